This design comes from an exercise in tuning for small area, a short achievable clock period and few clock cycles per item on the open sky130 flow, not from production work.
In this exercise RTL edits were held to simulation tests only and were not proved equivalent to the original.
Order is by start time. A run may have started before the one above it ended, and the first run may already hold edits.
Not every run is shown, and edits may drop behaviour that the tests do not exercise.

==> flow/design.v <==
`default_nettype none
package bch_pkg;
    localparam int gf_width    = 4;
    localparam int field_order = 15;
    localparam int t_max       = 3;
    localparam int num_synd    = 6;
    localparam int poly_len    = 7;
    typedef logic [gf_width-1:0] gf_exp_t;
    localparam gf_exp_t zero_exp = gf_exp_t'(15);
    typedef logic [poly_len*gf_width-1:0] poly_t;
    typedef logic [gf_width-1:0] loc_t;
    typedef enum logic [2:0] {
        s_idle,
        s_load,
        s_divide,
        s_update,
        s_search,
        s_output
    } ctrl_state_t;
    function automatic logic [gf_width-1:0] exp_to_vec(input gf_exp_t e);
        logic [gf_width-1:0] v;
        v = '0;
        if (e != zero_exp) begin
            v = 4'b0001;
            for (int i = 0; i < field_order - 1; i++) begin
                if (i < e) begin
                    v = {v[gf_width-2:0], 1'b0} ^ (v[gf_width-1] ? 4'b0011 : 4'b0000);
                end
            end
        end
        exp_to_vec = v;
    endfunction
    function automatic gf_exp_t vec_to_exp(input logic [gf_width-1:0] v);
        gf_exp_t e;
        e = zero_exp;
        for (int i = 0; i < field_order; i++) begin
            if (exp_to_vec(gf_exp_t'(i)) == v) begin
                e = gf_exp_t'(i);
            end
        end
        vec_to_exp = e;
    endfunction
    function automatic gf_exp_t gf_mul(input gf_exp_t a, input gf_exp_t b);
        logic [gf_width:0] sum;
        sum = {1'b0, a} + {1'b0, b};
        if (sum >= field_order) begin
            sum = sum - (gf_width + 1)'(field_order);
        end
        gf_mul = sum[gf_width-1:0];
        if (a == zero_exp || b == zero_exp) begin
            gf_mul = zero_exp;
        end
    endfunction
endpackage
`default_nettype wire
`timescale 1ns/1ps
`default_nettype none
module bch_ctrl (
    input  logic clk,
    input  logic rst_n,
    input  logic in_valid,
    input  logic solve_done,
    input  logic search_done,
    input  logic out_done,
    output logic div_en,
    output logic update_en,
    output logic search_en,
    output logic out_en,
    output logic clear
);
    bch_pkg::ctrl_state_t state;
    bch_pkg::ctrl_state_t state_next;
    always_ff @(posedge clk or negedge rst_n) begin
        if (!rst_n) begin
            state <= bch_pkg::s_idle;
        end else begin
            state <= state_next;
        end
    end
    always_comb begin
        state_next = state;
        case (state)
            bch_pkg::s_idle: begin
                if (in_valid) begin
                    state_next = bch_pkg::s_load;
                end
            end
            bch_pkg::s_load: begin
                if (!in_valid) begin
                    state_next = bch_pkg::s_divide;
                end
            end
            bch_pkg::s_divide: state_next = bch_pkg::s_update;
            bch_pkg::s_update: begin
                state_next = solve_done ? bch_pkg::s_search : bch_pkg::s_divide;
            end
            bch_pkg::s_search: begin
                if (search_done) begin
                    state_next = bch_pkg::s_output;
                end
            end
            bch_pkg::s_output: begin
                if (out_done) begin
                    state_next = bch_pkg::s_idle;
                end
            end
            default: state_next = bch_pkg::s_idle;
        endcase
    end
    assign div_en    = (state == bch_pkg::s_divide);
    assign update_en = (state == bch_pkg::s_update);
    assign search_en = (state == bch_pkg::s_search);
    assign out_en    = (state == bch_pkg::s_output);
    assign clear     = out_en && out_done;
endmodule
`default_nettype wire
`timescale 1ns/1ps
`default_nettype none
module gf_poly_divider (
    input  bch_pkg::poly_t dividend,
    input  bch_pkg::poly_t divisor,
    output bch_pkg::poly_t quotient
);
    int                  div_deg;
    logic                div_nonzero;
    bch_pkg::gf_exp_t             lead_inv;
    logic [bch_pkg::gf_width-1:0] rem [bch_pkg::poly_len];
    bch_pkg::gf_exp_t             q_coef;
    int                  shift;
    always_comb begin
        div_deg     = 0;
        div_nonzero = 1'b0;
        for (int i = 0; i < bch_pkg::poly_len; i++) begin
            if (divisor[(i)*bch_pkg::gf_width +: bch_pkg::gf_width] != bch_pkg::zero_exp) begin
                div_deg     = i;
                div_nonzero = 1'b1;
            end
        end
        if (divisor[(div_deg)*bch_pkg::gf_width +: bch_pkg::gf_width] == '0) begin
            lead_inv = '0;
        end else begin
            lead_inv = bch_pkg::gf_exp_t'(bch_pkg::field_order - int'(divisor[(div_deg)*bch_pkg::gf_width +: bch_pkg::gf_width]));
        end
    end
    always_comb begin
        q_coef   = bch_pkg::zero_exp;
        shift    = 0;
        quotient = {bch_pkg::poly_len{bch_pkg::zero_exp}};
        for (int k = 0; k < bch_pkg::poly_len; k++) begin
            rem[k] = bch_pkg::exp_to_vec(dividend[(k)*bch_pkg::gf_width +: bch_pkg::gf_width]);
        end
        for (int i = bch_pkg::poly_len - 1; i >= 0; i--) begin
            if (div_nonzero && i >= div_deg) begin
                shift           = i - div_deg;
                q_coef          = bch_pkg::gf_mul(bch_pkg::vec_to_exp(rem[i]), lead_inv);
                quotient[(shift)*bch_pkg::gf_width +: bch_pkg::gf_width] = q_coef;
                for (int k = 0; k < bch_pkg::poly_len; k++) begin
                    if (k >= shift) begin
                        rem[k] = rem[k] ^ bch_pkg::exp_to_vec(bch_pkg::gf_mul(q_coef, divisor[(k - shift)*bch_pkg::gf_width +: bch_pkg::gf_width]));
                    end
                end
            end
        end
    end
endmodule
`default_nettype wire
`timescale 1ns/1ps
`default_nettype none
module euclid_poly_update (
    input  bch_pkg::poly_t prev_poly,
    input  bch_pkg::poly_t cur_poly,
    input  bch_pkg::poly_t quotient,
    output bch_pkg::poly_t next_poly
);
    logic [bch_pkg::gf_width-1:0] acc [bch_pkg::poly_len];
    always_comb begin
        for (int k = 0; k < bch_pkg::poly_len; k++) begin
            acc[k] = bch_pkg::exp_to_vec(prev_poly[(k)*bch_pkg::gf_width +: bch_pkg::gf_width]);
        end
        for (int a = 0; a < bch_pkg::poly_len; a++) begin
            for (int b = 0; b < bch_pkg::poly_len; b++) begin
                if (a + b < bch_pkg::poly_len) begin
                    acc[a+b] = acc[a+b] ^ bch_pkg::exp_to_vec(bch_pkg::gf_mul(quotient[(a)*bch_pkg::gf_width +: bch_pkg::gf_width], cur_poly[(b)*bch_pkg::gf_width +: bch_pkg::gf_width]));
                end
            end
        end
        for (int k = 0; k < bch_pkg::poly_len; k++) begin
            next_poly[(k)*bch_pkg::gf_width +: bch_pkg::gf_width] = bch_pkg::vec_to_exp(acc[k]);
        end
    end
endmodule
`default_nettype wire
`timescale 1ns/1ps
`default_nettype none
module key_equation_solver (
    input  logic             clk,
    input  logic             rst_n,
    input  logic             in_valid,
    input  bch_pkg::gf_exp_t in_syndrome,
    input  logic             div_en,
    input  logic             update_en,
    input  logic             clear,
    output logic             solve_done,
    output bch_pkg::poly_t   sigma
);
    bch_pkg::poly_t omega_prev;
    bch_pkg::poly_t omega_cur;
    bch_pkg::poly_t sigma_prev;
    bch_pkg::poly_t sigma_cur;
    bch_pkg::poly_t quotient_d;
    bch_pkg::poly_t quotient_q;
    bch_pkg::poly_t omega_next;
    bch_pkg::poly_t sigma_next;
    logic  omega_low;
    logic  sigma_low;
    function automatic bch_pkg::poly_t monomial(input int deg);
        bch_pkg::poly_t p;
        p      = {bch_pkg::poly_len{bch_pkg::zero_exp}};
        p[(deg)*bch_pkg::gf_width +: bch_pkg::gf_width] = '0;
        monomial = p;
    endfunction
    always_ff @(posedge clk or negedge rst_n) begin
        if (!rst_n) begin
            omega_prev <= monomial(bch_pkg::num_synd);
            omega_cur  <= {bch_pkg::poly_len{bch_pkg::zero_exp}};
            sigma_prev <= {bch_pkg::poly_len{bch_pkg::zero_exp}};
            sigma_cur  <= monomial(0);
        end else if (clear) begin
            omega_prev <= monomial(bch_pkg::num_synd);
            omega_cur  <= {bch_pkg::poly_len{bch_pkg::zero_exp}};
            sigma_prev <= {bch_pkg::poly_len{bch_pkg::zero_exp}};
            sigma_cur  <= monomial(0);
        end else if (in_valid) begin
            omega_cur <= {bch_pkg::zero_exp, in_syndrome, omega_cur[(bch_pkg::poly_len-1)*bch_pkg::gf_width-1:bch_pkg::gf_width]};
        end else if (update_en) begin
            omega_prev <= omega_cur;
            omega_cur  <= omega_next;
            sigma_prev <= sigma_cur;
            sigma_cur  <= sigma_next;
        end
    end
    gf_poly_divider u_divider (
        .dividend (omega_prev),
        .divisor  (omega_cur),
        .quotient (quotient_d)
    );
    always_ff @(posedge clk) begin
        if (div_en) begin
            quotient_q <= quotient_d;
        end
    end
    euclid_poly_update u_omega_update (
        .prev_poly (omega_prev),
        .cur_poly  (omega_cur),
        .quotient  (quotient_q),
        .next_poly (omega_next)
    );
    euclid_poly_update u_sigma_update (
        .prev_poly (sigma_prev),
        .cur_poly  (sigma_cur),
        .quotient  (quotient_q),
        .next_poly (sigma_next)
    );
    always_comb begin
        omega_low = 1'b1;
        sigma_low = 1'b1;
        for (int i = bch_pkg::t_max; i < bch_pkg::poly_len; i++) begin
            if (omega_next[(i)*bch_pkg::gf_width +: bch_pkg::gf_width] != bch_pkg::zero_exp) begin
                omega_low = 1'b0;
            end
        end
        for (int i = bch_pkg::t_max + 1; i < bch_pkg::poly_len; i++) begin
            if (sigma_next[(i)*bch_pkg::gf_width +: bch_pkg::gf_width] != bch_pkg::zero_exp) begin
                sigma_low = 1'b0;
            end
        end
    end
    assign solve_done = update_en && omega_low && sigma_low;
    assign sigma      = sigma_cur;
endmodule
`default_nettype wire
`timescale 1ns/1ps
`default_nettype none
module chien_search (
    input  logic           clk,
    input  logic           rst_n,
    input  bch_pkg::poly_t sigma,
    input  logic           search_en,
    input  logic           out_en,
    input  logic           clear,
    output logic           search_done,
    output logic           out_done,
    output logic           out_valid,
    output bch_pkg::loc_t  out_location
);
    bch_pkg::loc_t                pos;
    logic [1:0]          root_cnt;
    logic [1:0]          beat_cnt;
    bch_pkg::loc_t                slots [bch_pkg::t_max];
    logic [bch_pkg::gf_width-1:0] eval_sum;
    logic                is_root;
    function automatic bch_pkg::gf_exp_t term_exp(input int i, input bch_pkg::loc_t p);
        int r;
        r = (i * int'(p)) % bch_pkg::field_order;
        term_exp = bch_pkg::gf_exp_t'(bch_pkg::field_order - r);
        if (r == 0) begin
            term_exp = '0;
        end
    endfunction
    always_comb begin
        eval_sum = '0;
        for (int i = 0; i <= bch_pkg::t_max; i++) begin
            eval_sum = eval_sum ^ bch_pkg::exp_to_vec(bch_pkg::gf_mul(sigma[(i)*bch_pkg::gf_width +: bch_pkg::gf_width], term_exp(i, pos)));
        end
    end
    assign is_root = (eval_sum == '0);
    assign search_done = search_en &&
                         ((is_root && root_cnt == 2'(bch_pkg::t_max - 1)) || pos == bch_pkg::loc_t'(bch_pkg::field_order - 1));
    assign out_done    = out_en && (beat_cnt == 2'(bch_pkg::t_max - 1));
    always_ff @(posedge clk or negedge rst_n) begin
        if (!rst_n) begin
            pos      <= '0;
            root_cnt <= '0;
            beat_cnt <= '0;
            for (int i = 0; i < bch_pkg::t_max; i++) begin
                slots[i] <= bch_pkg::zero_exp;
            end
        end else if (clear) begin
            pos      <= '0;
            root_cnt <= '0;
            beat_cnt <= '0;
            for (int i = 0; i < bch_pkg::t_max; i++) begin
                slots[i] <= bch_pkg::zero_exp;
            end
        end else begin
            if (search_en) begin
                pos <= pos + 1'b1;
                if (is_root) begin
                    slots[root_cnt] <= pos;
                    root_cnt        <= root_cnt + 1'b1;
                end
            end
            if (out_en) begin
                beat_cnt <= beat_cnt + 1'b1;
            end
        end
    end
    always_ff @(posedge clk or negedge rst_n) begin
        if (!rst_n) begin
            out_valid    <= 1'b0;
            out_location <= '0;
        end else begin
            out_valid    <= out_en;
            out_location <= out_en ? slots[beat_cnt] : '0;
        end
    end
endmodule
`default_nettype wire
`timescale 1ns/1ps
`default_nettype none
module bch_decoder (
    input  logic             clk,
    input  logic             rst_n,
    input  logic             in_valid,
    input  bch_pkg::gf_exp_t in_syndrome,
    output logic             out_valid,
    output bch_pkg::loc_t    out_location
);
    logic  div_en;
    logic  update_en;
    logic  search_en;
    logic  out_en;
    logic  clear;
    logic  solve_done;
    logic  search_done;
    logic  out_done;
    bch_pkg::poly_t sigma;
    bch_ctrl u_ctrl (
        .clk         (clk),
        .rst_n       (rst_n),
        .in_valid    (in_valid),
        .solve_done  (solve_done),
        .search_done (search_done),
        .out_done    (out_done),
        .div_en      (div_en),
        .update_en   (update_en),
        .search_en   (search_en),
        .out_en      (out_en),
        .clear       (clear)
    );
    key_equation_solver u_solver (
        .clk         (clk),
        .rst_n       (rst_n),
        .in_valid    (in_valid),
        .in_syndrome (in_syndrome),
        .div_en      (div_en),
        .update_en   (update_en),
        .clear       (clear),
        .solve_done  (solve_done),
        .sigma       (sigma)
    );
    chien_search u_search (
        .clk          (clk),
        .rst_n        (rst_n),
        .sigma        (sigma),
        .search_en    (search_en),
        .out_en       (out_en),
        .clear        (clear),
        .search_done  (search_done),
        .out_done     (out_done),
        .out_valid    (out_valid),
        .out_location (out_location)
    );
endmodule
`default_nettype wire
==> flow/run.sh <==
#!/bin/bash
# synth_recipe.tcl (not shown) runs the flow's synth.tcl, then flattens the netlist and writes it again
# the make line also repeats each setting of config.mk as NAME=value (left out here)
make -C /OpenROAD-flow-scripts/flow DESIGN_CONFIG=/design/flow/config.mk WORK_HOME=/design/flow/orfs CLKGATE_MAP_FILE= SYNTH_SCRIPT=/design/flow/synth_recipe.tcl finish
==> flow/config.mk <==
export PLATFORM = sky130hd
export DESIGN_NAME = bch_decoder
export DESIGN_NICKNAME = bch_decoder
export VERILOG_FILES = /design/flow/design.v
export SDC_FILE = /design/flow/constraint.sdc
export NUM_CORES = 4
export LEC_CHECK = 0
export CAP_MARGIN = 20
export CORE_MARGIN = 2
export CORE_UTILIZATION = 40
export SLEW_MARGIN = 20
==> flow/constraint.sdc <==
create_clock -name core_clock -period 60.0 [get_ports {clk}]
set_input_delay 12.0000 -clock core_clock [delete_from_list [all_inputs] [get_ports {clk}]]
set_output_delay 12.0000 -clock core_clock [all_outputs]
set_load 0.01 [all_outputs]
==> summary.txt, run 1 <==
Seq. cell area: 4492 um^2
Synth cell types: 137
Die Y: 494.0 um
Worst setup EP type: flop
fillers: 25.62k
row count: 179
Post-Syn Instances: 15.25k
Rel. slew slack: 0.1652
Core Area: 238300 um^2
Tmin final: 55510 ps
Critical-path top delay cell: dfstp_2
Critical Path AT: 55790 ps
Initial Utilization: 0.4030
Root Driver: clkbuf_16
share of flip-flops with an asynchronous set or reset: 0.8333
clk sink count: 168
most common cell after layout, fill and taps aside: nand2_1
area delta synth->final: 3.410%
fin crit share: 0.9252
Simple-Gate Fraction of Synth Area: 0.2832
Routed WL: 342000 um
H-tree level count: 4
multi-input logic area: 87620 um^2
part of the Yosys area used for sequential elements: 0.04674
post-detail-place hpwl: 265100 um
worst skew pair latency: 570 ps
Final ANT Viol Nets: 0
Max-Cap Viols: 0
EDFF count, synth: 28
total track usage: 0.2637
Final Max Slew Viols: 0
I/O pin cnt: 12
f_max: 18.01 MHz
complex-gate fraction of the synthesized area: 0.3588
Critical Path Source Type: flop
wire length per cell: 19.04 um
GRT overflow: 0
drt pass-1 iters: 7
most frequent cells in the layout: nand2_1 (2081), nor2_1 (2048), a21oi_1 (1645)
final core occ: 0.4168
Final GP Congestion: 1.032
die area: 244100 um^2
Yosys warnings: 8
Final #Nets: 15.46k
CTS Buf Count: 17
area of the mapped netlist: 96050 um^2
ys flop type: dfstp_2
Final Hold Fails: 0
layout cell share with drive strength beyond 1: 0.04553
XOR/XNOR share of the synthesized area: 0.09669
Adder-Cell Fraction of Synth Area: 0.09662
first-pass GRT wire length: 532900 um
post-synthesis mux area share: 0.07566
Port Buf Inserts: 11
TritonCTS clock tree: built
Post-Route Setup TNS: 0 ps
drt first-iter violations: 11.40k
Critical path buffers and inverters: 11
Least-Margin Pin Slew: 1244 ps
via count: 111.8k
vias in the first global route: 95.39k
outcome: finished clean
largest family of logic cells by synthesized area: compound AO/OA/AOI/OAI gates
Worst Path Required: 60270 ps
Hold WC Path Type: flop to flop
Die W: 494.0 um
synthesized flop and latch total: 168
largest net degree at the start of global routing: 56
clk_skew: 27.21 ps
CP Class: flop to flop
initial antenna violation count: 13
Setup-failing EPs final: 0
Crit Path Max Fanout: 39
clk slew on worst S/H paths: 80 ps
DR vias/cell: 6.225
Hold-fix buffers, CTS: 0
Avg Cell Area, Syn: 6.297 um^2
CP peak stage delay: 890 ps
Bufs on Longest Clock Path: 2
unrepaired setup endpoints after global routing: false
crit-path leading delay family: compound AO/OA/AOI/OAI gates
Residual DRC: 0
Mapped Nets: 15.95k
==> metal layers <==
metal | wire (um) | track usage | share of wire | vias up
met5 | 26 | 0 | 0.000076 | -
met4 | 12820 | 0.09576 | 0.037 | 4
met3 | 25220 | 0.03318 | 0.074 | 542
met2 | 146900 | 0.4072 | 0.43 | 3988
met1 | 157000 | 0.3724 | 0.46 | 52030
li1 | - | - | - | 55230
==> cell usage after synthesis (89+ instances only) <==
| library cell | number | area, um^2 |
|---|---|---|
| nor2b_1 | 141 | 882.1 |
| or3_1 | 94 | 588.1 |
| xor2_1 | 299 | 2619 |
| o22ai_1 | 214 | 1339 |
| nor2_1 | 2052 | 7702 |
| a31oi_1 | 226 | 1414 |
| dfstp_2 | 116 | 3048 |
| ha_1 | 596 | 7457 |
| a21o_1 | 314 | 2357 |
| nor3_1 | 397 | 1987 |
| clkbuf_1 | 563 | 2113 |
| nand2b_1 | 209 | 1308 |
| o221ai_1 | 110 | 963.4 |
| o21ai_1 | 122 | 610.6 |
| a21oi_1 | 1647 | 8243 |
| o21ai_0 | 1331 | 6661 |
| and2_1 | 194 | 1214 |
| fa_1 | 89 | 1782 |
| mux2i_1 | 528 | 5285 |
| a211oi_1 | 189 | 1419 |
| nand2_1 | 2084 | 7823 |
| a22oi_1 | 115 | 863.3 |
| o21a_1 | 112 | 840.8 |
| a221oi_1 | 100 | 875.8 |
| nand3_1 | 363 | 1817 |
| o211ai_1 | 233 | 1749 |
| mux2_2 | 158 | 1779 |
| or2_2 | 109 | 681.9 |
| xnor2_1 | 750 | 6569 |
| inv_1 | 407 | 1528 |
| nand4_1 | 89 | 556.8 |
==> through the flow <==
| stage | cell area [um^2] | hold slack [ps] | setup WS, ps | cells |
|---|---|---|---|---|
| 3_3_place_gp | 98640 | 489.9 | 5290 | 17920 |
| 5_1_grt | 99310 | 526.0 | 37.08 | 17950 |
| 4_1_cts | 99230 | 506.1 | 4223 | 17950 |
| 3_5_place_dp | 98640 | 494.6 | 4313 | 17920 |
| 2_1_floorplan | 96050 | 481.4 | 12350 | 15250 |
| 6_report | 99320 | 503.9 | 4486 | 17960 |
==> logic make-up (layout without fill, tap and decap cells) <==
family | after synthesis | in the layout
buffers and inverters | 1059 | 589
AOI/OAI and AO/OA | 5496 | 5496
muxes | 696 | 696
other | 0 | 10
DFF | 168 | 168
xor gates and xnor gates | 1054 | 1054
and+or+nand+nor | 6091 | 6091
adders and majority gates | 689 | 689
==> layout make-up <==
cell class                      count  share of cell area
Clock buffer                       19            0.004359
Antenna cell                       10           0.0002519
Multi-Input combinational cell  14030              0.8822
Tap cell                         3167             0.03990
Clock inverter                     13            0.001575
Sequential cell                   168             0.04522
Inverter                          419             0.01586
Timing Repair Buffer              138             0.01067
==> final timing paths <==
path	depth (start not counted)	start	endpoint	slack [ps]
min	2	u_search.slots[0][2]	u_search.slots[0][2]	500
max reg2reg	206	u_solver.omega_cur[5]	u_solver.quotient_q[18]	4490
min reg2reg	2	u_search.slots[0][2]	u_search.slots[0][2]	500
max	206	u_solver.omega_cur[5]	u_solver.quotient_q[18]	4490
max in group asynchronous	3	rst_n	u_solver.omega_prev[25]	46510
min in group asynchronous	1	rst_n	u_search.out_location[3]	11380
==> registers in the layout, indices dropped and copies added, names as in the netlist <==
signal                 flops
u_search.pos               4
u_solver.omega_prev       28
u_search.root_cnt          2
u_search.slots            12
u_search.beat_cnt          2
u_solver.sigma_prev       28
u_solver.quotient_q       28
u_search.out_valid         1
u_ctrl.state               3
u_solver.omega_cur        28
u_solver.sigma_cur        28
u_search.out_location      4
==> what timing repair did <==
action	CTS	global route
endpoints found under the setup margin	0	24
resized for setup	0	10
setup buffers	0	0
==> tightest hold or removal path: cells and delay by family (launching register included) <==
family	cells	cell delay, ps
flip-flops	1	370
AO/OA/AOI/OAI	1	80
AND/OR/NAND/NOR	1	50
Testbench counts, summed over its fixed seeds: cycles 112,703, blocks 4,000.
Power of run 1 is not shown: default switching activity piles up to over one toggle a cycle in this logic, so the estimate is an artifact.
==> run 2, diff against run 1 <==
==> flow/design.v (replaced) <==
`default_nettype none
package bch_pkg;
    localparam int gf_width = 4;
    typedef logic [gf_width-1:0] gf_exp_t;
    typedef logic [gf_width-1:0] gf_vec_t;
    typedef logic [gf_width-1:0] loc_t;
    localparam gf_exp_t zero_exp = gf_exp_t'(15);
    function automatic gf_vec_t exp_to_vec(input gf_exp_t e);
        gf_vec_t v;
        v = 4'b0001;
        for (int i = 0; i < 14; i++) begin
            if (i < e) v = {v[2:0], 1'b0} ^ (v[3] ? 4'b0011 : 4'b0000);
        end
        if (e == zero_exp) v = 4'b0000;
        exp_to_vec = v;
    endfunction
    function automatic gf_vec_t gf_mul(input gf_vec_t a, input gf_vec_t b);
        logic [6:0] p;
        p = '0;
        for (int i = 0; i < 4; i++) begin
            if (b[i]) p = p ^ (7'(a) << i);
        end
        for (int i = 6; i >= 4; i--) begin
            if (p[i]) p = p ^ (7'b0010011 << (i - 4));
        end
        gf_mul = p[3:0];
    endfunction
    function automatic gf_vec_t gf_sq(input gf_vec_t a);
        gf_sq = gf_mul(a, a);
    endfunction
    function automatic gf_vec_t gf_inv(input gf_vec_t a);
        gf_vec_t a2, a4, a8;
        a2 = gf_sq(a);
        a4 = gf_sq(a2);
        a8 = gf_sq(a4);
        gf_inv = gf_mul(gf_mul(a8, a4), a2);
    endfunction
endpackage
`default_nettype wire
`timescale 1ns/1ps
`default_nettype none
module bch_decoder (
    input  logic             clk,
    input  logic             rst_n,
    input  logic             in_valid,
    input  bch_pkg::gf_exp_t in_syndrome,
    output logic             out_valid,
    output bch_pkg::loc_t    out_location
);
    logic [2:0]       syn_cnt;
    bch_pkg::gf_exp_t s1_exp;
    bch_pkg::gf_exp_t s3_exp;
    bch_pkg::gf_exp_t s5_exp;
    logic [1:0]       beats_left;
    logic             fire;
    always_ff @(posedge clk or negedge rst_n) begin
        if (!rst_n) begin
            syn_cnt <= '0;
        end else if (in_valid) begin
            syn_cnt <= (syn_cnt == 3'd5) ? 3'd0 : syn_cnt + 3'd1;
        end
    end
    always_ff @(posedge clk) begin
        if (in_valid && syn_cnt == 3'd0) s1_exp <= in_syndrome;
        if (in_valid && syn_cnt == 3'd2) s3_exp <= in_syndrome;
        if (in_valid && syn_cnt == 3'd4) s5_exp <= in_syndrome;
    end
    assign fire = in_valid && (syn_cnt == 3'd5);
    bch_pkg::gf_vec_t s1, s3, s5, s1_sq, det, num, sig2, sig3;
    logic [14:0]      is_root;
    always_comb begin
        s1    = bch_pkg::exp_to_vec(s1_exp);
        s3    = bch_pkg::exp_to_vec(s3_exp);
        s5    = bch_pkg::exp_to_vec(s5_exp);
        s1_sq = bch_pkg::gf_sq(s1);
        det   = bch_pkg::gf_mul(s1_sq, s1) ^ s3;
        num   = bch_pkg::gf_mul(s1_sq, s3) ^ s5;
        sig2  = bch_pkg::gf_mul(num, bch_pkg::gf_inv(det));
        sig3  = det ^ bch_pkg::gf_mul(s1, sig2);
        for (int i = 0; i < 15; i++) begin
            is_root[i] = ((bch_pkg::exp_to_vec(4'((3 * i) % 15))
                         ^ bch_pkg::gf_mul(s1, bch_pkg::exp_to_vec(4'((2 * i) % 15)))
                         ^ bch_pkg::gf_mul(sig2, bch_pkg::exp_to_vec(4'(i)))
                         ^ sig3) == 4'b0000);
        end
    end
    bch_pkg::loc_t next_loc;
    always_comb begin
        next_loc = 4'd15;
        for (int i = 14; i >= 0; i--) begin
            if (is_root[i] && (fire || 4'(i) > out_location)) next_loc = 4'(i);
        end
    end
    always_ff @(posedge clk or negedge rst_n) begin
        if (!rst_n) begin
            beats_left   <= '0;
            out_valid    <= 1'b0;
            out_location <= '0;
        end else if (fire) begin
            beats_left   <= 2'd2;
            out_valid    <= 1'b1;
            out_location <= next_loc;
        end else if (beats_left != 2'd0) begin
            beats_left   <= beats_left - 2'd1;
            out_valid    <= 1'b1;
            out_location <= next_loc;
        end else begin
            out_valid    <= 1'b0;
            out_location <= '0;
        end
    end
endmodule
`default_nettype wire
==> summary.txt, run 2 <==
Synth cell types: 113
initial antenna violation count: 0
crit-path leading delay family: simple AND/OR/NAND/NOR gates
CTS Buf Count: 3
area of the mapped netlist: 8185 um^2
Critical-path top delay cell: clkdlybuf4s50_1
critical path's most frequent cell: nand2_1
share of flip-flops with an asynchronous set or reset: 0.4545
Mapped Nets: 1088
Critical path buffers and inverters: 1
Port Buf Inserts: 11
fillers: 2091
Die Y: 147.1 um
Final ANT Viol Nets: 0
Synth top cells by count: xnor2_1 (123), nor2_1 (95), nand2_1 (94)
row count: 52
vias in the first global route: 7075
Worst Path Required: 60130 ps
layout cell share with drive strength beyond 1: 0.07941
Synth area leader: xnor2_1
Die W: 147.1 um
Post-Syn Instances: 1062
Root Driver: clkbuf_16
Tmin final: 14480 ps
die area: 21620 um^2
Routed WL: 21840 um
wire length per cell: 16.93 um
Setup-failing EPs final: 0
Residual DRC: 0
CP Class: input pin to flop
post-detail-place hpwl: 15960 um
Critical Path Source Type: input pin
first-pass GRT wire length: 36730 um
area share of the largest cell type after synthesis: 0.1316
Final Hold Fails: 0
Core Area: 20170 um^2
Bufs on Longest Clock Path: 2
Critical Path AT: 14600 ps
f_max: 69.08 MHz
synthesized flop and latch total: 22
ys flop type: edfxtp_1
Hold WC Path Type: flop to flop
Max-Cap Viols: 0
Hold-fix buffers, CTS: 0
Initial Utilization: 0.4058
postcts setup bufs: 0
I/O pin cnt: 12
Worst setup EP type: flop
Least-Margin Pin Slew: 1033 ps
Yosys warnings: 1
drt first-iter violations: 572
Final #Nets: 1047
DR vias/cell: 5.991
crit-path cells: clkdlybuf4s50_1, nor2b_1, nand3_1, and2_1, nand2_1, nand2_1, a211oi_1, o21ai_0, a2111oi_2, o22ai_1
Rel. slew slack: 0.3081
clk slew on worst S/H paths: 60 ps
Final GP Congestion: 0.9363
outcome: finished clean
largest net degree at the start of global routing: 36
worst skew pair latency: 260 ps
area delta synth->final: 3.241%
total track usage: 0.1988
TritonCTS clock tree: built
clk_skew: 4.197 ps
via count: 7728
unrepaired setup endpoints after global routing: false
most frequent cell after synthesis: xnor2_1
Area contributors post-synth: xnor2_1 (13%), xnor3_1 (6.6%), xor2_1 (4.8%)
Post-Route Setup TNS: 0 ps
Final Max Slew Viols: 0
ant diodes: 0
EDFF count, synth: 12
drt pass-1 iters: 5
Crit Path Max Fanout: 9
post-CTS sizing: 0
most frequent cells in the layout: xnor2_1 (123), nor2_1 (95), nand2_1 (94)
GRT overflow: 0
most common cell after layout, fill and taps aside: xnor2_1
Avg Cell Area, Syn: 7.707 um^2
CP peak stage delay: 550 ps
clk sink count: 22
H-tree level count: 1
Worst R2R Setup Slack: 45770 ps
part of the Yosys area used for sequential elements: 0.07459
fin crit share: 0.2413
## run 2: area by class of cell
cell class,count,area (um^2),share of cell area
Clock buffer,3,75.07,0.008884
Clock inverter,1,3.754,0.0004442
Inverter,34,127.6,0.01510
Multi-Input combinational cell,934,7073,0.8370
Sequential cell,22,610.6,0.07225
Tap cell,270,337.8,0.03998
Timing Repair Buffer,26,222.7,0.02635
## run 2: worst reg2reg max path, delay by kind of cell, from the launching register on
| kind | cells | cell delay, ps |
|---|---|---|
| fa+ha+maj | 4 | 1850 |
| xor+xnor | 11 | 4420 |
| simple gates | 9 | 2250 |
| mux | 1 | 410 |
| buf+inv | 4 | 1240 |
| flops | 1 | 740 |
| compound gates | 11 | 3160 |
## run 2: final timing paths
kind                              endpoint  cells past startpoint           from
min reg2reg                  beats_left[1]                      2  beats_left[1]
max in group asynchronous       syn_cnt[0]                      1          rst_n
max                        out_location[0]                     10       in_valid
min                          beats_left[1]                      2  beats_left[1]
min in group asynchronous  out_location[2]                      1          rst_n
max reg2reg                out_location[0]                     40      s1_exp[3]
## run 2: logic make-up after synthesis
group | Yosys count | share of synthesized area
multiplexers | 20 | 0.02583
XOR/XNOR | 211 | 0.2955
buffers and inverters | 106 | 0.06129
AO/OA/AOI/OAI | 280 | 0.2570
flip-flops | 22 | 0.07460
adder cells (fa/ha/maj) | 19 | 0.02904
AND/OR/NAND/NOR | 404 | 0.2568
## run 2: through the flow
stage	hold WS [ps]	cell area (um^2)	util	setup WS [ps]	std cells
global placement	488.5	8372	0.4151	45370	1286
finish	499.4	8451	0.4190	45520	1290
global route	564.0	8451	0.4190	44750	1290
floorplan	469.9	8185	-	46160	1062
detailed placement	490.1	8372	0.4151	45260	1286
CTS	504.7	8451	0.4190	45520	1290
## run 2: layer usage
metal	part of all wire	vias up	global-route usage
met4	0.012	0	0.02933
met2	0.47	227	0.3320
met1	0.48	3661	0.2901
met3	0.044	22	0.01087
met5	0	-	0
li1	-	3818	-
Testbench counts for the RTL of run 2, summed over its fixed seeds: cycles 32,000, blocks 4,000.
Power of run 2 is left out for the same reason.
==> run 3, diff against run 2 <==
--- a/flow/design.v
+++ b/flow/design.v
@@ -48,40 +48,59 @@
     output bch_pkg::loc_t    out_location
 );
     logic [2:0]       syn_cnt;
-    bch_pkg::gf_exp_t s1_exp;
-    bch_pkg::gf_exp_t s3_exp;
-    bch_pkg::gf_exp_t s5_exp;
+    bch_pkg::gf_vec_t in_vec;
+    bch_pkg::gf_vec_t s1;        
+    bch_pkg::gf_vec_t det;       
+    bch_pkg::gf_vec_t num;       
+    bch_pkg::gf_vec_t s1_cube;
+    bch_pkg::gf_vec_t s1_fifth;
     logic [1:0]       beats_left;
     logic             fire;
     always_ff @(posedge clk or negedge rst_n) begin
         if (!rst_n) begin
             syn_cnt <= '0;
-        end else if (in_valid) begin
+        end else if (syn_cnt == 3'd0) begin
+            syn_cnt <= in_valid ? 3'd1 : 3'd0;
+        end else begin
             syn_cnt <= (syn_cnt == 3'd5) ? 3'd0 : syn_cnt + 3'd1;
         end
     end
+    always_comb begin
+        in_vec   = bch_pkg::exp_to_vec(in_syndrome);
+        s1_cube  = bch_pkg::gf_mul(bch_pkg::gf_sq(s1), s1);
+        s1_fifth = bch_pkg::gf_mul(bch_pkg::gf_sq(bch_pkg::gf_sq(s1)), s1);
+    end
     always_ff @(posedge clk) begin
-        if (in_valid && syn_cnt == 3'd0) s1_exp <= in_syndrome;
-        if (in_valid && syn_cnt == 3'd2) s3_exp <= in_syndrome;
-        if (in_valid && syn_cnt == 3'd4) s5_exp <= in_syndrome;
+        if (syn_cnt == 3'd0 && beats_left == 2'd0) s1 <= in_vec;
+        if (syn_cnt == 3'd2) det <= in_vec ^ s1_cube;
+        if (syn_cnt == 3'd4) num <= in_vec ^ s1_fifth;
     end
-    assign fire = in_valid && (syn_cnt == 3'd5);
-    bch_pkg::gf_vec_t s1, s3, s5, s1_sq, det, num, sig2, sig3;
+    assign fire = (syn_cnt == 3'd5);
+    bch_pkg::gf_vec_t p, sig2, sig3, xv;
+    bch_pkg::gf_vec_t tk [4];
+    bch_pkg::gf_vec_t lo_sum [4];
+    bch_pkg::gf_vec_t hi_sum [4];
     logic [14:0]      is_root;
     always_comb begin
-        s1    = bch_pkg::exp_to_vec(s1_exp);
-        s3    = bch_pkg::exp_to_vec(s3_exp);
-        s5    = bch_pkg::exp_to_vec(s5_exp);
-        s1_sq = bch_pkg::gf_sq(s1);
-        det   = bch_pkg::gf_mul(s1_sq, s1) ^ s3;
-        num   = bch_pkg::gf_mul(s1_sq, s3) ^ s5;
-        sig2  = bch_pkg::gf_mul(num, bch_pkg::gf_inv(det));
-        sig3  = det ^ bch_pkg::gf_mul(s1, sig2);
+        p    = bch_pkg::gf_mul(num, bch_pkg::gf_inv(det));
+        sig2 = bch_pkg::gf_sq(s1) ^ p;
+        sig3 = det ^ s1_cube ^ bch_pkg::gf_mul(s1, p);
+        for (int k = 0; k < 4; k++) begin
+            tk[k] = bch_pkg::gf_mul(s1, bch_pkg::exp_to_vec(4'(2 * k)))
+                  ^ bch_pkg::gf_mul(sig2, bch_pkg::exp_to_vec(4'(k)));
+        end
+        lo_sum[0] = 4'b0000;
+        lo_sum[1] = tk[0];
+        lo_sum[2] = tk[1];
+        lo_sum[3] = tk[0] ^ tk[1];
+        hi_sum[0] = sig3;
+        hi_sum[1] = sig3 ^ tk[2];
+        hi_sum[2] = sig3 ^ tk[3];
+        hi_sum[3] = sig3 ^ tk[2] ^ tk[3];
         for (int i = 0; i < 15; i++) begin
-            is_root[i] = ((bch_pkg::exp_to_vec(4'((3 * i) % 15))
-                         ^ bch_pkg::gf_mul(s1, bch_pkg::exp_to_vec(4'((2 * i) % 15)))
-                         ^ bch_pkg::gf_mul(sig2, bch_pkg::exp_to_vec(4'(i)))
-                         ^ sig3) == 4'b0000);
+            xv = bch_pkg::exp_to_vec(4'(i));
+            is_root[i] = ((lo_sum[xv[1:0]] ^ hi_sum[xv[3:2]])
+                          == bch_pkg::exp_to_vec(4'((3 * i) % 15)));
         end
     end
     bch_pkg::loc_t next_loc;
==> flow/flow/run.sh (new file) <==
#!/bin/bash
# Own layout flow: the standard synthesis, then the combinational logic
# is re-mapped by ABC with an area-oriented script (the standard synthesis
# extracts half adders from the GF(16) XOR logic and upsizes for a 60 ps
# target). Registers are kept exactly as the standard synthesis made them.
# Then the standard layout from floorplan to finish.
set -euo pipefail
here=$(pwd)
R=$here/orfs/results/${FLOW_PLATFORM}/bch_decoder/base
bash standard.sh synth > $here/synth_standard.log 2>&1
cp $R/1_2_yosys.v $here/1_2_yosys.standard.v
STD_NETLIST=$here/1_2_yosys.standard.v OUT_NETLIST=$here/1_2_yosys.remapped.v \
  yosys -c $here/flow/remap.tcl > $here/remap.log 2>&1
cp $here/1_2_yosys.remapped.v $R/1_2_yosys.v
rm -f $R/1_synth.odb $R/1_synth.sdc
bash standard.sh "BUFFER_PORTS_ARGS=-buffer_cell sky130_fd_sc_hd__buf_2" finish > $here/layout.log 2>&1
==> flow/flow/remap.tcl (new file) <==
yosys -import
set lib $::env(FLOW_HOME)/platforms/sky130hd/lib/sky130_fd_sc_hd__tt_025C_1v80.lib
# Cell models: combinational cells as logic, sequential cells kept whole
read_liberty -ignore_miss_func $lib
read_verilog $::env(STD_NETLIST)
hierarchy -top $::env(FLOW_TOP)
# Keep every flip-flop and latch cell whole, so the registers stay as the
# standard synthesis made them
set fh [open $::env(STD_NETLIST)]
set text [read $fh]
close $fh
set seq [lsort -unique [regexp -all -inline {sky130_fd_sc_hd__(?:df|edf|sdf|sedf|dl)[a-z0-9_]*} $text]]
puts "sequential cells: $seq"
blackbox {*}$seq
flatten
select $::env(FLOW_TOP)
write_verilog -noattr -selected $::env(OUT_NETLIST).generic.v
select -clear
design -reset
read_liberty -lib $lib
read_verilog $::env(OUT_NETLIST).generic.v
hierarchy -top $::env(FLOW_TOP)
techmap
opt -purge
set du {}
foreach c {probe_p_8 probec_p_8 lpflow_bleeder_1 lpflow_clkbufkapwr_1 lpflow_clkbufkapwr_16 lpflow_clkbufkapwr_2 lpflow_clkbufkapwr_4 lpflow_clkbufkapwr_8 lpflow_clkinvkapwr_1 lpflow_clkinvkapwr_16 lpflow_clkinvkapwr_2 lpflow_clkinvkapwr_4 lpflow_clkinvkapwr_8 lpflow_decapkapwr_12 lpflow_decapkapwr_3 lpflow_decapkapwr_4 lpflow_decapkapwr_6 lpflow_decapkapwr_8 lpflow_inputiso0n_1 lpflow_inputiso0p_1 lpflow_inputiso1n_1 lpflow_inputiso1p_1 lpflow_inputisolatch_1 lpflow_isobufsrc_1 lpflow_isobufsrc_16 lpflow_isobufsrc_2 lpflow_isobufsrc_4 lpflow_isobufsrc_8 lpflow_isobufsrckapwr_16 lpflow_lsbuf_lh_hl_isowell_tap_1 lpflow_lsbuf_lh_hl_isowell_tap_2 lpflow_lsbuf_lh_hl_isowell_tap_4 lpflow_lsbuf_lh_isowell_4 lpflow_lsbuf_lh_isowell_tap_1 lpflow_lsbuf_lh_isowell_tap_2 lpflow_lsbuf_lh_isowell_tap_4} {
  lappend du -dont_use sky130_fd_sc_hd__$c
}
abc -liberty $lib {*}$du
opt_clean -purge
splitnets
opt_clean -purge
hilomap -singleton -hicell sky130_fd_sc_hd__conb_1 HI -locell sky130_fd_sc_hd__conb_1 LO
insbuf -buf sky130_fd_sc_hd__buf_4 A X
opt_clean -purge
check
stat -liberty $lib
select $::env(FLOW_TOP)
write_verilog -noattr -nohex -nodec -selected $::env(OUT_NETLIST)
==> flow/standard.sh (new file) <==
#!/bin/bash
# synth_recipe.tcl (not shown) runs the flow's synth.tcl, then flattens the netlist and writes it again
# the make line also repeats each setting of config.mk as NAME=value (left out here)
make -C /OpenROAD-flow-scripts/flow DESIGN_CONFIG=/design/flow/config.mk WORK_HOME=/design/flow/orfs CLKGATE_MAP_FILE= SYNTH_SCRIPT=/design/flow/synth_recipe.tcl "${@:-finish}"
removed: flow/run.sh
==> summary.txt, run 3 <==
Final Hold Fails: 0
vias in the first global route: 2394
TritonCTS clock tree: built
Die Y: 90.79 um
Critical-path top delay cell: dfrtp_1
Critical Path Source Type: flop
Mapped Nets: 366
Post-Syn Instances: 359
drt pass-1 iters: 4
Worst Path Required: 48000 ps
CP peak stage delay: 520 ps
Yosys warnings: 4
CP Launch Point: out_location[3]
Max-Cap Viols: 0
Hold-fix buffers, CTS: 0
Place WS: 46850 ps
GRT overflow: 0
Initial Utilization: 0.4132
f_max: 77.01 MHz
fin crit share: 0.2164
Least-Margin Pin Slew: 900.7 ps
clk slew on worst S/H paths: 90 ps
die area: 8243 um^2
postcts setup bufs: 0
Worst Hold Launch: beats_left[0]
final setup margin: 47010 ps
area of the mapped netlist: 3013 um^2
I/O pin cnt: 12
Final #Nets: 378
FF-to-FF Start: det[3]
Die W: 90.79 um
Final ANT Viol Nets: 0
CTS Buf Count: 3
crit-path cells: buf_2
Worst setup EP type: output port
Root Driver: clkbuf_8
outcome: finished clean
Tmin final: 12990 ps
Crit Path Max Fanout: 9
Routed WL: 7231 um
Setup-failing EPs final: 0
layout cell share with drive strength beyond 1: 0.04054
Bufs on Longest Clock Path: 2
Avg Cell Area, Syn: 8.392 um^2
via count: 2562
row count: 31
post-detail-place hpwl: 5647 um
Port Buf Inserts: 11
wire length per cell: 15.42 um
initial antenna violation count: 0
DR vias/cell: 5.463
CP Class: flop to output port
Post-Route Setup TNS: 0 ps
post-CTS sizing: 0
Residual DRC: 0
Final Max Slew Viols: 0
clk_skew: 3.631 ps
Critical Path AT: 990 ps
crit-path leading delay family: flip-flops
largest net degree at the start of global routing: 18
drt first-iter violations: 144
area delta synth->final: 7.309%
total track usage: 0.1803
final core occ: 0.4434
Core Area: 7292 um^2
worst skew pair latency: 270 ps
H-tree level count: 1
most common cell after layout, fill and taps aside: xnor2_1
most frequent cells in the layout: xnor2_1 (68), xor2_1 (38), nand2_1 (36)
Final GP Congestion: 0.9275
ant diodes: 0
Rel. slew slack: 0.3975
clk sink count: 22
Critical path buffers and inverters: 1
Hold WC Path Type: flop to flop
first-pass GRT wire length: 12150 um
unrepaired setup endpoints after global routing: false
run 3: final timing paths:
| check | endpoint | slack (ps) | cells after the start |
|---|---|---|---|
| setup / recovery | out_location[3] | 47010 | 1 |
| max in group asynchronous | beats_left[1] | 48240 | 1 |
| hold / removal | beats_left[0] | 450 | 1 |
| hold reg to reg | beats_left[0] | 450 | 1 |
| setup reg to reg | out_location[0] | 54250 | 18 |
| min in group asynchronous | syn_cnt[1] | 11570 | 1 |
run 3: through the flow:
step / area [um^2] / hold slack (ps) / cells
final: 3233 / 447.0 / 469
after global placement: 3162 / 432.0 / 465
after CTS: 3233 / 450.3 / 469
after floorplan: 3013 / 421.7 / 359
after global routing: 3233 / 485.3 / 469
after detailed placement: 3162 / 438.3 / 465
run 3: area by class of cell:
class	instances	area, um^2
multi-input combinational	323	2335
inverter	10	37.54
tap	99	123.9
clock inverter	1	30.03
clock buffer	3	41.29
timing repair buffer	11	55.05
fill	767	4059
sequential	22	610.6
run 3: routing by layer:
layer | vias up | wire (um) | track usage
met4 | 0 | 91 | 0.03662
met5 | - | 0 | 0
met1 | 1182 | 3446 | 0.2575
li1 | 1284 | - | -
met2 | 86 | 3320 | 0.2998
met3 | 10 | 373 | 0.01419
Testbench counts for the RTL of run 3, summed over its fixed seeds: cycles 32,000, blocks 4,000.
Power of run 3 is left out for the same reason.
==> run 4, diff against run 3 <==
--- a/flow/design.v
+++ b/flow/design.v
@@ -47,22 +47,21 @@
     output logic             out_valid,
     output bch_pkg::loc_t    out_location
 );
-    logic [2:0]       syn_cnt;
+    logic [2:0]       phase;
     bch_pkg::gf_vec_t in_vec;
     bch_pkg::gf_vec_t s1;        
     bch_pkg::gf_vec_t det;       
     bch_pkg::gf_vec_t num;       
     bch_pkg::gf_vec_t s1_cube;
     bch_pkg::gf_vec_t s1_fifth;
-    logic [1:0]       beats_left;
     logic             fire;
     always_ff @(posedge clk or negedge rst_n) begin
         if (!rst_n) begin
-            syn_cnt <= '0;
-        end else if (syn_cnt == 3'd0) begin
-            syn_cnt <= in_valid ? 3'd1 : 3'd0;
+            phase <= '0;
+        end else if (phase == 3'd0) begin
+            phase <= in_valid ? 3'd1 : 3'd0;
         end else begin
-            syn_cnt <= (syn_cnt == 3'd5) ? 3'd0 : syn_cnt + 3'd1;
+            phase <= phase + 3'd1;
         end
     end
     always_comb begin
@@ -71,11 +70,11 @@
         s1_fifth = bch_pkg::gf_mul(bch_pkg::gf_sq(bch_pkg::gf_sq(s1)), s1);
     end
     always_ff @(posedge clk) begin
-        if (syn_cnt == 3'd0 && beats_left == 2'd0) s1 <= in_vec;
-        if (syn_cnt == 3'd2) det <= in_vec ^ s1_cube;
-        if (syn_cnt == 3'd4) num <= in_vec ^ s1_fifth;
+        if (phase == 3'd0) s1 <= in_vec;
+        if (phase == 3'd2) det <= in_vec ^ s1_cube;
+        if (phase == 3'd4) num <= in_vec ^ s1_fifth;
     end
-    assign fire = (syn_cnt == 3'd5);
+    assign fire = (phase == 3'd5);
     bch_pkg::gf_vec_t p, sig2, sig3, xv;
     bch_pkg::gf_vec_t tk [4];
     bch_pkg::gf_vec_t lo_sum [4];
@@ -112,15 +111,9 @@
     end
     always_ff @(posedge clk or negedge rst_n) begin
         if (!rst_n) begin
-            beats_left   <= '0;
             out_valid    <= 1'b0;
             out_location <= '0;
-        end else if (fire) begin
-            beats_left   <= 2'd2;
-            out_valid    <= 1'b1;
-            out_location <= next_loc;
-        end else if (beats_left != 2'd0) begin
-            beats_left   <= beats_left - 2'd1;
+        end else if (phase >= 3'd5) begin
             out_valid    <= 1'b1;
             out_location <= next_loc;
         end else begin
--- a/flow/flow/remap.tcl
+++ b/flow/flow/remap.tcl
@@ -26,7 +26,7 @@
 foreach c {probe_p_8 probec_p_8 lpflow_bleeder_1 lpflow_clkbufkapwr_1 lpflow_clkbufkapwr_16 lpflow_clkbufkapwr_2 lpflow_clkbufkapwr_4 lpflow_clkbufkapwr_8 lpflow_clkinvkapwr_1 lpflow_clkinvkapwr_16 lpflow_clkinvkapwr_2 lpflow_clkinvkapwr_4 lpflow_clkinvkapwr_8 lpflow_decapkapwr_12 lpflow_decapkapwr_3 lpflow_decapkapwr_4 lpflow_decapkapwr_6 lpflow_decapkapwr_8 lpflow_inputiso0n_1 lpflow_inputiso0p_1 lpflow_inputiso1n_1 lpflow_inputiso1p_1 lpflow_inputisolatch_1 lpflow_isobufsrc_1 lpflow_isobufsrc_16 lpflow_isobufsrc_2 lpflow_isobufsrc_4 lpflow_isobufsrc_8 lpflow_isobufsrckapwr_16 lpflow_lsbuf_lh_hl_isowell_tap_1 lpflow_lsbuf_lh_hl_isowell_tap_2 lpflow_lsbuf_lh_hl_isowell_tap_4 lpflow_lsbuf_lh_isowell_4 lpflow_lsbuf_lh_isowell_tap_1 lpflow_lsbuf_lh_isowell_tap_2 lpflow_lsbuf_lh_isowell_tap_4} {
   lappend du -dont_use sky130_fd_sc_hd__$c
 }
-abc -liberty $lib {*}$du
+abc -liberty $lib {*}$du -script "+strash;dc2;dc2;dch,-f;amap"
 opt_clean -purge
 splitnets
 opt_clean -purge
==> summary.txt, run 4 <==
Port Buf Inserts: 11
layout cell share with drive strength beyond 1: 0.03879
multi-input logic area: 1767 um^2
DR vias/cell: 6.004
Mapped Nets: 458
Final Hold Fails: 0
crit-path cells: buf_2, clkinv_1, a211oi_1, a21oi_1, o21ai_0, clkinv_1, o22ai_1
first-pass GRT wire length: 13790 um
CTS Buf Count: 3
I/O pin cnt: 12
Final #Nets: 472
wire length per cell: 15.25 um
f_max: 76.89 MHz
CP Class: input pin to flop
post-detail-place hpwl: 6807 um
Die W: 85.91 um
ant diodes: 0
Root Driver: clkbuf_8
Critical-path top delay cell: a211oi_1
Final ANT Viol Nets: 0
DRT met1 WL: 3858 um
CP peak stage delay: 250 ps
most frequent cells in the layout: nor2_1 (107), clkinv_1 (86), o22ai_1 (69)
Critical Path AT: 13110 ps
Core Area: 6422 um^2
fin crit share: 0.2168
row count: 29
Max-Cap Viols: 0
Tmin final: 13010 ps
area of the mapped netlist: 2684 um^2
Residual DRC: 0
Crit. path cell count: 7
WL met3: 550 um
clk sink count: 20
via count: 3248
area delta synth->final: 7.273%
die area: 7381 um^2
vias in the first global route: 2870
r2r worst-path depth: 36
Critical path buffers and inverters: 3
Rel. slew slack: 0.3385
worst skew pair latency: 260 ps
postcts setup bufs: 0
critical path's most frequent cell: clkinv_1
Hold-fix buffers, CTS: 0
Post-Syn Instances: 451
GRT overflow: 0
post-CTS sizing: 0
clk_skew: 2.451 ps
H-tree level count: 1
Die Y: 85.91 um
largest net degree at the start of global routing: 13
TritonCTS clock tree: built
Avg Cell Area, Syn: 5.951 um^2
Hold WC Path Type: flop to flop
Least-Margin Pin Slew: 981.9 ps
Worst Path Required: 60100 ps
outcome: finished clean
Final Max Slew Viols: 0
Final GP Congestion: 0.9836
Initial Utilization: 0.4179
Critical Path Source Type: input pin
Post-Route Setup TNS: 0 ps
met2 wire length: 3647 um
clk slew on worst S/H paths: 70 ps
Setup-failing EPs final: 0
Crit Path Max Fanout: 7
fillers: 694
Bufs on Longest Clock Path: 2
Max Used Layer: met4
Routed WL: 8252 um
Worst setup EP type: flop
hold path cells: 1
Seq. cell area: 560.5 um^2
drt pass-1 iters: 5
crit-path leading delay family: compound AO/OA/AOI/OAI gates
drt first-iter violations: 268
initial antenna violation count: 0
most common cell after layout, fill and taps aside: nor2_1
total track usage: 0.2318
Yosys warnings: 4
unrepaired setup endpoints after global routing: false
-- run 4: cell count changes in the layout (fill, tap and decap cells not counted), sizes merged, moves of 15 or more --
| cell | previous run | this run |
|---|---|---|
| xor2 | 38 | 1 |
| xnor2 | 68 | 0 |
| o22ai | 2 | 69 |
| clkinv | 10 | 86 |
| a21oi | 14 | 44 |
| nor2 | 34 | 107 |
| nand2 | 36 | 21 |
-- run 4: layer usage --
| metal | GRT usage | vias to the layer above |
|---|---|---|
| met4 | 0.06494 | 0 |
| met1 | 0.3300 | 1407 |
| met5 | 0 | - |
| met2 | 0.3679 | 131 |
| li1 | - | 1689 |
| met3 | 0.02984 | 21 |
-- run 4: worst paths after layout --
path                                   end  slack [ps]           start
setup / recovery                    num[1]       46990  in_syndrome[1]
hold / removal                    phase[0]         510        phase[0]
setup reg to reg           out_location[0]       52660          det[1]
hold reg to reg                   phase[0]         510        phase[0]
max in group asynchronous         phase[1]       48270           rst_n
min in group asynchronous  out_location[0]       11570           rst_n
-- run 4: final cells by class --
class / instances / share of cell area
flip-flops and latches: 20 / 0.1947
inverters: 86 / 0.1121
repair buffers: 14 / 0.02694
clock buffers: 4 / 0.01912
multi-input cells: 340 / 0.6136
well taps: 77 / 0.03346
-- run 4: through the flow --
step	setup slack [ps]	utilization	hold WS, ps	cells	instance area (um^2)
6_report	46990	0.4483	508.7	541	2879
5_1_grt	46800	0.4483	541.3	541	2879
4_1_cts	47010	0.4483	511.3	541	2879
3_5_place_dp	46740	0.4397	503.3	537	2824
3_3_place_gp	46850	0.4397	504.9	537	2824
2_1_floorplan	47110	-	468.8	451	2684
Testbench counts for the RTL of run 4, summed over its fixed seeds: cycles 32,000, blocks 4,000.
Power of run 4 is left out for the same reason.
==> run 5, diff against run 4 <==
--- a/flow/flow/remap.tcl
+++ b/flow/flow/remap.tcl
@@ -28,6 +28,8 @@
 }
 abc -liberty $lib {*}$du -script "+strash;dc2;dc2;dch,-f;amap"
 opt_clean -purge
+# Stronger drive for the output registers, which also feed the beat logic
+chtype -set sky130_fd_sc_hd__dfrtp_4 c:out_location* t:sky130_fd_sc_hd__dfrtp_1 %i
 splitnets
 opt_clean -purge
 hilomap -singleton -hicell sky130_fd_sc_hd__conb_1 HI -locell sky130_fd_sc_hd__conb_1 LO
--- a/flow/config.mk
+++ b/flow/config.mk
@@ -8,4 +8,5 @@
 export CAP_MARGIN = 20
 export CORE_MARGIN = 2
 export CORE_UTILIZATION = 40
+export CTS_CLUSTER_SIZE = 40
 export SLEW_MARGIN = 20
==> summary.txt, run 5 <==
Die Y: 86.14 um
Worst setup EP type: flop
Hold-fix buffers, CTS: 0
Critical Path AT: 13120 ps
Die W: 86.14 um
Core Area: 6422 um^2
outcome: finished clean
Avg Cell Area, Syn: 5.984 um^2
Final ANT Viol Nets: 0
clk slew on worst S/H paths: 80 ps
Placed Area: 2839 um^2
hold endpoint: phase[0]
Root Driver: clkbuf_8
placed insts: 537
GRT overflow: 0
wire length per cell: 15.28 um
die area: 7420 um^2
most common cell after layout, fill and taps aside: nor2_1
vias in the first global route: 2863
first-pass GRT wire length: 13720 um
post-detail-place hpwl: 6779 um
Final Hold Fails: 0
Initial Utilization: 0.4202
via count: 3296
Post-Route Setup TNS: 0 ps
hold path cells: 1
r2r worst-path depth: 36
worst skew pair latency: 260 ps
Tmin final: 13020 ps
Final Max Slew Viols: 0
Final #Nets: 472
Setup-failing EPs final: 0
largest net degree at the start of global routing: 13
clk sink count: 20
drt pass-1 iters: 6
unrepaired setup endpoints after global routing: false
clk_skew: 7.355 ps
Rel. slew slack: 0.3450
Worst R2R Setup Slack: 52720 ps
Least-Margin Pin Slew: 972.2 ps
Post-Syn Instances: 451
Worst Path Required: 60100 ps
most frequent cells in the layout: nor2_1 (107), clkinv_1 (86), o22ai_1 (69)
Bufs on Longest Clock Path: 2
drt first-iter violations: 290
Critical Path Source Type: input pin
ant diodes: 0
layout cell share with drive strength beyond 1: 0.04741
FF-to-FF Start: det[1]
f_max: 76.79 MHz
Final GP Congestion: 0.9918
post-CTS sizing: 0
CP Class: input pin to flop
area delta synth->final: 7.650%
I/O pin cnt: 12
Hold WC Path Type: flop to flop
fin area: 2905 um^2
Port Buf Inserts: 11
DR vias/cell: 6.092
total track usage: 0.2268
Mapped Nets: 458
Worst Hold Launch: phase[0]
fillers: 692
Crit Path Max Fanout: 6
area of the mapped netlist: 2699 um^2
postcts setup bufs: 0
Finished Layout Cells: 541
row count: 29
fin crit share: 0.2170
H-tree level count: 1
Routed WL: 8265 um
Max-Cap Viols: 0
Yosys warnings: 4
TritonCTS clock tree: built
RR Endpoint: out_location[0]
Residual DRC: 0
initial antenna violation count: 0
CTS Buf Count: 3
==> run 5: metal layers <==
metal / global-route usage / vias up / wire (um)
li1: - / 1670 / -
met1: 0.3294 / 1442 / 3843
met2: 0.3629 / 163 / 3581
met3: 0.02984 / 21 / 720
met4: 0.03896 / 0 / 120
met5: 0 / - / 0
==> run 5: how the worst max path moves through the flow <==
stage | cells past startpoint | end | slack (ps) | start
global route | 7 | num[1] | 46840 | in_syndrome[1]
finish | 6 | det[2] | 46980 | in_syndrome[0]
global placement | 7 | num[1] | 46850 | in_syndrome[1]
CTS | 6 | det[2] | 47000 | in_syndrome[0]
floorplan | 6 | num[1] | 47110 | in_syndrome[1]
detailed placement | 6 | det[2] | 46730 | in_syndrome[0]
==> run 5: critical path, stage by stage <==
cell	delay, ps
buf_2	140
nor2_1	180
a21oi_1	60
o21ai_0	350
clkinv_1	200
o22ai_1	190
==> run 5: layout make-up <==
class | count | area, um^2 | area share
multi-input cells | 340 | 1767 | 0.6081
flip-flops and latches | 20 | 575.6 | 0.1981
well taps | 77 | 96.34 | 0.03316
repair buffers | 14 | 77.57 | 0.02670
clock buffers | 4 | 66.31 | 0.02283
inverters | 86 | 322.8 | 0.1111
==> run 5: per-stage QoR <==
stage	util	hold slack (ps)	worst slack (ps)
floorplan	-	468.8	47110
global placement	0.4420	506.4	46850
detailed placement	0.4420	518.5	46730
CTS	0.4524	531.6	47000
global route	0.4524	568.4	46840
finish	0.4524	529.7	46980
Power of run 5 is left out for the same reason.
==> run 6, diff against run 5 <==
--- a/flow/design.v
+++ b/flow/design.v
@@ -48,6 +48,8 @@
     output bch_pkg::loc_t    out_location
 );
     logic [2:0]       phase;
+    logic             det_zero;
+    logic             beat;
     bch_pkg::gf_vec_t in_vec;
     bch_pkg::gf_vec_t s1;        
     bch_pkg::gf_vec_t det;       
@@ -60,6 +62,8 @@
             phase <= '0;
         end else if (phase == 3'd0) begin
             phase <= in_valid ? 3'd1 : 3'd0;
+        end else if (phase == 3'd6 && det_zero) begin
+            phase <= 3'd0;
         end else begin
             phase <= phase + 3'd1;
         end
@@ -74,7 +78,9 @@
         if (phase == 3'd2) det <= in_vec ^ s1_cube;
         if (phase == 3'd4) num <= in_vec ^ s1_fifth;
     end
-    assign fire = (phase == 3'd5);
+    assign det_zero = (det == 4'b0000);
+    assign fire     = det_zero ? (phase == 3'd4) : (phase == 3'd5);
+    assign beat     = (phase >= 3'd5) || fire;
     bch_pkg::gf_vec_t p, sig2, sig3, xv;
     bch_pkg::gf_vec_t tk [4];
     bch_pkg::gf_vec_t lo_sum [4];
@@ -113,7 +119,7 @@
         if (!rst_n) begin
             out_valid    <= 1'b0;
             out_location <= '0;
-        end else if (phase >= 3'd5) begin
+        end else if (beat) begin
             out_valid    <= 1'b1;
             out_location <= next_loc;
         end else begin
--- a/flow/flow/remap.tcl
+++ b/flow/flow/remap.tcl
@@ -28,8 +28,6 @@
 }
 abc -liberty $lib {*}$du -script "+strash;dc2;dc2;dch,-f;amap"
 opt_clean -purge
-# Stronger drive for the output registers, which also feed the beat logic
-chtype -set sky130_fd_sc_hd__dfrtp_4 c:out_location* t:sky130_fd_sc_hd__dfrtp_1 %i
 splitnets
 opt_clean -purge
 hilomap -singleton -hicell sky130_fd_sc_hd__conb_1 HI -locell sky130_fd_sc_hd__conb_1 LO
--- a/flow/config.mk
+++ b/flow/config.mk
@@ -8,5 +8,4 @@
 export CAP_MARGIN = 20
 export CORE_MARGIN = 2
 export CORE_UTILIZATION = 40
-export CTS_CLUSTER_SIZE = 40
 export SLEW_MARGIN = 20
==> summary.txt, run 6 <==
outcome: finished clean
Critical Path AT: 13140 ps
Tmin final: 13040 ps
Setup-failing EPs final: 0
clk sink count: 20
postcts setup bufs: 0
Mapped Nets: 464
drt first-iter violations: 296
TritonCTS clock tree: built
ant diodes: 0
Final #Nets: 477
clk_skew: 9.518 ps
Post-Route Setup TNS: 0 ps
fin crit share: 0.2174
via count: 3271
GRT overflow: 0
first-pass GRT wire length: 13610 um
Max-Cap Viols: 0
Yosys warnings: 4
Crit Path Max Fanout: 4
total track usage: 0.2270
Die Y: 86.48 um
f_max: 76.67 MHz
Bufs on Longest Clock Path: 2
Critical Path Source Type: input pin
Hold WC Path Type: flop to flop
Final Max Slew Viols: 0
Worst R2R Setup Slack: 52870 ps
Routed WL: 8202 um
Critical-path top delay cell: a31oi_1
CP peak stage delay: 270 ps
Core Area: 6681 um^2
initial antenna violation count: 0
Place WS: 46720 ps
most common cell after layout, fill and taps aside: nor2_1
fillers: 741
vias in the first global route: 2895
Port Buf Inserts: 11
Final GP Congestion: 0.9693
unrepaired setup endpoints after global routing: false
final setup margin: 46960 ps
post-CTS sizing: 0
Final ANT Viol Nets: 0
post-detail-place hpwl: 6797 um
placed insts: 545
largest net degree at the start of global routing: 15
Final Hold Fails: 0
Finished Layout Cells: 549
wire length per cell: 14.94 um
Hold-fix buffers, CTS: 0
area of the mapped netlist: 2721 um^2
Worst Path Required: 60100 ps
row count: 30
Least-Margin Pin Slew: 834.1 ps
Worst setup EP type: flop
DR vias/cell: 5.958
H-tree level count: 1
layout cell share with drive strength beyond 1: 0.03412
Residual DRC: 0
die area: 7479 um^2
Post-Syn Instances: 457
CP Class: input pin to flop
drt pass-1 iters: 5
CTS Buf Count: 3
most frequent cells in the layout: nor2_1 (103), clkinv_1 (91), o22ai_1 (70)
I/O pin cnt: 12
Die W: 86.48 um
Rel. slew slack: 0.4426
Avg Cell Area, Syn: 5.955 um^2
crit-path cells: buf_2, clkinv_1, nor2_1, clkinv_1, a31oi_1, clkinv_1, o22ai_1
Root Driver: clkbuf_8
area delta synth->final: 6.713%
critical path's most frequent cell: clkinv_1
Initial Utilization: 0.4073
WHS: 528.0 ps
worst skew pair latency: 260 ps
clk slew on worst S/H paths: 60 ps
run 6: layout make-up:
| type | count | area, um^2 | area share |
|---|---|---|---|
| clock buffers | 4 | 45.04 | 0.01551 |
| repair buffers | 13 | 70.07 | 0.02413 |
| flip-flops and latches | 20 | 560.5 | 0.1930 |
| inverters | 91 | 341.6 | 0.1176 |
| multi-input cells | 341 | 1787 | 0.6152 |
| well taps | 80 | 100.1 | 0.03447 |
run 6: critical path: cells and delay by family:
kind,cells,cell delay [ps]
and+or+nand+nor,1,220
buffers and inverters,4,460
AOI/OAI and AO/OA,2,460
run 6: metrics by stage:
stage / util / cell area (um^2)
after floorplan: - / 2721
after global placement: 0.4277 / 2858
after detailed placement: 0.4277 / 2858
after CTS: 0.4345 / 2903
after global routing: 0.4346 / 2904
final: 0.4346 / 2904
run 6: per-layer routing:
layer,vias to the layer above,part of all wire,global-route usage
li1,1707,-,-
met1,1437,0.46,0.3097
met2,103,0.46,0.3762
met3,24,0.041,0.02286
met4,0,0.033,0.07528
met5,-,0,0
run 6: worst paths after layout:
check                      depth (start not counted)         endpoint           start
setup reg to reg                                  32  out_location[0]          det[1]
min in group asynchronous                          1  out_location[1]           rst_n
hold reg to reg                                    1         phase[0]        phase[0]
setup / recovery                                   7           num[1]  in_syndrome[1]
max in group asynchronous                          1        out_valid           rst_n
hold / removal                                     1         phase[0]        phase[0]
Testbench counts for the RTL of run 6, summed over its fixed seeds: cycles 29,957, blocks 4,000.
Power of run 6 is left out for the same reason.
==> run 7, diff against run 6 <==
--- a/flow/flow/run.sh
+++ b/flow/flow/run.sh
@@ -13,4 +13,4 @@
   yosys -c $here/flow/remap.tcl > $here/remap.log 2>&1
 cp $here/1_2_yosys.remapped.v $R/1_2_yosys.v
 rm -f $R/1_synth.odb $R/1_synth.sdc
-bash standard.sh "BUFFER_PORTS_ARGS=-buffer_cell sky130_fd_sc_hd__buf_2" finish > $here/layout.log 2>&1
+bash standard.sh "BUFFER_PORTS_ARGS=-buffer_cell sky130_fd_sc_hd__buf_1" finish > $here/layout.log 2>&1
==> flow/flow/remap.tcl (replaced) <==
# Re-map the combinational logic of the standard synthesis netlist.
# Flip-flops stay the exact instances (names, cell types) that synthesis made.
yosys -import
set lib $::env(FLOW_HOME)/platforms/sky130hd/lib/sky130_fd_sc_hd__tt_025C_1v80.lib
set top $::env(FLOW_TOP)
set out $::env(OUT_NETLIST)

# Cell models: combinational cells as logic, sequential cells kept whole
read_liberty -ignore_miss_func $lib
read_verilog $::env(STD_NETLIST)
hierarchy -top $top
set fh [open $::env(STD_NETLIST)]
set text [read $fh]
close $fh
set seq [lsort -unique [regexp -all -inline {sky130_fd_sc_hd__(?:df|edf|sdf|sedf|dl)[a-z0-9_]*} $text]]
puts "sequential cells: $seq"
blackbox {*}$seq
flatten
select $top
write_verilog -noattr -selected $out.generic.v
select -clear

set du {}
foreach c {probe_p_8 probec_p_8 lpflow_bleeder_1 lpflow_clkbufkapwr_1 lpflow_clkbufkapwr_16 lpflow_clkbufkapwr_2 lpflow_clkbufkapwr_4 lpflow_clkbufkapwr_8 lpflow_clkinvkapwr_1 lpflow_clkinvkapwr_16 lpflow_clkinvkapwr_2 lpflow_clkinvkapwr_4 lpflow_clkinvkapwr_8 lpflow_decapkapwr_12 lpflow_decapkapwr_3 lpflow_decapkapwr_4 lpflow_decapkapwr_6 lpflow_decapkapwr_8 lpflow_inputiso0n_1 lpflow_inputiso0p_1 lpflow_inputiso1n_1 lpflow_inputiso1p_1 lpflow_inputisolatch_1 lpflow_isobufsrc_1 lpflow_isobufsrc_16 lpflow_isobufsrc_2 lpflow_isobufsrc_4 lpflow_isobufsrc_8 lpflow_isobufsrckapwr_16 lpflow_lsbuf_lh_hl_isowell_tap_1 lpflow_lsbuf_lh_hl_isowell_tap_2 lpflow_lsbuf_lh_hl_isowell_tap_4 lpflow_lsbuf_lh_isowell_4 lpflow_lsbuf_lh_isowell_tap_1 lpflow_lsbuf_lh_isowell_tap_2 lpflow_lsbuf_lh_isowell_tap_4} {
  lappend du -dont_use sky130_fd_sc_hd__$c
}

# A few area-oriented ABC scripts; the smallest result is kept
set scripts {
  {+strash;dc2;dc2;dch,-f;amap}
  {+strash;dc2;dc2;dch,-f;amap;strash;dch,-f;amap}
  {+strash;dc2;dc2;&get,-n;&dch,-f;&nf,-R,1000;&put}
  {+strash;dc2;dc2;&get,-n;&dc2;&dch,-f;&nf,-R,1000;&put}
}
set best_area 1e9
set i 0
foreach sc $scripts {
  design -reset
  read_liberty -lib $lib
  read_verilog $out.generic.v
  hierarchy -top $top
  techmap
  opt -purge
  abc -liberty $lib {*}$du -script $sc
  opt_clean -purge
  splitnets
  opt_clean -purge
  hilomap -singleton -hicell sky130_fd_sc_hd__conb_1 HI -locell sky130_fd_sc_hd__conb_1 LO
  insbuf -buf sky130_fd_sc_hd__buf_1 A X
  opt_clean -purge
  check -assert
  tee -o $out.stat$i.txt stat -liberty $lib
  set fh [open $out.stat$i.txt]
  set st [read $fh]
  close $fh
  regexp {Chip area for module[^:]*:\s*([0-9.]+)} $st -> area
  puts "script $i ($sc): area $area"
  select $top
  write_verilog -noattr -nohex -nodec -selected $out.cand$i.v
  select -clear
  if {$area < $best_area} {
    set best_area $area
    set best $i
  }
  incr i
}
puts "kept script $best, area $best_area"
file copy -force $out.cand$best.v $out
--- a/flow/config.mk
+++ b/flow/config.mk
@@ -8,4 +8,5 @@
 export CAP_MARGIN = 20
 export CORE_MARGIN = 2
 export CORE_UTILIZATION = 40
+export CTS_BUF_LIST = sky130_fd_sc_hd__clkbuf_4
 export SLEW_MARGIN = 20
==> summary.txt, run 7 <==
first-pass GRT wire length: 14020 um
FF-to-FF Start: det[1]
most common cell after layout, fill and taps aside: nor2_1
post-CTS sizing: 0
Worst Hold Launch: phase[0]
drt first-iter violations: 355
Bufs on Longest Clock Path: 2
Final ANT Viol Nets: 0
largest net degree at the start of global routing: 17
drt pass-1 iters: 7
Final Max Slew Viols: 0
CP Launch Point: in_syndrome[1]
H-tree level count: 1
Post-Syn Instances: 448
crit-path cells: buf_1, clkinv_1, nor2_1, a21oi_1, o32ai_1, o21ai_0
initial antenna violation count: 0
Avg Cell Area, Syn: 5.952 um^2
row count: 29
met2 usage: 0.3643
Final #Nets: 468
Final Hold Fails: 0
fillers: 689
Hold WC Path Type: flop to flop
Seq. cell area: 560.5 um^2
Tmin final: 13160 ps
clk sink count: 20
unrepaired setup endpoints after global routing: false
Critical Path Source Type: input pin
CP Class: input pin to flop
fin crit share: 0.2194
Worst setup EP type: flop
Residual DRC: 0
Critical Path AT: 13190 ps
Setup-failing EPs final: 0
vias in the first global route: 2926
Hold-fix buffers, CTS: 0
clk_skew: 8.525 ps
ant diodes: 0
CTS Buf Count: 3
final core occ: 0.4426
Least-Margin Pin Slew: 1095 ps
Mapped Nets: 455
CP peak stage delay: 480 ps
f_max: 75.98 MHz
clk slew on worst S/H paths: 110 ps
wire length per cell: 15.52 um
Worst Path Required: 60030 ps
total track usage: 0.2365
Max-Cap Viols: 0
layout cell share with drive strength beyond 1: 0.01087
Routed WL: 8334 um
Die W: 85.65 um
die area: 7335 um^2
Port Buf Inserts: 11
Root Driver: clkbuf_4
via count: 3305
I/O pin cnt: 12
Initial Utilization: 0.4175
Crit Path Max Fanout: 5
TritonCTS clock tree: built
multi-input logic area: 1798 um^2
worst skew pair latency: 300 ps
Yosys warnings: 4
busiest grt layer: met2
most frequent cells in the layout: nor2_1 (123), clkinv_1 (78), o22ai_1 (62)
Critical-path top delay cell: o32ai_1
Rel. slew slack: 0.2624
area delta synth->final: 6.007%
Critical path buffers and inverters: 2
Core Area: 6386 um^2
met1 Use GR: 0.3375
crit-path leading delay family: compound AO/OA/AOI/OAI gates
DR vias/cell: 6.155
Post-Route Setup TNS: 0 ps
area of the mapped netlist: 2666 um^2
post-detail-place hpwl: 6853 um
Final GP Congestion: 0.9967
GRT overflow: 0
met3 usage: 0.02695
postcts setup bufs: 0
outcome: finished clean
Die Y: 85.65 um
[run 7: through the flow]
step	hold WS (ps)	setup slack [ps]	std cells	instance area (um^2)
CTS	551.3	46880	537	2826
global placement	520.8	46620	533	2800
floorplan	482.8	46910	448	2666
global route	596.6	46650	537	2826
finish	548.6	46840	537	2826
detailed placement	531.7	46560	533	2800
[run 7: path summary, 6_finish.rpt]
path / slack (ps) / cells past startpoint / endpoint
setup / recovery: 46840 / 6 / det[0]
hold / removal: 550 / 1 / phase[0]
setup reg to reg: 52650 / 34 / out_location[0]
hold reg to reg: 550 / 1 / phase[0]
max in group asynchronous: 48110 / 1 / phase[1]
min in group asynchronous: 11590 / 1 / phase[2]
[run 7: per-layer routing]
metal | up-vias | routed length, um
met4 | 0 | 367
li1 | 1676 | -
met5 | - | 0
met2 | 171 | 3562
met3 | 33 | 723
met1 | 1425 | 3681
[run 7: worst register-to-register path, delay by kind of cell (launching register included)]
kind	cells	cell delay, ps
AND/OR/NAND/NOR	17	1510
AO/OA/AOI/OAI	12	4050
buffers and inverters	5	1130
flip-flops	1	510
[run 7: layout make-up]
cell class,instances,share of cell area
Clock inverter,1,0.001328
Inverter,77,0.1023
Multi-Input combinational cell,346,0.6361
Timing Repair Buffer,13,0.01992
Sequential cell,20,0.1983
Tap cell,77,0.03409
Clock buffer,3,0.007968
Power of run 7 is left out for the same reason.
==> run 8, diff against run 7 <==
--- a/flow/flow/run.sh
+++ b/flow/flow/run.sh
@@ -13,4 +13,4 @@
   yosys -c $here/flow/remap.tcl > $here/remap.log 2>&1
 cp $here/1_2_yosys.remapped.v $R/1_2_yosys.v
 rm -f $R/1_synth.odb $R/1_synth.sdc
-bash standard.sh "BUFFER_PORTS_ARGS=-buffer_cell sky130_fd_sc_hd__buf_1" finish > $here/layout.log 2>&1
+bash standard.sh "BUFFER_PORTS_ARGS=-buffer_cell sky130_fd_sc_hd__buf_1" "SETUP_SLACK_MARGIN=47.0" finish > $here/layout.log 2>&1
--- a/flow/flow/remap.tcl
+++ b/flow/flow/remap.tcl
@@ -29,8 +29,12 @@
 set scripts {
   {+strash;dc2;dc2;dch,-f;amap}
   {+strash;dc2;dc2;dch,-f;amap;strash;dch,-f;amap}
+  {+strash;dc2;dc2;dch,-f;amap,-m;strash;dch,-f;amap,-m}
+  {+strash;dch,-f;amap;strash;dch,-f;amap}
+  {+strash;dc2;dch,-f;amap;strash;dc2;dch,-f;amap}
   {+strash;dc2;dc2;&get,-n;&dch,-f;&nf,-R,1000;&put}
   {+strash;dc2;dc2;&get,-n;&dc2;&dch,-f;&nf,-R,1000;&put}
+  {+strash;dc2;dc2;dch,-f;amap;strash;&get,-n;&dch,-f;&nf,-R,1000;&put}
 }
 set best_area 1e9
 set i 0
==> summary.txt, run 8 <==
Core Area: 6386 um^2
Bufs on Longest Clock Path: 2
Critical Path AT: 12970 ps
clk slew on worst S/H paths: 100 ps
CP Class: input pin to flop
row count: 29
Final #Nets: 472
Crit. path cell count: 8
fin crit share: 0.2154
Mapped Nets: 455
Final Max Slew Viols: 0
drt first-iter violations: 380
Port Buf Inserts: 11
outcome: finished clean
Final GP Congestion: 1.001
Worst Path Required: 60040 ps
die area: 7335 um^2
Place WS: 46530 ps
final setup margin: 47080 ps
first-pass GRT wire length: 13800 um
most frequent cells in the layout: nor2_1 (120), clkinv_1 (74), o22ai_1 (62)
Hold WC Path Type: flop to flop
TritonCTS clock tree: built
initial antenna violation count: 0
DR vias/cell: 6.091
ant diodes: 0
f_max: 77.37 MHz
hold path cells: 1
drt pass-1 iters: 5
CTS Buf Count: 3
critical path's most frequent cell: buf_4
Final Hold Fails: 0
layout cell share with drive strength beyond 1: 0.04526
H-tree level count: 1
Routed WL: 8268 um
GRT overflow: 0
crit-path leading delay family: buffers and inverters
Final ANT Viol Nets: 0
r2r worst-path depth: 35
via count: 3295
Hold-fix buffers, CTS: 0
post-detail-place hpwl: 6734 um
area of the mapped netlist: 2666 um^2
Critical-path top delay cell: a222oi_1
clk_skew: 1.888 ps
Post-Syn Instances: 448
Crit Path Max Fanout: 4
Critical Path Source Type: input pin
Initial Utilization: 0.4175
Post-Route Setup TNS: 0 ps
clk sink count: 20
Die Y: 85.65 um
Rel. slew slack: 0.4608
Critical path buffers and inverters: 4
total track usage: 0.2321
CP peak stage delay: 230 ps
Root Driver: clkbuf_4
most common cell after layout, fill and taps aside: nor2_1
Setup-failing EPs final: 0
area delta synth->final: 8.588%
Yosys warnings: 4
Tmin final: 12920 ps
wire length per cell: 15.28 um
worst skew pair latency: 300 ps
Die W: 85.65 um
vias in the first global route: 2931
largest net degree at the start of global routing: 17
Avg Cell Area, Syn: 5.952 um^2
Max-Cap Viols: 0
crit-path cells: buf_2, clkinv_4, nor2_2, a21oi_1, a222oi_1, buf_4, buf_4, o22ai_1
Least-Margin Pin Slew: 800.4 ps
Residual DRC: 0
Worst setup EP type: flop
I/O pin cnt: 12
unrepaired setup endpoints after global routing: true
==> run 8: cell type report <==
cell class / count / area (um^2)
fillers: 688 / 3491
multi-input cells: 346 / 1826
flip-flops and latches: 20 / 560.5
inverters: 77 / 296.5
well taps: 77 / 96.34
repair buffers: 17 / 90.09
clock buffers: 3 / 22.52
clock inverters: 1 / 3.754
==> run 8: worst paths after layout <==
path | start | endpoint | slack, ps
max in group asynchronous | rst_n | out_valid | 48130
worst min register to register | phase[0] | phase[0] | 530
min in group asynchronous | rst_n | out_location[3] | 11590
worst max-delay path | in_syndrome[0] | num[2] | 47080
worst min-delay path | phase[0] | phase[0] | 530
worst max register to register | det[2] | out_location[0] | 52690
==> run 8: per-layer routing <==
layer,vias up,global-route usage,part of all wire
met1,1431,0.3414,0.46
met5,-,0,0
met4,0,0.05916,0.025
li1,1694,-,-
met2,148,0.3658,0.44
met3,22,0.02021,0.072
==> run 8: repair_timing <==
action / CTS / global route
cloned: 0 / 0
endpoints found under the setup margin: 5 / 8
setup buffers: 1 / 1
gates resized for setup: 2 / 5
pin swaps: 1 / 2
==> run 8: through the flow <==
step	cell area [um^2]	std cells	hold slack, ps	utilization
detailed placement	2838	535	524.0	0.4444
global route	2895	541	572.9	0.4534
floorplan	2689	448	482.8	-
global placement	2838	535	509.5	0.4444
CTS	2880	540	537.6	0.4510
finish	2895	541	532.5	0.4534
==> run 8: worst reg2reg max path, delay by kind of cell, from the launching register on <==
kind	cells	cell delay, ps
simple gates	15	1130
compound gates	14	4170
buf+inv	6	1370
flops	1	500
Power of run 8 is left out for the same reason.
==> run 9, diff against run 8 <==
--- a/flow/design.v
+++ b/flow/design.v
@@ -48,8 +48,6 @@
     output bch_pkg::loc_t    out_location
 );
     logic [2:0]       phase;
-    logic             det_zero;
-    logic             beat;
     bch_pkg::gf_vec_t in_vec;
     bch_pkg::gf_vec_t s1;        
     bch_pkg::gf_vec_t det;       
@@ -62,8 +60,6 @@
             phase <= '0;
         end else if (phase == 3'd0) begin
             phase <= in_valid ? 3'd1 : 3'd0;
-        end else if (phase == 3'd6 && det_zero) begin
-            phase <= 3'd0;
         end else begin
             phase <= phase + 3'd1;
         end
@@ -78,9 +74,7 @@
         if (phase == 3'd2) det <= in_vec ^ s1_cube;
         if (phase == 3'd4) num <= in_vec ^ s1_fifth;
     end
-    assign det_zero = (det == 4'b0000);
-    assign fire     = det_zero ? (phase == 3'd4) : (phase == 3'd5);
-    assign beat     = (phase >= 3'd5) || fire;
+    assign fire = (phase == 3'd5);
     bch_pkg::gf_vec_t p, sig2, sig3, xv;
     bch_pkg::gf_vec_t tk [4];
     bch_pkg::gf_vec_t lo_sum [4];
@@ -119,7 +113,7 @@
         if (!rst_n) begin
             out_valid    <= 1'b0;
             out_location <= '0;
-        end else if (beat) begin
+        end else if (phase >= 3'd5) begin
             out_valid    <= 1'b1;
             out_location <= next_loc;
         end else begin
--- a/flow/flow/run.sh
+++ b/flow/flow/run.sh
@@ -13,4 +13,4 @@
   yosys -c $here/flow/remap.tcl > $here/remap.log 2>&1
 cp $here/1_2_yosys.remapped.v $R/1_2_yosys.v
 rm -f $R/1_synth.odb $R/1_synth.sdc
-bash standard.sh "BUFFER_PORTS_ARGS=-buffer_cell sky130_fd_sc_hd__buf_1" "SETUP_SLACK_MARGIN=47.0" finish > $here/layout.log 2>&1
+bash standard.sh "BUFFER_PORTS_ARGS=-buffer_cell sky130_fd_sc_hd__buf_1" finish > $here/layout.log 2>&1
==> summary.txt, run 9 <==
Residual DRC: 0
Critical Path AT: 13210 ps
final core occ: 0.4360
fin crit share: 0.2177
Core Area: 6314 um^2
wire length per cell: 15.74 um
via count: 3233
DR vias/cell: 6.266
first-pass GRT wire length: 13370 um
clk slew on worst S/H paths: 110 ps
initial antenna violation count: 0
Mapped Nets: 435
Max-Cap Viols: 0
Die W: 84.62 um
most frequent cells in the layout: nor2_1 (98), clkinv_1 (75), o22ai_1 (55)
most common cell after layout, fill and taps aside: nor2_1
Port Buf Inserts: 11
Finished Layout Cells: 516
layout cell share with drive strength beyond 1: 0.009112
Post-Syn Instances: 428
I/O pin cnt: 12
Tmin final: 13060 ps
Root Driver: clkbuf_4
total track usage: 0.2258
final setup margin: 46940 ps
Hold WC Path Type: flop to flop
f_max: 76.57 MHz
CP Class: input pin to flop
Final #Nets: 447
vias in the first global route: 2872
Setup-failing EPs final: 0
Worst setup EP type: flop
clk_skew: 5.158 ps
Worst Path Required: 60150 ps
Rel. slew slack: 0.2501
die area: 7161 um^2
area delta synth->final: 5.871%
CTS Buf Count: 3
Final GP Congestion: 1.060
postcts setup bufs: 0
Bufs on Longest Clock Path: 2
Least-Margin Pin Slew: 1097 ps
Avg Cell Area, Syn: 6.075 um^2
Die Y: 84.62 um
worst skew pair latency: 300 ps
Yosys warnings: 4
outcome: finished clean
placed insts: 512
drt pass-1 iters: 6
ant diodes: 0
clk sink count: 20
H-tree level count: 1
drt first-iter violations: 333
Routed WL: 8123 um
Final Max Slew Viols: 0
row count: 29
unrepaired setup endpoints after global routing: false
Place WS: 46670 ps
Post-Route Setup TNS: 0 ps
post-detail-place hpwl: 6606 um
post-CTS sizing: 0
largest net degree at the start of global routing: 13
Crit Path Max Fanout: 7
Final ANT Viol Nets: 0
Hold-fix buffers, CTS: 0
fillers: 687
Initial Utilization: 0.4118
Critical Path Source Type: input pin
Final Hold Fails: 0
area of the mapped netlist: 2600 um^2
TritonCTS clock tree: built
GRT overflow: 0
[run 9: final cells by class]
cell class	count	area [um^2]	share of cell area
multi-input cells	329	1743	0.6332
flip-flops and latches	20	560.5	0.2036
inverters	74	277.8	0.1009
well taps	77	96.34	0.03500
repair buffers	12	48.80	0.01773
clock buffers	3	22.52	0.008182
clock inverters	1	3.754	0.001364
[run 9: path summary, 6_finish.rpt]
check / from / end / slack (ps) / cells after the start
worst max-delay path: in_syndrome[1] / num[1] / 46940 / 7
worst min-delay path: phase[0] / phase[0] / 470 / 1
worst max register to register: det[3] / out_location[0] / 52170 / 32
worst min register to register: phase[0] / phase[0] / 470 / 1
max in group asynchronous: rst_n / out_location[3] / 48120 / 1
min in group asynchronous: rst_n / out_location[1] / 11590 / 1
[run 9: per-layer routing]
layer	share of wire	global-route usage	vias up	routed length, um
met3	0.074	0.03835	41	599
met2	0.44	0.3644	173	3581
met4	0.047	0.09957	0	383
met1	0.44	0.2965	1405	3558
met5	0	0	-	0
li1	-	-	1614	-
[run 9: metrics by stage]
step,hold WS [ps],instance area (um^2)
after global routing,497.1,2753
after floorplan,429.7,2600
after global placement,447.1,2726
after detailed placement,452.4,2726
final,466.9,2753
after CTS,467.6,2753
[run 9: critical path: stages]
cell and delay, ps:
buf_1 220, clkinv_1 140, a211oi_1 290, a21oi_1 60, o21ai_0 160, clkinv_1 170
o22ai_1 170
Testbench counts for the RTL of run 9, summed over its fixed seeds: cycles 32,000, blocks 4,000.
Power of run 9 is left out for the same reason.
==> run 10, diff against run 9 <==
--- a/flow/design.v
+++ b/flow/design.v
@@ -48,6 +48,8 @@
     output bch_pkg::loc_t    out_location
 );
     logic [2:0]       phase;
+    logic             det_zero;
+    logic             beat;
     bch_pkg::gf_vec_t in_vec;
     bch_pkg::gf_vec_t s1;        
     bch_pkg::gf_vec_t det;       
@@ -60,6 +62,8 @@
             phase <= '0;
         end else if (phase == 3'd0) begin
             phase <= in_valid ? 3'd1 : 3'd0;
+        end else if (phase == 3'd6 && det_zero) begin
+            phase <= 3'd0;
         end else begin
             phase <= phase + 3'd1;
         end
@@ -74,7 +78,9 @@
         if (phase == 3'd2) det <= in_vec ^ s1_cube;
         if (phase == 3'd4) num <= in_vec ^ s1_fifth;
     end
-    assign fire = (phase == 3'd5);
+    assign det_zero = (det == 4'b0000);
+    assign fire     = det_zero ? (phase == 3'd4) : (phase == 3'd5);
+    assign beat     = (phase >= 3'd5) || fire;
     bch_pkg::gf_vec_t p, sig2, sig3, xv;
     bch_pkg::gf_vec_t tk [4];
     bch_pkg::gf_vec_t lo_sum [4];
@@ -113,7 +119,7 @@
         if (!rst_n) begin
             out_valid    <= 1'b0;
             out_location <= '0;
-        end else if (phase >= 3'd5) begin
+        end else if (beat) begin
             out_valid    <= 1'b1;
             out_location <= next_loc;
         end else begin
--- a/flow/flow/remap.tcl
+++ b/flow/flow/remap.tcl
@@ -69,4 +69,38 @@
   incr i
 }
 puts "kept script $best, area $best_area"
-file copy -force $out.cand$best.v $out
+
+# The syndrome input arrives late in the cycle: map again, for delay, the
+# few gates between it and the registers it feeds
+design -reset
+read_liberty -ignore_miss_func $lib
+read_verilog $out.cand$best.v
+hierarchy -top $top
+blackbox {*}$seq
+yosys cd $top
+set stops ""
+foreach c $seq { append stops ":-$c" {[Q]} }
+set expr "w:in_syndrome %co*$stops"
+foreach c $seq { append expr " t:$c %d" }
+select -set cone {*}$expr
+select -list @cone
+setattr -set keep_hierarchy 1 * @cone %d
+yosys cd
+flatten
+select -clear
+setattr -unset keep_hierarchy $top/*
+select $top
+write_verilog -noattr -selected $out.cone.v
+select -clear
+design -reset
+read_liberty -lib $lib
+read_verilog $out.cone.v
+hierarchy -top $top
+techmap
+opt -purge
+abc -liberty $lib {*}$du -script {+strash;balance;dch,-f;map,-a}
+opt_clean -purge
+check -assert
+tee -o $out.stat_final.txt stat -liberty $lib $top
+select $top
+write_verilog -noattr -nohex -nodec -selected $out
==> summary.txt, run 10 <==
outcome: finished clean
Worst Path Required: 60000 ps
Residual DRC: 0
die area: 7394 um^2
CTS Buf Count: 3
Seq. cell area: 560.5 um^2
Final #Nets: 470
Yosys warnings: 4
Critical Path Source Type: input pin
Final ANT Viol Nets: 0
via count: 3241
Die W: 85.99 um
fillers: 685
Initial Utilization: 0.4187
Final GP Congestion: 0.9731
CP peak stage delay: 540 ps
Post-Syn Instances: 448
CP Class: input pin to flop
drt pass-1 iters: 7
row count: 29
fin crit share: 0.2163
clk_skew: 6.397 ps
I/O pin cnt: 12
Root Driver: clkbuf_4
Max-Cap Viols: 0
crit-path cells: buf_1, nor2_1, o31ai_1, mux2i_1
Tmin final: 12980 ps
largest net degree at the start of global routing: 17
Placed Area: 2834 um^2
total track usage: 0.2272
layout cell share with drive strength beyond 1: 0.01515
TritonCTS clock tree: built
Mapped Nets: 455
Core Area: 6422 um^2
wire length per cell: 15.07 um
Rel. slew slack: 0.3588
Critical Path AT: 12980 ps
postcts setup bufs: 0
Crit Path Max Fanout: 5
initial antenna violation count: 0
Setup-failing EPs final: 0
fin area: 2860 um^2
Critical-path top delay cell: o31ai_1
H-tree level count: 1
Avg Cell Area, Syn: 6.002 um^2
Die Y: 85.99 um
vias in the first global route: 2919
clk sink count: 20
Hold WC Path Type: flop to flop
Final Max Slew Viols: 0
area of the mapped netlist: 2689 um^2
unrepaired setup endpoints after global routing: false
clk slew on worst S/H paths: 100 ps
Routed WL: 8125 um
ant diodes: 0
Port Buf Inserts: 11
Post-Route Setup TNS: 0 ps
GRT overflow: 0
DR vias/cell: 6.013
Worst setup EP type: flop
Hold-fix buffers, CTS: 0
post-CTS sizing: 0
worst skew pair latency: 290 ps
first-pass GRT wire length: 13590 um
area delta synth->final: 6.375%
post-detail-place hpwl: 6722 um
multi-input logic area: 1832 um^2
Bufs on Longest Clock Path: 2
most common cell after layout, fill and taps aside: nor2_1
most frequent cells in the layout: nor2_1 (123), clkinv_1 (76), o22ai_1 (57)
Final Hold Fails: 0
drt first-iter violations: 339
Least-Margin Pin Slew: 951.8 ps
f_max: 77.04 MHz
-- run 10: metal layers --
layer / wire length [um] / GRT usage / vias up / share of wire
met4: 333 / 0.09380 / 0 / 0.041
met3: 586 / 0.03369 / 27 / 0.072
met1: 3774 / 0.3157 / 1384 / 0.46
li1: - / - / 1676 / -
met2: 3431 / 0.3510 / 154 / 0.42
met5: 0 / 0 / - / 0
-- run 10: worst paths after layout --
path	start	end	slack [ps]	cells after the start
setup / recovery	in_syndrome[3]	num[1]	47020	4
hold / removal	phase[0]	phase[0]	540	1
setup reg to reg	det[3]	out_location[0]	52470	34
hold reg to reg	phase[0]	phase[0]	540	1
max in group asynchronous	rst_n	phase[0]	48130	1
min in group asynchronous	rst_n	out_location[3]	11590	1
-- run 10: worst max-delay path: cells and delay by family --
| family | cells | cell delay, ps |
|---|---|---|
| compound gates | 1 | 540 |
| buf+inv | 1 | 190 |
| mux | 1 | 160 |
| simple gates | 1 | 100 |
-- run 10: cell type report --
class                   count  area share
inverters                  75     0.09843
well taps                  77     0.03368
clock buffers               3    0.007874
clock inverters             1    0.001312
multi-input cells         349      0.6404
repair buffers             14     0.02231
flip-flops and latches     20      0.1960
-- run 10: through the flow --
| stage | utilization | setup WS [ps] | hold slack [ps] | cells |
|---|---|---|---|---|
| floorplan | - | 47040 | 482.8 | 448 |
| global placement | 0.4413 | 46830 | 508.4 | 535 |
| detailed placement | 0.4413 | 46720 | 520.0 | 535 |
| CTS | 0.4454 | 47030 | 541.6 | 539 |
| global route | 0.4454 | 46880 | 566.0 | 539 |
| finish | 0.4454 | 47020 | 536.7 | 539 |
Testbench counts for the RTL of run 10, summed over its fixed seeds: cycles 29,957, blocks 4,000.
Power of run 10 is left out for the same reason.
==> run 11, diff against run 10 <==
--- a/flow/config.mk
+++ b/flow/config.mk
@@ -8,5 +8,4 @@
 export CAP_MARGIN = 20
 export CORE_MARGIN = 2
 export CORE_UTILIZATION = 40
-export CTS_BUF_LIST = sky130_fd_sc_hd__clkbuf_4
 export SLEW_MARGIN = 20
==> summary.txt, run 11 <==
Worst setup EP type: flop
worst skew pair latency: 250 ps
vias in the first global route: 2918
clk sink count: 20
CP Class: input pin to flop
clk_skew: 0.8072 ps
postcts setup bufs: 0
via count: 3236
Final #Nets: 470
Initial Utilization: 0.4187
drt pass-1 iters: 5
fillers: 682
met2 wire length: 3457 um
Port Buf Inserts: 11
CP Launch Point: in_syndrome[3]
drt first-iter violations: 279
most frequent cells in the layout: nor2_1 (123), clkinv_1 (75), o22ai_1 (57)
ant diodes: 0
Critical Path AT: 13000 ps
outcome: finished clean
Max-Cap Viols: 0
r2r worst-path depth: 34
Bufs on Longest Clock Path: 2
Yosys warnings: 4
Final ANT Viol Nets: 0
Least-Margin Pin Slew: 976.2 ps
layout cell share with drive strength beyond 1: 0.01732
DRT met1 WL: 3756 um
area of the mapped netlist: 2689 um^2
initial antenna violation count: 0
first-pass GRT wire length: 13610 um
Hold WC Path Type: flop to flop
H-tree level count: 1
WL met3: 583 um
Die Y: 85.99 um
Setup crit end: num[1]
die area: 7394 um^2
Final GP Congestion: 0.9731
fin crit share: 0.2173
f_max: 76.68 MHz
Worst R2R Setup Slack: 52450 ps
Avg Cell Area, Syn: 6.002 um^2
Rel. slew slack: 0.3423
Mapped Nets: 455
CTS Buf Count: 3
Tmin final: 13040 ps
RR Endpoint: out_location[0]
Routed WL: 8115 um
post-detail-place hpwl: 6722 um
GRT overflow: 0
Core Area: 6422 um^2
Setup-failing EPs final: 0
Place WS: 46720 ps
TritonCTS clock tree: built
Max Used Layer: met4
Crit Path Max Fanout: 5
Post-Route Setup TNS: 0 ps
Post-Syn Instances: 448
Die W: 85.99 um
final setup margin: 46960 ps
Critical Path Source Type: input pin
Final Max Slew Viols: 0
FF-to-FF Start: det[1]
I/O pin cnt: 12
most common cell after layout, fill and taps aside: nor2_1
Residual DRC: 0
DR vias/cell: 6.004
largest net degree at the start of global routing: 17
clk slew on worst S/H paths: 70 ps
Worst Path Required: 59960 ps
unrepaired setup endpoints after global routing: false
Final Hold Fails: 0
Hold-fix buffers, CTS: 0
total track usage: 0.2270
area delta synth->final: 7.445%
wire length per cell: 15.06 um
Root Driver: clkbuf_8
row count: 29
post-CTS sizing: 0
-- run 11: routing by layer --
metal,track usage,vias to the layer above
li1,-,1676
met1,0.3163,1389
met2,0.3517,146
met3,0.03369,25
met4,0.08947,0
met5,0,-
-- run 11: worst min-delay path by stage --
stage | startpoint | endpoint | cells past startpoint
2_1_floorplan | phase[0] | phase[0] | 1
3_3_place_gp | phase[0] | phase[0] | 1
3_5_place_dp | phase[0] | phase[0] | 1
4_1_cts | phase[0] | phase[0] | 1
5_1_grt | phase[0] | phase[0] | 1
6_report | phase[0] | phase[0] | 1
-- run 11: stage by stage --
stage,hold slack (ps),utilization,instances,area [um^2]
floorplan,482.8,-,448,2689
global placement,508.4,0.4413,535,2834
detailed placement,520.0,0.4413,535,2834
CTS,536.0,0.4498,539,2889
global route,559.8,0.4498,539,2889
finish,533.0,0.4498,539,2889
-- run 11: layout make-up --
cell class | count | area, um^2 | area share
Sequential cell | 20 | 560.5 | 0.1940
Clock buffer | 4 | 55.05 | 0.01906
Multi-Input combinational cell | 349 | 1832 | 0.6340
Tap cell | 77 | 96.34 | 0.03335
Timing Repair Buffer | 14 | 63.81 | 0.02209
Inverter | 75 | 281.5 | 0.09744
-- run 11: worst max-delay path, stage by stage --
cell	delay, ps
buf_1	190
nor2_1	100
o31ai_1	550
mux2i_1	170
Power of run 11 is left out for the same reason.

what the ideal ports hide:
In the flow no input, the clock included, has a driving cell. The finished layouts below were timed again as built, in two steps. Step 1 assumes that a clkbuf_16 drives the clock port and a buf_2 every other input. Step 2 moves the port delays by t, midway between the first and last clock arrival at a register: inputs arrive t later, outputs are due t later. That takes back most of the time a late clock gives input paths. Slacks: ideal / step 1 / step 2; pairs: ideal / step 1.
run | shift t [ns] | setup slack, ns | worst register clock-pin slew, ns
run 1 | 0.629 | 4.486 / 4.486 / 4.486 | 0.09 / 0.09
run 2 | 0.282 | 45.525 / 45.525 / 45.243 | 0.06 / 0.06
run 3 | 0.296 | 47.015 / 46.990 / 46.865 | 0.09 / 0.09
run 4 | 0.280 | 46.994 / 46.997 / 46.717 | 0.07 / 0.07
run 5 | 0.276 | 46.977 / 46.978 / 46.703 | 0.08 / 0.08
run 6 | 0.278 | 46.958 / 46.960 / 46.681 | 0.07 / 0.07
run 7 | 0.316 | 46.839 / 46.840 / 46.524 | 0.11 / 0.11
run 8 | 0.318 | 47.076 / 47.065 / 46.761 | 0.10 / 0.10
run 9 | 0.314 | 46.939 / 46.936 / 46.623 | 0.11 / 0.11
run 10 | 0.304 | 47.020 / 47.018 / 46.714 | 0.10 / 0.10
run 11 | 0.269 | 46.960 / 46.960 / 46.692 | 0.07 / 0.07
After both steps every run listed still meets setup and hold. For run 9, which loses most, drivers alone change the setup slack by -0.003 ns; drivers and shift together by -0.316 ns.
